Source: an optimization exercise on an open RTL-to-GDS flow (aim: small area and a short achievable clock period). Production flows keep margins and buffers that such runs may drop. RTL that was checked went through simulation tests only; none was proved equivalent to the original. Runs are listed by start time; runs that overlapped did not see each other's results, and the first one shown may already differ from the original design. Some runs may be left out. An edit can pass the tests and still lose a function that they never use. The RTL of runs 2 to 5 was laid out without a check of its function. No activity file was given, so power comes from the tool's default toggle rates.

==> flow/design.v <==
package riscv_pkg;
  localparam int XLEN = 32;
  localparam logic [XLEN-1:0] PC_INC = 32'd4;
  typedef enum logic [1:0] {
    CTR_SNT = 2'd0,
    CTR_WNT = 2'd1,
    CTR_WT  = 2'd2,
    CTR_ST  = 2'd3
  } ctr_e;
endpackage
import riscv_pkg::*;
module riscv_sat_counter2
(
  input  logic [1:0] ctr,
  input  logic       inc,
  output logic [1:0] ctr_next
);
  always_comb begin
    ctr_next = ctr;
    if (inc) begin
      if (ctr != CTR_ST) ctr_next = ctr + 2'd1;
    end else begin
      if (ctr != CTR_SNT) ctr_next = ctr - 2'd1;
    end
  end
endmodule
import riscv_pkg::*;
module riscv_branch_predictor
#(
  parameter int ENTRIES = 16
) (
  input  logic            clk,
  input  logic            rst,
  input  logic [XLEN-1:0] lookup_pc,
  output logic            pred_taken,
  output logic [XLEN-1:0] pred_target,
  input  logic            upd_valid,
  input  logic [XLEN-1:0] upd_pc,
  input  logic            upd_taken,
  input  logic [XLEN-1:0] upd_target,
  input  logic            upd_pred_taken,
  input  logic [XLEN-1:0] upd_pred_target,
  output logic            mispredict,
  output logic [XLEN-1:0] redirect_pc,
  output logic [XLEN-1:0] mispredict_count
);
  localparam int IDX   = $clog2(ENTRIES);
  localparam int TAG_W = XLEN - IDX - 2;
  logic [ENTRIES-1:0] valid_q;
  logic [TAG_W-1:0]   tag_q    [ENTRIES];
  logic [XLEN-1:0]    target_q [ENTRIES];
  logic [1:0]         ctr_q    [ENTRIES];
  logic [IDX-1:0]   lk_idx, up_idx;
  logic [TAG_W-1:0] lk_tag, up_tag;
  logic             lk_hit, up_hit, wrong;
  logic [1:0]       up_ctr_next;
  assign lk_idx = lookup_pc[IDX+1:2];
  assign lk_tag = lookup_pc[XLEN-1:IDX+2];
  assign up_idx = upd_pc[IDX+1:2];
  assign up_tag = upd_pc[XLEN-1:IDX+2];
  assign lk_hit      = valid_q[lk_idx] && (tag_q[lk_idx] == lk_tag);
  assign pred_taken  = lk_hit && ctr_q[lk_idx][1];
  assign pred_target = pred_taken ? target_q[lk_idx] : lookup_pc + PC_INC;
  assign up_hit = valid_q[up_idx] && (tag_q[up_idx] == up_tag);
  assign wrong  = (upd_taken != upd_pred_taken) ||
                  (upd_taken && (upd_pred_target != upd_target));
  riscv_sat_counter2 u_ctr (
    .ctr      (ctr_q[up_idx]),
    .inc      (upd_taken),
    .ctr_next (up_ctr_next)
  );
  always_ff @(posedge clk) begin
    if (rst) begin
      valid_q <= '0;
      for (int i = 0; i < ENTRIES; i++) begin
        tag_q[i]    <= '0;
        target_q[i] <= '0;
        ctr_q[i]    <= CTR_WNT;
      end
    end else if (upd_valid) begin
      if (up_hit) begin
        ctr_q[up_idx] <= up_ctr_next;
        if (upd_taken) target_q[up_idx] <= upd_target;
      end else if (upd_taken) begin
        valid_q[up_idx]  <= 1'b1;
        tag_q[up_idx]    <= up_tag;
        target_q[up_idx] <= upd_target;
        ctr_q[up_idx]    <= CTR_WT;
      end
    end
  end
  always_ff @(posedge clk) begin
    if (rst) begin
      mispredict       <= 1'b0;
      redirect_pc      <= '0;
      mispredict_count <= '0;
    end else begin
      mispredict <= upd_valid && wrong;
      if (upd_valid && wrong) begin
        redirect_pc <= upd_taken ? upd_target : upd_pc + PC_INC;
        if (mispredict_count != '1) mispredict_count <= mispredict_count + 32'd1;
      end
    end
  end
endmodule
==> flow/run.sh <==
#!/bin/bash
# synth_recipe.tcl (not shown) runs the flow's synth.tcl, then flattens the netlist and writes it again
# the make line also repeats each setting of config.mk as NAME=value (left out here)
make -C /OpenROAD-flow-scripts/flow DESIGN_CONFIG=/design/flow/config.mk WORK_HOME=/design/flow/orfs CLKGATE_MAP_FILE= SYNTH_SCRIPT=/design/flow/synth_recipe.tcl finish
==> flow/config.mk <==
export PLATFORM = sky130hd
export DESIGN_NAME = riscv_branch_predictor
export DESIGN_NICKNAME = riscv_branch_predictor
export VERILOG_FILES = /design/flow/design.v
export SDC_FILE = /design/flow/constraint.sdc
export NUM_CORES = 4
export LEC_CHECK = 0
export CAP_MARGIN = 20
export CORE_MARGIN = 2
export CORE_UTILIZATION = 40
export SLEW_MARGIN = 20
==> flow/constraint.sdc <==
create_clock -name core_clock -period 6.5 [get_ports {clk}]
set_input_delay 1.3000 -clock core_clock [delete_from_list [all_inputs] [get_ports {clk}]]
set_output_delay 1.3000 -clock core_clock [all_outputs]
set_load 0.01 [all_outputs]
==> out/results.ini, run 1 <==
[run_status]
status=complete, no violations

[clock_tree]
clkTransAtPathRegs_ns=0.06
ctsHoldBuffers=0
cts_buffer_depth=3
post_cts_buffers=0
cts_num_sinks=1041
htreeDepth=3
root_buffer=clkbuf_16
cts_resized=0
clock_latency_ns=0.77
numCtsBuffers=112
tritoncts=built

[worst_setup_path]
critical-path-max-stage-delay_ns=0.55
setup.worst_path.start_class=input port
crit_fanout=59
critPathCaptureType=output port
startpoint=lookup_pc[2]
critPathArrivalTime_ns=5.03
crit_slowest_cell=mux4_2
path_cells=buf_8, buf_12, mux4_2, mux4_2, xor2_1, or3b_2, nor3_1, nand3_4, buf_12, mux2_2, clkdlybuf4s50_1
reg2reg_from=tag_q[12][7]
critPathKind=in2out
worstPathRequired_ns=5.20

[sta]
fin_crit_ns=6.33
fin_worst_skew_ns=0.0744
setup-tns-final_ns=0
slew_viol_final=0
slew_headroom_pct=21.0
timing.fmax_mhz=158
worst_pin_slew_ns=1.18
rsz0062_at_grt=no
setup_viol=0
post-route-period-util_pct=97.4
hold_violations=0

[pwr]
ir_drop_mv=0.228
power.leakage_nw=20.8
finalPower_w=0.0162
power.density_nw_per_um2=260

[place]
io_buffers=230
dp_hpwl_mm=122
gp_congestion=0.944

[synthesis]
syn_avg_cell_area_um2=14.0
synth_cells=3837
yosysSeqAreaShare_pct=56.8
async_reset_ff_share_pct=0
synth_nets=3978
synth_cell_types=73
synth_warnings=2
ys_ff_latch=1041
synth_edf_count=960
netlist_area_um2=53600
synth_top_cell_area_share_pct=53.8
yosys.area.top_type=edfxtp_1
synth_top_cells_by_area=edfxtp_1 54%, mux4_2 16%, and2_1 8.3%
synth_ff_type=edfxtp_1

[floorplanning]
initial_core_util_pct=40.2
core_um2=133000
die-area_um2=137000
std_cell_rows=134
ios=231
die_h_um=370
die_x_um=370

[global_routing]
grt_overflow=0
grt_first_pass_wirelength_mm=267
grt_max_degree=137
grt_pass1_vias=35394
antenna_found_initial=11
grt_usage_pct=27.3

[drt]
wl_mm=188
drtIter0Drc=5028
viasPerCell=6.22
dr.pass1.iters=5
ant_nets=0
post_drt_wl_per_cell_um=32.2
drc=0
vias=36386

[flow_run]
cap_violations=0

[cells_and_area]
final_core_util_pct=46.8
final_layout_size_suffix_gt1_share_pct=21.3
nNetsFinal=4121
area.growth.synth_to_final_pct=16.4

[min_path]
hold_path.class=reg2reg
hp-start=valid_q[9]

[report_power, final]
group | switching (W) | internal (W)
Clock | 0.00283 | 0.00365
Combinational | 0.00117 | 0.000794
Sequential | 0.000150 | 0.00765
Total | 0.00414 | 0.0121
[synth_stat cells, drive strengths merged, types with 15 or more instances]
cell / instances
clkbuf: 309
and3: 20
dfxtp: 81
nand4: 27
o21ai: 83
or2: 18
and2: 711
nand3: 54
xnor2: 100
nor4: 236
a211oi: 16
nor3: 38
o211ai: 15
nand2: 129
or3: 19
edfxtp: 960
xor2: 52
mux2i: 104
nor2: 128
inv: 32
a21oi: 62
mux4: 386
buf: 109
[worst max-delay path, delay by kind of cell]
| kind | cells | cell delay, ns |
|---|---|---|
| muxes | 3 | 1.31 |
| xor gates and xnor gates | 1 | 0.23 |
| and+or+nand+nor | 3 | 0.91 |
| buffers and inverters | 4 | 1.19 |
[cell families (layout without fill, tap and decap cells)]
family | Yosys count | after routing | share of synthesized area, %
adders and majority gates | 8 | 8 | 0.187
xor gates and xnor gates | 152 | 152 | 2.48
AOI/OAI and AO/OA | 273 | 273 | 3.32
other | 0 | 2 | 0
muxes | 501 | 501 | 18.4
and+or+nand+nor | 1408 | 1408 | 15.2
buffers and inverters | 454 | 693 | 3.60
DFF | 1041 | 1041 | 56.8
[per-stage QoR]
step	instance area, µm²	hold WS, ns	std cells	setup WS (ns)
6_report	62400	0.486	5846	0.169
3_3_place_gp	58600	0.461	5629	0.162
2_1_floorplan	53600	0.436	3837	0.209
3_5_place_dp	58700	0.470	5633	0.152
5_1_grt	62400	0.508	5844	0.0258
4_1_cts	62300	0.480	5843	0.135
[layout make-up]
cell class / count / area, µm²
Antenna cell: 2 / 5.00
Timing Repair Buffer: 447 / 4290
Inverter: 36 / 135
Clock inverter: 47 / 502
Clock buffer: 163 / 3150
Tap cell: 1768 / 2210
Fill cell: 11573 / 70900
Sequential cell: 1041 / 30400
Multi-Input combinational cell: 2342 / 21600
[metal layers]
layer | up-vias | global-route usage [%] | share of wire (%)
li1 | 14955 | - | -
met1 | 18727 | 37.3 | 39
met2 | 2349 | 42.5 | 46
met3 | 351 | 6.60 | 11
met4 | 4 | 9.48 | 3.5
met5 | - | 0 | 0.015
[layout by cell type (no fill, tap or decap), types with 21 or more instances in the layout]
cell type and n:
edfxtp_1 960, and2_1 707, mux4_2 386, nor4_1 234, clkdlybuf4s50_1 221, buf_4 194
nand2_1 121, clkbuf_16 114, nor2_1 110, mux2i_1 104, xnor2_1 100, dfxtp_1 81
o21ai_0 67, a21oi_1 61, nand3_1 53, xor2_1 52, clkbuf_1 37, nor3_1 30
inv_1 29, nand4_1 27, buf_12 21
[flip-flops by register name, indices dropped and copies added, names as in the netlist]
name,count
target_q,512
tag_q,416
ctr_q,32
mispredict_count,32
redirect_pc,32
valid_q,16
mispredict,1
[path summary, 6_finish.rpt]
path,endpoint,slack [ns],cells after the start
max,pred_target[10],0.17,11
min,valid_q[9],0.49,2
max reg2reg,tag_q[11][8],2.30,11
min reg2reg,valid_q[9],0.49,2
==> run 2: changes to the inputs <==
--- a/flow/design.v
+++ b/flow/design.v
@@ -61,5 +61,5 @@
   assign lk_hit      = valid_q[lk_idx] && (tag_q[lk_idx] == lk_tag);
   assign pred_taken  = lk_hit && ctr_q[lk_idx][1];
-  assign pred_target = pred_taken ? target_q[lk_idx] : lookup_pc + PC_INC;
+  assign pred_target = pred_taken ? target_q[lk_idx] : {lookup_pc[XLEN-1:2] + 30'd1, lookup_pc[1:0]};
   assign up_hit = valid_q[up_idx] && (tag_q[up_idx] == up_tag);
   assign wrong  = (upd_taken != upd_pred_taken) ||
@@ -71,23 +71,19 @@
   );
   always_ff @(posedge clk) begin
-    if (rst) begin
-      valid_q <= '0;
-      for (int i = 0; i < ENTRIES; i++) begin
-        tag_q[i]    <= '0;
-        target_q[i] <= '0;
-        ctr_q[i]    <= CTR_WNT;
+    for (int i = 0; i < ENTRIES; i++) begin
+      if (upd_valid && upd_taken && up_idx == i) begin
+        tag_q[i]    <= up_tag;
+        target_q[i] <= upd_target;
       end
-    end else if (upd_valid) begin
-      if (up_hit) begin
-        ctr_q[up_idx] <= up_ctr_next;
-        if (upd_taken) target_q[up_idx] <= upd_target;
-      end else if (upd_taken) begin
-        valid_q[up_idx]  <= 1'b1;
-        tag_q[up_idx]    <= up_tag;
-        target_q[up_idx] <= upd_target;
-        ctr_q[up_idx]    <= CTR_WT;
-      end
+      if (upd_valid && up_idx == i && (up_hit || upd_taken))
+        ctr_q[i] <= up_hit ? up_ctr_next : CTR_WT;
     end
   end
+  always_ff @(posedge clk) begin
+    if (rst) valid_q <= '0;
+    else if (upd_valid && upd_taken) valid_q[up_idx] <= 1'b1;
+  end
+  logic [XLEN:0] cnt_inc;
+  assign cnt_inc = {1'b0, mispredict_count} + 33'd1;
   always_ff @(posedge clk) begin
     if (rst) begin
@@ -98,6 +94,6 @@
       mispredict <= upd_valid && wrong;
       if (upd_valid && wrong) begin
-        redirect_pc <= upd_taken ? upd_target : upd_pc + PC_INC;
-        if (mispredict_count != '1) mispredict_count <= mispredict_count + 32'd1;
+        redirect_pc <= upd_taken ? upd_target : {upd_pc[XLEN-1:2] + 30'd1, upd_pc[1:0]};
+        if (!cnt_inc[XLEN]) mispredict_count <= cnt_inc[XLEN-1:0];
       end
     end
--- a/flow/config.mk
+++ b/flow/config.mk
@@ -9,3 +9,4 @@
 export CORE_MARGIN = 2
 export CORE_UTILIZATION = 40
+export SETUP_SLACK_MARGIN = 1.5
 export SLEW_MARGIN = 20
==> run 2 against run 1 <==
Via count shrank 1.4%. Worst hold slack gained 0.011 ns. Final area shrank 8.1%. First-iteration DRC count grew 20%. Still clean. Die area shrank 15%. Clock skew grew 0.0014 ns. Combinational power shrank about 10%. Power shrank 4.5%. Register-to-register slack gained 0.57 ns. Largest power group unchanged.
==> out/results.ini, run 2 <==
[run_status]
status=complete, no violations

[sta]
slew_headroom_pct=27.5
timing.fmax_mhz=160
slew_viol_final=0
fin_crit_ns=6.26
hold_violations=0
worst_pin_slew_ns=1.09
setup_viol=0
fin_worst_skew_ns=0.0758
post-route-period-util_pct=96.3
rsz0062_at_grt=yes

[floorplanning]
std_cell_rows=123
core_um2=113000
die_x_um=342
initial_core_util_pct=40.4
ios=231
die-area_um2=117000
die_h_um=342

[synthesis]
syn_avg_cell_area_um2=13.7
synth_top_cell_area_share_pct=63.1
yosys.area.top_type=edfxtp_1
yosys.cell_count.top_type=edfxtp_1
synth_edf_count=960
synth_cells=3335
synth_cell_types=83
async_reset_ff_share_pct=0
synth_top_cells_by_area=edfxtp_1 63%, dfxtp_1 3.5%, mux2i_1 3.2%
synth_warnings=8
synth_nets=3478
netlist_area_um2=45700
yosysSeqAreaShare_pct=66.6
synth_ff_type=edfxtp_1
ys_ff_latch=1041
ys_top_cells_by_count=960 x edfxtp_1, 189 x nor2_1, 174 x nand2_1, 170 x a22oi_1, 145 x mux2i_1

[pwr]
pwr-share-seq_pct=48.0
switching_share_pct=25.3
p_comb_share_pct=11.3
finalPower_w=0.0155
intPower_w=0.0116
power_frac_clock_pct=40.7
power.net_switching_w=0.00392
power.density_nw_per_um2=270
ir_drop_mv=0.221
power.leakage_nw=19.0

[cells_and_area]
layout_common_cells=960 x edfxtp_1, 375 x buf_4, 186 x clkdlybuf4s50_1
final_layout_size_suffix_gt1_share_pct=20.9
regMostFlops=target_q
nNetsFinal=4026
stdcell_area_um2=57300
largest_registers=target_q: 512 flops, tag_q: 416 flops
largest_register_ffs=512
final_common_cell=edfxtp_1
final_core_util_pct=50.7
area.growth.synth_to_final_pct=25.5

[place]
dp_hpwl_mm=130
placed_area_um2=53000
io_buffers=230
gp_congestion=1.06

[worst_setup_path]
critPathArrivalTime_ns=4.96
setup.worst_path.start_class=input port
worstPathRequired_ns=5.20
critPathCaptureType=output port
critPathKind=in2out
crit_fanout=16

[clock_tree]
tritoncts=built
htreeDepth=3
root_buffer=clkbuf_16
cts_buffer_depth=3
ctsHoldBuffers=0
clock_latency_ns=0.75
numCtsBuffers=111
clkTransAtPathRegs_ns=0.06
cts_num_sinks=1041

[global_routing]
grt_pass1_vias=33923
grt_max_degree=82
grt_first_pass_wirelength_mm=274
grt_usage_pct=33.5
antenna_found_initial=10
grt_overflow=0

[drt]
ant_nets=0
vias=35868
wl_mm=200
post_drt_wl_per_cell_um=36.5
viasPerCell=6.55
drtIter0Drc=6043
dr.pass1.iters=7
drc=0

[flow_run]
cap_violations=0

[min_path]
hold_path.class=reg2reg

==> run 2: cell types whose count changed in the layout (fill, tap and decap cells not counted), sizes merged, moves of 46 or more <==
cell	before	now
a22oi	10	170
nand3	54	109
mux4	386	13
nand2	129	175
a22o	12	99
and2	711	4
nor2	128	192
a221oi	7	99
a222oi	0	54
nor4	236	28
o21ai	83	129
buf	226	490
a21oi	62	132
==> run 2: repair_timing <==
item / in CTS / in global routing
setup buffers: 34 / 11
gates cloned: 3 / 0
resized for setup: 186 / 38
pin swaps: 19 / 10
setup endpoints to repair: 96 / 96
==> run 2: worst paths after layout <==
check	start	endpoint	slack (ns)	cells after the start
max	lookup_pc[4]	pred_target[7]	0.24	17
min	valid_q[7]	valid_q[7]	0.50	2
max reg2reg	tag_q[4][9]	ctr_q[14][1]	2.87	11
min reg2reg	valid_q[7]	valid_q[7]	0.50	2
==> run 2: per-stage QoR <==
stage	instances	setup WS [ns]	hold WS [ns]	TNS, ns
after CTS	5459	0.298	0.497	0
after floorplan	3335	0.520	0.448	0
after global placement	5222	-0.524	0.464	-15.44
after global routing	5472	0.117	0.524	0
after detailed placement	5222	-0.580	0.483	-17.44
final	5473	0.241	0.497	0
==> run 2: cell families after synthesis <==
| group | after synthesis | synth area share (%) |
|---|---|---|
| AOI/OAI and AO/OA | 921 | 14.8 |
| xor gates and xnor gates | 131 | 2.51 |
| adders and majority gates | 10 | 0.274 |
| buffers and inverters | 301 | 3.01 |
| DFF | 1041 | 66.6 |
| muxes | 193 | 4.68 |
| and+or+nand+nor | 738 | 8.05 |
==> run 2: cell type report <==
type / instances / area, µm²
flip-flops and latches: 1041 / 30400
inverters: 56 / 220
well taps: 1500 / 1880
repair buffers: 680 / 6430
diodes: 3 / 7.51
multi-input cells: 1993 / 14700
clock buffers: 145 / 3000
clock inverters: 55 / 598
fillers: 9689 / 55600
==> run 2: worst max-delay path: stages <==
cell       delay, ns
buf_6           0.26
buf_4           0.25
nor2b_1         0.38
buf_4           0.24
a32oi_1         0.07
o21ai_0         0.23
a311o_1         0.33
o2111ai_2       0.14
nor4_2          0.37
nand2_1         0.14
nor4_4          0.28
buf_12          0.19
buf_6           0.12
buf_12          0.12
buf_12          0.11
mux2i_4         0.21
buf_2           0.15
==> run 2: metal layers <==
| layer | global-route usage (%) | vias to the layer above | routed length (µm) |
|---|---|---|---|
| met5 | 0 | - | 116 |
| met4 | 12.8 | 8 | 8920 |
| met3 | 10.3 | 504 | 26900 |
| met2 | 49.8 | 2802 | 86600 |
| met1 | 46.0 | 18034 | 77300 |
| li1 | - | 14520 | - |
==> run 2: power by group through the flow <==
stage / Combinational, W / Clock [W] / Sequential, W
global route: 0.00180 / 0.00659 / 0.00744
detailed placement: 0.00165 / 0 / 0.00758
finish: 0.00176 / 0.00631 / 0.00744
CTS: 0.00168 / 0.00636 / 0.00744
global placement: 0.00165 / 0 / 0.00758
floorplan: 0.000691 / 0 / 0.00757
==> run 3: changes to the inputs <==
--- a/flow/design.v
+++ b/flow/design.v
@@ -51,36 +51,58 @@
   logic [XLEN-1:0]    target_q [ENTRIES];
   logic [1:0]         ctr_q    [ENTRIES];
-  logic [IDX-1:0]   lk_idx, up_idx;
   logic [TAG_W-1:0] lk_tag, up_tag;
-  logic             lk_hit, up_hit, wrong;
-  logic [1:0]       up_ctr_next;
-  assign lk_idx = lookup_pc[IDX+1:2];
+  logic [ENTRIES-1:0] lk_sel, up_sel;
+  logic             up_hit, wrong;
   assign lk_tag = lookup_pc[XLEN-1:IDX+2];
-  assign up_idx = upd_pc[IDX+1:2];
   assign up_tag = upd_pc[XLEN-1:IDX+2];
-  assign lk_hit      = valid_q[lk_idx] && (tag_q[lk_idx] == lk_tag);
-  assign pred_taken  = lk_hit && ctr_q[lk_idx][1];
-  assign pred_target = pred_taken ? target_q[lk_idx] : {lookup_pc[XLEN-1:2] + 30'd1, lookup_pc[1:0]};
-  assign up_hit = valid_q[up_idx] && (tag_q[up_idx] == up_tag);
+  always_comb begin
+    for (int i = 0; i < ENTRIES; i++) begin
+      lk_sel[i] = (lookup_pc[IDX+1:2] == i);
+      up_sel[i] = (upd_pc[IDX+1:2] == i);
+    end
+  end
+  logic [TAG_W-1:0] lk_tag_rd, up_tag_rd;
+  logic [XLEN-1:0]  lk_tgt_rd;
+  logic             lk_vt_rd, up_v_rd;
+  always_comb begin
+    lk_tag_rd = '0;
+    lk_tgt_rd = '0;
+    lk_vt_rd  = 1'b0;
+    up_tag_rd = '0;
+    up_v_rd   = 1'b0;
+    for (int i = 0; i < ENTRIES; i++) begin
+      lk_tag_rd = lk_tag_rd | ({TAG_W{lk_sel[i]}} & tag_q[i]);
+      lk_tgt_rd = lk_tgt_rd | ({XLEN{lk_sel[i]}} & target_q[i]);
+      lk_vt_rd  = lk_vt_rd  | (lk_sel[i] & valid_q[i] & ctr_q[i][1]);
+      up_tag_rd = up_tag_rd | ({TAG_W{up_sel[i]}} & tag_q[i]);
+      up_v_rd   = up_v_rd   | (up_sel[i] & valid_q[i]);
+    end
+  end
+  assign pred_taken  = lk_vt_rd && (lk_tag_rd == lk_tag);
+  assign pred_target = pred_taken ? lk_tgt_rd : {lookup_pc[XLEN-1:2] + 30'd1, lookup_pc[1:0]};
+  assign up_hit = up_v_rd && (up_tag_rd == up_tag);
   assign wrong  = (upd_taken != upd_pred_taken) ||
                   (upd_taken && (upd_pred_target != upd_target));
-  riscv_sat_counter2 u_ctr (
-    .ctr      (ctr_q[up_idx]),
-    .inc      (upd_taken),
-    .ctr_next (up_ctr_next)
-  );
+  logic [1:0] ctr_step [ENTRIES];
   always_ff @(posedge clk) begin
     for (int i = 0; i < ENTRIES; i++) begin
-      if (upd_valid && upd_taken && up_idx == i) begin
+      if (upd_valid && upd_taken && up_sel[i]) begin
         tag_q[i]    <= up_tag;
         target_q[i] <= upd_target;
       end
-      if (upd_valid && up_idx == i && (up_hit || upd_taken))
-        ctr_q[i] <= up_hit ? up_ctr_next : CTR_WT;
+      if (upd_valid && up_sel[i] && (up_hit || upd_taken))
+        ctr_q[i] <= up_hit ? ctr_step[i] : CTR_WT;
     end
+  end
+  for (genvar g = 0; g < ENTRIES; g++) begin : g_ctr
+    riscv_sat_counter2 u_ctr (
+      .ctr      (ctr_q[g]),
+      .inc      (upd_taken),
+      .ctr_next (ctr_step[g])
+    );
   end
   always_ff @(posedge clk) begin
     if (rst) valid_q <= '0;
-    else if (upd_valid && upd_taken) valid_q[up_idx] <= 1'b1;
+    else if (upd_valid && upd_taken) valid_q <= valid_q | up_sel;
   end
   logic [XLEN:0] cnt_inc;
==> run 3 against run 2 <==
Combinational power down 12%. Still clean on timing, DRC and antenna. Critical path depth unchanged. Worst hold slack better by 0.0021 ns. Synthesized cell count down 1.8%. Via count down 4.0%. Final area down 1.3%. Fmax down 1.6%. Die area down 0.82%. Wire length down 9.2%. Global-route usage down 3.1 points. Count of clock-buffer cells in the layout down 9. Largest cell class unchanged. Sequential power about the same.
==> out/results.ini, run 3 <==
[sta]
slew_headroom_pct=28.0
setup_viol=0
worst_pin_slew_ns=1.08
rsz0062_at_grt=yes
slew_viol_final=0
fin_crit_ns=6.36
hold_violations=0
fin_worst_skew_ns=0.0539
post-route-period-util_pct=97.8
setup-tns-final_ns=0
holdWs_ns=0.499
timing.fmax_mhz=157

[cells_and_area]
layout_common_cells=960 x edfxtp_1, 308 x buf_4, 213 x a22oi_1
largest_register_ffs=512
final_core_util_pct=50.3
largest_registers=target_q: 512 flops, tag_q: 416 flops
regMostFlops=target_q
nNetsFinal=3904
fin_cells=5361
final_common_cell=edfxtp_1
final_layout_size_suffix_gt1_share_pct=20.0
area.growth.synth_to_final_pct=24.9

[synthesis]
synth_top_cells_by_area=edfxtp_1 64%, a22oi_1 3.6%, dfxtp_1 3.6%
async_reset_ff_share_pct=0
synth_top_cell_area_share_pct=63.6
syn_avg_cell_area_um2=13.8
synth_ff_type=edfxtp_1
synth_cells=3274
synth_cell_types=74
synth_warnings=9
synth_nets=3416
ys_ff_latch=1041
ys_top_cells_by_count=960 x edfxtp_1, 218 x a22oi_1, 193 x nor2_1, 160 x nand2_1, 136 x nand3_1
yosys.cell_count.top_type=edfxtp_1
synth_edf_count=960
netlist_area_um2=45300
yosys.area.top_type=edfxtp_1
yosysSeqAreaShare_pct=67.2

[place]
numPlacedInstances=5090
io_buffers=230
dp_hpwl_mm=114
gp_congestion=0.996

[drt]
post_drt_wl_per_cell_um=33.8
drtIter0Drc=5849
vias=34429
ant_nets=0
dr.pass1.iters=9
drc=0
viasPerCell=6.42
wl_mm=181

[global_routing]
grt_first_pass_wirelength_mm=251
grt_usage_pct=30.3
grt_pass1_vias=32363
grt_overflow=0
grt_max_degree=82
antenna_found_initial=15

[clock_tree]
root_buffer=clkbuf_16
numCtsBuffers=107
htreeDepth=3
clkTransAtPathRegs_ns=0.06
cts_buffer_depth=3
cts_num_sinks=1041
tritoncts=built
clock_latency_ns=0.72
ctsHoldBuffers=0

[pwr]
power.density_nw_per_um2=267
finalPower_w=0.0151
power.leakage_nw=18.6
ir_drop_mv=0.212

[floorplanning]
die-area_um2=116000
die_x_um=341
initial_core_util_pct=40.3
core_um2=112000
ios=231
die_h_um=341
std_cell_rows=123

[worst_setup_path]
critPathKind=in2out
crit_fanout=6
critPathCaptureType=output port
worstPathRequired_ns=5.20
setup.worst_path.start_class=input port
critPathArrivalTime_ns=5.06

[min_path]
hold_path.class=reg2reg

[flow_run]
cap_violations=0

[run_status]
status=complete, no violations

run 3: cell types whose count changed after synthesis, moves of 17 or more:
cell      previous run  this run
inv_1               54        31
buf_2               75        56
a21oi_1            132        72
nand3_1            109       136
buf_1               30        47
a22oi_1            170       218
mux2i_1            145       101
xnor2_1             88       121
clkbuf_1           110       130
xor2_1              43        63
o21ai_0            126        79
a221oi_1            99       127
o22ai_1             54         9
run 3: path summary, 6_finish.rpt:
| path | from | to | slack, ns | depth (start not counted) |
|---|---|---|---|---|
| worst min register to register | redirect_pc[24] | redirect_pc[24] | 0.50 | 2 |
| worst min-delay path | redirect_pc[24] | redirect_pc[24] | 0.50 | 2 |
| worst max register to register | tag_q[0][20] | ctr_q[11][1] | 2.30 | 14 |
| worst max-delay path | lookup_pc[3] | pred_target[17] | 0.14 | 17 |
run 3: repair_timing:
action,4_1_cts,5_1_grt
gates resized for setup,236,55
cloned,4,1
setup buffers,47,11
setup endpoints to repair,92,65
pin swaps,51,32
run 3: report_power, final:
part / switching, W / internal (W) / leakage [nW]
combinational: 0.000966 / 0.000581 / 7.59
sequential: 0.0000403 / 0.00740 / 9.37
clock: 0.00269 / 0.00344 / 1.67
run 3: per-layer routing:
layer / wire length (µm) / GRT usage [%]
met5: 80 / 0
met4: 8060 / 12.6
met3: 23700 / 8.14
met2: 80100 / 45.7
met1: 69500 / 41.6
run 3: area by class of cell:
type	instances	area [µm²]
clock buffer	136	2820
fill	9444	55900
timing repair buffer	621	6060
clock inverter	62	649
antenna	10	25.0
multi-input combinational	1957	14600
sequential	1041	30400
inverter	34	148
tap	1500	1880
run 3: worst max-delay path: stages:
cell       delay, ns
buf_2           0.10
buf_6           0.14
buf_6           0.12
ha_4            0.20
buf_4           0.17
and2_2          0.19
a2111oi_4       0.42
o211ai_1        0.19
xor2_1          0.21
or4_1           0.56
nor4b_2         0.26
and4_4          0.37
buf_6           0.13
buf_12          0.09
buf_12          0.14
mux2_4          0.31
buf_6           0.12
run 3: per-stage QoR:
step / instance area (µm²) / setup slack, ns
after floorplan: 45800 / -0.211
after global placement: 51900 / -0.575
after detailed placement: 51900 / -0.609
after CTS: 56200 / 0.155
after global routing: 56600 / 0.0543
final: 56600 / 0.143
run 3: cells by family (layout without fill, tap and decap cells):
| kind of cell | after synthesis | after routing | share of synthesized area (%) |
|---|---|---|---|
| AOI/OAI and AO/OA | 849 | 849 | 14.4 |
| xor gates and xnor gates | 184 | 184 | 3.56 |
| adders and majority gates | 9 | 9 | 0.249 |
| buffers and inverters | 276 | 853 | 2.53 |
| DFF | 1041 | 1041 | 67.2 |
| muxes | 153 | 153 | 3.65 |
| other | 0 | 10 | 0 |
| and+or+nand+nor | 762 | 762 | 8.38 |
==> run 4: changes to the inputs <==
--- a/flow/design.v
+++ b/flow/design.v
@@ -62,9 +62,12 @@
     end
   end
-  logic [TAG_W-1:0] lk_tag_rd, up_tag_rd;
+  logic [TAG_W-1:0] up_tag_rd;
   logic [XLEN-1:0]  lk_tgt_rd;
   logic             lk_vt_rd, up_v_rd;
+  logic [ENTRIES-1:0] lk_match;
+  always_comb
+    for (int i = 0; i < ENTRIES; i++)
+      lk_match[i] = valid_q[i] && ctr_q[i][1] && (tag_q[i] == lk_tag);
   always_comb begin
-    lk_tag_rd = '0;
     lk_tgt_rd = '0;
     lk_vt_rd  = 1'b0;
@@ -72,12 +75,11 @@
     up_v_rd   = 1'b0;
     for (int i = 0; i < ENTRIES; i++) begin
-      lk_tag_rd = lk_tag_rd | ({TAG_W{lk_sel[i]}} & tag_q[i]);
       lk_tgt_rd = lk_tgt_rd | ({XLEN{lk_sel[i]}} & target_q[i]);
-      lk_vt_rd  = lk_vt_rd  | (lk_sel[i] & valid_q[i] & ctr_q[i][1]);
+      lk_vt_rd  = lk_vt_rd  | (lk_sel[i] & lk_match[i]);
       up_tag_rd = up_tag_rd | ({TAG_W{up_sel[i]}} & tag_q[i]);
       up_v_rd   = up_v_rd   | (up_sel[i] & valid_q[i]);
     end
   end
-  assign pred_taken  = lk_vt_rd && (lk_tag_rd == lk_tag);
+  assign pred_taken  = lk_vt_rd;
   assign pred_target = pred_taken ? lk_tgt_rd : {lookup_pc[XLEN-1:2] + 30'd1, lookup_pc[1:0]};
   assign up_hit = up_v_rd && (up_tag_rd == up_tag);
==> run 4 against run 3 <==
Power grew 5.9%. Sequential cell count is the same. Sequential share of layout area shrank 4.5 points. Final area grew 9.1%. Area after synthesis grew 3.7%. Wire length grew 26%. Critical path depth shrank 3. Largest power group unchanged.
==> out/results.ini, run 4 <==
[sta]
rsz0062_at_grt=yes
fin_worst_skew_ns=0.0603
slew_headroom_pct=21.8
worst_pin_slew_ns=1.17
timing.fmax_mhz=190
post-route-period-util_pct=80.9
slew_viol_final=0
hold_violations=0
fin_crit_ns=5.26
setup_viol=0

[synthesis]
netlist_area_um2=47000
ys_ff_latch=1041
synth_warnings=9
synth_cell_types=74
async_reset_ff_share_pct=0
synth_top_cell_area_share_pct=61.3
yosysSeqAreaShare_pct=64.8
ys_top_cells_by_count=960 x edfxtp_1, 388 x xor2_1, 199 x nor2_1, 180 x a22oi_1, 176 x xnor2_1
synth_top_cells_by_area=edfxtp_1 61%, xor2_1 7.2%, dfxtp_1 3.5%
yosys.area.top_type=edfxtp_1
synth_nets=3598
synth_cells=3456
synth_edf_count=960
synth_ff_type=edfxtp_1
yosys.cell_count.top_type=edfxtp_1
syn_avg_cell_area_um2=13.6

[worst_setup_path]
regToRegSetupSlack_ns=2.52
crit_fanout=7
critPathKind=in2out
critPathCaptureType=output port
r2r_cells=12
reg2reg_to=ctr_q[4][1]
worstPathRequired_ns=5.20
critical-path-max-stage-delay_ns=0.68
reg2reg_from=tag_q[7][9]
setup.worst_path.start_class=input port
path_cells=buf_2, buf_6, xnor2_2, nand4_1, or4_4, o32ai_4, nor4_4, nand2_4, buf_6, buf_12, buf_16, nor2_2, a21oi_2, buf_2
crit_slowest_cell=or4_4
critPathArrivalTime_ns=3.96

[place]
numPlacedInstances=5327
io_buffers=230
gp_congestion=1.11
placed_area_um2=53600
dp_hpwl_mm=154

[global_routing]
grt_usage_pct=37.0
grt_pass1_vias=34454
grt_max_degree=83
grt_first_pass_wirelength_mm=304
antenna_found_initial=17
grt_overflow=0

[floorplanning]
die_x_um=347
die-area_um2=120000
initial_core_util_pct=40.4
core_um2=116000
std_cell_rows=125
die_h_um=347
ios=231

[run_status]
status=complete, no violations

[cells_and_area]
fin_cells=5684
regMostFlops=target_q
layout_common_cells=960 x edfxtp_1, 377 x buf_4, 330 x xor2_1
area.growth.synth_to_final_pct=31.3
largest_register_ffs=512
largest_registers=target_q: 512 flops, tag_q: 416 flops
nNetsFinal=4211
stdcell_area_um2=61700
final_common_cell=edfxtp_1
final_layout_size_suffix_gt1_share_pct=26.6

[drt]
ant_nets=0
wl_mm=228
dr.pass1.iters=7
viasPerCell=6.48
vias=36835
post_drt_wl_per_cell_um=40.1
drc=0
drtIter0Drc=6671

[min_path]
hold_end=redirect_pc[31]
hp-start=redirect_pc[31]
min_path_cells=2
hold_path.class=reg2reg

[clock_tree]
clock_latency_ns=0.78
htreeDepth=3
tritoncts=built
root_buffer=clkbuf_16
numCtsBuffers=112
clkTransAtPathRegs_ns=0.06
cts_buffer_depth=3
cts_num_sinks=1041

[pwr]
power.density_nw_per_um2=259
power.leakage_nw=20.9
ir_drop_mv=0.234

[flow_run]
cap_violations=0

run 4: cell count changes in the layout (fill, tap and decap cells not counted), sizes merged, moves of 28 or more:
cell / delta
o21ai: -45
nor4: +75
a22oi: -38
xnor2: +55
mux2i: -30
buf: +128
xor2: +325
a222oi: -37
a22o: -28
nand2: -47
run 4: worst max-delay path: cells and delay by family:
family / cells / cell delay (ns)
buf+inv: 6 / 0.75
simple gates: 5 / 1.37
compound gates: 2 / 0.39
xor+xnor: 1 / 0.11
run 4: worst max path at each step:
stage | startpoint | to | slack, ns | depth (start not counted)
after floorplan | upd_taken | tag_q[12][0] | -0.12 | 4
after global placement | lookup_pc[22] | pred_target[31] | -0.16 | 12
after detailed placement | lookup_pc[8] | pred_target[22] | -0.03 | 13
after CTS | lookup_pc[7] | pred_target[0] | 1.37 | 14
after global routing | lookup_pc[16] | pred_target[0] | 1.23 | 16
final | lookup_pc[29] | pred_target[3] | 1.24 | 14
run 4: what timing repair did:
action | 4_1_cts | 5_1_grt
gates cloned | 23 | 2
pin swaps | 99 | 31
gates resized for setup | 642 | 111
setup endpoints to repair | 76 | 96
setup buffers | 108 | 19
hold buffers | 0 | 0
run 4: layout make-up:
type,instances,area (µm²)
repair buffers,733,7570
clock buffers,127,2890
clock inverters,75,932
inverters,21,78.8
fillers,9802,54600
well taps,1524,1910
diodes,3,7.51
multi-input cells,2160,17900
flip-flops and latches,1041,30400
run 4: routing by layer:
layer  track usage (%)  part of all wire [%]  up-vias
met2              52.3                    41     3031
met1              50.5                    38    18668
met3              13.0                    14      545
li1                  -                     -    14585
met5                 0                 0.020        -
met4              18.1                   5.9        6
run 4: cell families after synthesis:
group	after synthesis	synth area share, %
buffers and inverters	255	2.51
adder cells (fa/ha/maj)	9	0.240
AO/OA/AOI/OAI	653	10.6
AND/OR/NAND/NOR	843	9.34
multiplexers	91	1.99
flip-flops	1041	64.8
XOR/XNOR	564	10.5
run 4: power breakdown:
group | leakage (nW) | switching [W] | internal, W | total (W)
Clock | 1.85 | 0.00286 | 0.00391 | 0.00676
Combinational | 9.67 | 0.00114 | 0.000645 | 0.00179
Sequential | 9.37 | 0.0000587 | 0.00740 | 0.00746
run 4: through the flow:
| step | TNS, ns | power [W] | worst slack [ns] | hold WS (ns) | util, % |
|---|---|---|---|---|---|
| 2_1_floorplan | -13.74 | 0.00818 | -0.119 | 0.462 | - |
| 3_3_place_gp | -0.241 | 0.00907 | -0.158 | 0.474 | 46.1 |
| 3_5_place_dp | -0.0272 | 0.00907 | -0.0272 | 0.483 | 46.1 |
| 4_1_cts | 0 | 0.0159 | 1.37 | 0.497 | 52.4 |
| 5_1_grt | 0 | 0.0163 | 1.23 | 0.520 | 53.0 |
| 6_report | 0 | 0.0160 | 1.24 | 0.492 | 53.0 |
==> run 5: changes to the inputs <==
--- a/flow/config.mk
+++ b/flow/config.mk
@@ -8,5 +8,5 @@
 export CAP_MARGIN = 20
 export CORE_MARGIN = 2
-export CORE_UTILIZATION = 40
-export SETUP_SLACK_MARGIN = 1.5
+export CORE_UTILIZATION = 55
+export SETUP_SLACK_MARGIN = 3
 export SLEW_MARGIN = 20
==> run 5 against run 4 <==
Now fails the layout checks on antenna violations. Die area is 27% lower. Sequential power hardly changed. Setup slack worse by 0.24 ns. Cell count is 6.9% lower. Synthesized cell count stayed put. First-iteration DRC count is 16% higher. Critical path type unchanged. Largest cell class unchanged.
==> out/results.ini, run 5 <==
[run_status]
status=complete, but fails checks
so_faults=antenna violations

[cells_and_area]
final_core_util_pct=73.4
final_common_cell=edfxtp_1
layout_common_cells=960 x edfxtp_1, 320 x xor2_1, 310 x buf_4
area.growth.synth_to_final_pct=32.5
final_layout_size_suffix_gt1_share_pct=28.7
nNetsFinal=4187
stdcell_area_um2=62300
largest_register_ffs=512
regMostFlops=target_q
fill_cells=5341
largest_registers=target_q: 512 flops, tag_q: 416 flops

[clock_tree]
tritoncts=built
htreeDepth=3
clkTransAtPathRegs_ns=0.06
root_buffer=clkbuf_16
numCtsBuffers=104
cts_buffer_depth=3
cts_num_sinks=1041
clock_latency_ns=0.75
ctsHoldBuffers=0

[place]
dp_hpwl_mm=142
io_buffers=230
place_ws_ns=-0.0765
gp_congestion=1.13
placed_area_um2=53200

[synthesis]
synth_warnings=9
async_reset_ff_share_pct=0
synth_ff_type=edfxtp_1
synth_top_cells_by_area=edfxtp_1 61%, xor2_1 7.2%, dfxtp_1 3.5%
ys_ff_latch=1041
synth_edf_count=960
ys_top_cells_by_count=960 x edfxtp_1, 388 x xor2_1, 199 x nor2_1, 180 x a22oi_1, 176 x xnor2_1
syn_avg_cell_area_um2=13.6
synth_top_cell_area_share_pct=61.3
yosysSeqAreaShare_pct=64.8
yosys.area.top_type=edfxtp_1
yosys.cell_count.top_type=edfxtp_1
synth_cell_types=74
netlist_area_um2=47000
synth_nets=3598
synth_cells=3456

[worst_setup_path]
reg2reg_from=tag_q[13][5]
critPathCaptureType=output port
crit_fanout=6
reg2reg_to=ctr_q[10][1]
setup.worst_path.start_class=input port
worstPathRequired_ns=5.20
critPathKind=in2out
startpoint=lookup_pc[7]
critPathArrivalTime_ns=4.19
r2r_cells=13
regToRegSetupSlack_ns=2.49

[sta]
rsz0062_at_grt=yes
setup-tns-final_ns=0
holdWs_ns=0.506
fin_ws_ns=1.01
post-route-period-util_pct=84.5
slew_headroom_pct=30.8
fin_crit_ns=5.49
fin_worst_skew_ns=0.0456
setup_viol=0
worst_pin_slew_ns=1.03
slew_viol_final=0
timing.fmax_mhz=182
hold_violations=0

[pwr]
ir_drop_mv=0.366
power.leakage_nw=21.4
power.density_nw_per_um2=253

[floorplanning]
initial_core_util_pct=55.4
ios=231
die_h_um=296
core_um2=84900
std_cell_rows=107
die-area_um2=87800
die_x_um=296

[min_path]
min_path_cells=2
hold_end=redirect_pc[27]
hold_path.class=reg2reg
hp-start=redirect_pc[27]

[global_routing]
grt_first_pass_wirelength_mm=297
antenna_found_initial=20
grt_max_degree=62
grt_pass1_vias=35513
grt_usage_pct=50.3
grt_overflow=0

[drt]
dr.pass1.iters=6
viasPerCell=7.37
drc=0
vias=38997
ant_nets=1
drtIter0Drc=7742
wl_mm=230
post_drt_wl_per_cell_um=43.5

[flow_run]
cap_violations=0

## run 5: cell counts after synthesis
No cell type changed its count.
## run 5: critical path, cell delays in order
cell	delay, ns
buf_8	0.10
buf_4	0.13
buf_4	0.13
bufbuf_16	0.27
xor2_1	0.19
nor4_4	0.36
nand4b_1	0.28
o32ai_4	0.36
nor4_4	0.11
nand2_4	0.13
buf_6	0.12
buf_12	0.12
buf_6	0.11
mux2_4	0.33
buf_6	0.13
## run 5: layer usage
metal	up-vias	global-route usage (%)	share of wire [%]
met5	-	0	0.065
met4	20	38.8	11
met3	1174	18.4	16
met2	4189	72.3	42
met1	19081	61.9	32
li1	14533	-	-
## run 5: area by class of cell
| type | instances | area [µm²] | share of cell area, % |
|---|---|---|---|
| well taps | 1144 | 1430 | 2.30 |
| clock buffers | 128 | 2750 | 4.42 |
| multi-input cells | 2162 | 18600 | 29.9 |
| clock inverters | 65 | 835 | 1.34 |
| flip-flops and latches | 1041 | 30400 | 48.9 |
| diodes | 16 | 40.0 | 0.0643 |
| inverters | 21 | 128 | 0.205 |
| repair buffers | 715 | 8020 | 12.9 |
## run 5: logic make-up after synthesis
kind of cell    Yosys count  share of synthesized area [%]
compound gates          653                           10.6
simple gates            843                           9.34
buf+inv                 255                           2.51
xor+xnor                564                           10.5
fa+ha+maj                 9                          0.240
mux                      91                           1.99
flops                  1041                           64.8
## run 5: worst max path at each step
stage / endpoint / slack [ns] / cells after the start
final: pred_target[30] / 1.01 / 15
after detailed placement: pred_target[31] / -0.08 / 8
after global routing: pred_target[30] / 0.94 / 15
after CTS: ctr_q[10][1] / 0.86 / 15
after floorplan: pred_target[22] / 2.14 / 9
after global placement: pred_target[31] / -0.09 / 8
## run 5: report_power, final
part	total [W]	internal [W]	switching, W	leakage, nW
Sequential	0.00746	0.00740	0.0000608	9.37
Combinational	0.00187	0.000670	0.00120	10.3
Clock	0.00641	0.00364	0.00278	1.74
Total	0.0157	0.0117	0.00403	21.4
## run 5: what timing repair did
item                                    in CTS  in global routing
pin swaps                                   49                 57
cloned                                      30                  8
endpoints found under the setup margin     884               1064
hold endpoints to repair                     0                  0
setup buffers                               97                 72
gates resized for setup                    546                306
## run 5: metrics by stage
| step | total power (W) | std cells |
|---|---|---|
| finish | 0.0157 | 5292 |
| global route | 0.0159 | 5276 |
| CTS | 0.0155 | 5195 |
| detailed placement | 0.00904 | 4875 |
| global placement | 0.00903 | 4875 |
| floorplan | 0.00825 | 3456 |
==> run 6: changes to the inputs <==
--- a/flow/design.v
+++ b/flow/design.v
@@ -51,36 +51,54 @@
   logic [XLEN-1:0]    target_q [ENTRIES];
   logic [1:0]         ctr_q    [ENTRIES];
-  logic [TAG_W-1:0] lk_tag, up_tag;
-  logic [ENTRIES-1:0] lk_sel, up_sel;
-  logic             up_hit, wrong;
+  logic [TAG_W-1:0]   lk_tag, up_tag;
+  logic [IDX-1:0]     lk_idx, up_idx;
+  logic [ENTRIES-1:0] lk_sel, lk_hsel, up_sel;
+  logic               up_hit, wrong;
   assign lk_tag = lookup_pc[XLEN-1:IDX+2];
+  assign lk_idx = lookup_pc[IDX+1:2];
   assign up_tag = upd_pc[XLEN-1:IDX+2];
-  always_comb begin
-    for (int i = 0; i < ENTRIES; i++) begin
-      lk_sel[i] = (lookup_pc[IDX+1:2] == i);
-      up_sel[i] = (upd_pc[IDX+1:2] == i);
-    end
-  end
-  logic [TAG_W-1:0] up_tag_rd;
-  logic [XLEN-1:0]  lk_tgt_rd;
-  logic             lk_vt_rd, up_v_rd;
-  logic [ENTRIES-1:0] lk_match;
-  always_comb
-    for (int i = 0; i < ENTRIES; i++)
-      lk_match[i] = valid_q[i] && ctr_q[i][1] && (tag_q[i] == lk_tag);
+  assign up_idx = upd_pc[IDX+1:2];
+  for (genvar g = 0; g < ENTRIES; g++) begin : g_sel
+    assign lk_sel[g]  = (lk_idx == g);
+    assign up_sel[g]  = (up_idx == g);
+    riscv_btb_dec4 #(.V(g)) u_hdec (.a(lk_idx), .y(lk_hsel[g]));
+  end
+  logic [ENTRIES-1:0] lk_nhit;
+  for (genvar g = 0; g < ENTRIES; g++) begin : g_match
+    riscv_btb_match #(.W(TAG_W)) u_match (
+      .tag  (tag_q[g]),
+      .key  (lk_tag),
+      .en   (valid_q[g] & ctr_q[g][1]),
+      .sel  (lk_hsel[g]),
+      .nhit (lk_nhit[g])
+    );
+  end
+  logic [3:0]      lk_pt;
+  for (genvar c = 0; c < 4; c++) begin : g_pt
+    riscv_btb_any16 u_any (.nhit(lk_nhit), .any(lk_pt[c]));
+  end
+  assign pred_taken = lk_pt[0];
+  logic [XLEN-1:0] lk_tgt_rd, lk_inc;
   always_comb begin
     lk_tgt_rd = '0;
-    lk_vt_rd  = 1'b0;
+    for (int i = 0; i < ENTRIES; i++)
+      lk_tgt_rd = lk_tgt_rd | ({XLEN{lk_sel[i]}} & target_q[i]);
+  end
+  riscv_btb_inc30 u_lk_inc (.a(lookup_pc[XLEN-1:2]), .y(lk_inc[XLEN-1:2]));
+  assign lk_inc[1:0] = lookup_pc[1:0];
+  for (genvar b = 0; b < XLEN; b++) begin : g_out
+    riscv_g_mux2i u_out (.s(lk_pt[b/8]), .a0(~lk_inc[b]), .a1(~lk_tgt_rd[b]),
+                         .y(pred_target[b]));
+  end
+  logic [TAG_W-1:0] up_tag_rd;
+  logic             up_v_rd;
+  always_comb begin
     up_tag_rd = '0;
     up_v_rd   = 1'b0;
     for (int i = 0; i < ENTRIES; i++) begin
-      lk_tgt_rd = lk_tgt_rd | ({XLEN{lk_sel[i]}} & target_q[i]);
-      lk_vt_rd  = lk_vt_rd  | (lk_sel[i] & lk_match[i]);
       up_tag_rd = up_tag_rd | ({TAG_W{up_sel[i]}} & tag_q[i]);
       up_v_rd   = up_v_rd   | (up_sel[i] & valid_q[i]);
     end
   end
-  assign pred_taken  = lk_vt_rd;
-  assign pred_target = pred_taken ? lk_tgt_rd : {lookup_pc[XLEN-1:2] + 30'd1, lookup_pc[1:0]};
   assign up_hit = up_v_rd && (up_tag_rd == up_tag);
   assign wrong  = (upd_taken != upd_pred_taken) ||
@@ -124,2 +142,81 @@
   end
 endmodule
+module riscv_btb_match
+#(
+  parameter int W = 26
+) (
+  input  logic [W-1:0] tag,
+  input  logic [W-1:0] key,
+  input  logic         en,
+  input  logic         sel,
+  output logic         nhit
+);
+  logic [27:0] eq;
+  logic [6:0]  n;
+  logic [3:0]  a;
+  for (genvar b = 0; b < W; b++) begin : g_eq
+    riscv_g_xnor2 u_eq (.a(tag[b]), .b(key[b]), .y(eq[b]));
+  end
+  assign eq[26] = en;
+  assign eq[27] = sel;
+  for (genvar k = 0; k < 7; k++) begin : g_n
+    riscv_g_nand4 u_n (.a(eq[4*k+3:4*k]), .y(n[k]));
+  end
+  riscv_g_nor2  u_a0 (.a(n[1:0]), .y(a[0]));
+  riscv_g_nor2  u_a1 (.a(n[3:2]), .y(a[1]));
+  riscv_g_nor2  u_a2 (.a(n[5:4]), .y(a[2]));
+  riscv_g_inv   u_a3 (.a(n[6]),   .y(a[3]));
+  riscv_g_nand4 u_h  (.a(a), .y(nhit));
+endmodule
+module riscv_btb_any16 (
+  input  logic [15:0] nhit,
+  output logic        any
+);
+  logic [7:0] p;
+  logic [3:0] q;
+  for (genvar k = 0; k < 8; k++) begin : g_p
+    riscv_g_nand2 u_p (.a(nhit[2*k+1:2*k]), .y(p[k]));
+  end
+  for (genvar k = 0; k < 4; k++) begin : g_q
+    riscv_g_nor2 u_q (.a(p[2*k+1:2*k]), .y(q[k]));
+  end
+  riscv_g_nand4 u_any (.a(q), .y(any));
+endmodule
+module riscv_btb_inc30 (
+  input  logic [29:0] a,
+  output logic [29:0] y
+);
+  logic [29:0] c;
+  assign c[0] = 1'b1;
+  for (genvar k = 1; k < 30; k++) begin : g_c
+    assign c[k] = &a[k-1:0];
+  end
+  assign y = a ^ c;
+endmodule
+module riscv_btb_dec4
+#(
+  parameter int V = 0
+) (
+  input  logic [3:0] a,
+  output logic       y
+);
+  assign y = (a == V);
+endmodule
+module riscv_g_xnor2 (input logic a, input logic b, output logic y);
+  assign y = ~(a ^ b);
+endmodule
+module riscv_g_nand2 (input logic [1:0] a, output logic y);
+  assign y = ~&a;
+endmodule
+module riscv_g_nand4 (input logic [3:0] a, output logic y);
+  assign y = ~&a;
+endmodule
+module riscv_g_nor2 (input logic [1:0] a, output logic y);
+  assign y = ~|a;
+endmodule
+module riscv_g_inv (input logic a, output logic y);
+  assign y = ~a;
+endmodule
+module riscv_g_mux2i (input logic s, input logic a0, input logic a1, output logic y);
+  assign y = ~(s ? a1 : a0);
+endmodule
==> flow/flow/run.sh (new file) <==
#!/bin/bash
# Standard layout with small port buffers and no dummy loads in the clock tree.
export BUFFER_PORTS_ARGS="-buffer_cell sky130_fd_sc_hd__buf_2"
export CTS_ARGS="-sink_clustering_enable -repair_clock_nets -dont_use_dummy_load"
bash standard.sh > standard_run.log 2>&1
==> flow/standard.sh (new file) <==
#!/bin/bash
# synth_recipe.tcl (not shown) runs the flow's synth.tcl, then flattens the netlist and writes it again
# the make line also repeats each setting of config.mk as NAME=value (left out here)
make -C /OpenROAD-flow-scripts/flow DESIGN_CONFIG=/design/flow/config.mk WORK_HOME=/design/flow/orfs CLKGATE_MAP_FILE= SYNTH_SCRIPT=/design/flow/synth_recipe.tcl "${@:-finish}"
--- a/flow/config.mk
+++ b/flow/config.mk
@@ -8,5 +8,6 @@
 export CAP_MARGIN = 20
 export CORE_MARGIN = 2
-export CORE_UTILIZATION = 55
-export SETUP_SLACK_MARGIN = 3
+export CORE_UTILIZATION = 40
+export SETUP_SLACK_MARGIN = 2.5
 export SLEW_MARGIN = 20
+export SYNTH_HIERARCHICAL = 1
removed: flow/run.sh
==> run 6 against run 5 <==
Now clean on timing, DRC and antenna. Non-clock buffer count decreased by 235. Area after synthesis rose by 0.14%. Cell count increased by 1.9%. Combinational power down 23%. Global-route usage fell by 21 points. Sequential cell count is the same. Sequential share of layout area grew 4.7 points. Die area grew 37%. Fmax is 14% higher. Count of clock-buffer cells in the layout shrank 19. Worst hold slack got worse by 0.057 ns. Final area fell by 8.7%. Highest routed layer unchanged.
==> out/results.ini, run 6 <==
[synthesis]
yosysSeqAreaShare_pct=64.7
netlist_area_um2=47100
synth_nets=3578
ys_ff_latch=1041
yosys.cell_count.top_type=edfxtp_1
synth_warnings=15
syn_avg_cell_area_um2=13.7
async_reset_ff_share_pct=0
synth_top_cell_area_share_pct=61.3
synth_edf_count=960
yosys.area.top_type=edfxtp_1
synth_top_cells_by_area=edfxtp_1 61%, xnor2_1 8.9%, a22oi_1 3.5%
ys_top_cells_by_count=960 x edfxtp_1, 480 x xnor2_1, 218 x a22oi_1, 203 x nor2_1, 188 x nand4_1
synth_cell_types=83
synth_cells=3435
synth_ff_type=edfxtp_1

[floorplanning]
std_cell_rows=125
die_h_um=347
ios=231
initial_core_util_pct=40.4
core_um2=117000
die-area_um2=120000
die_x_um=347

[sta]
slew_viol_final=0
fin_worst_skew_ns=0.0648
hold_violations=0
worst_pin_slew_ns=1.13
setup_viol=0
rsz0062_at_grt=yes
slew_headroom_pct=24.5
post-route-period-util_pct=74.2
timing.fmax_mhz=207
holdWs_ns=0.448
fin_crit_ns=4.83
setup-tns-final_ns=0

[global_routing]
grt_max_degree=86
grt_overflow=0
grt_first_pass_wirelength_mm=250
antenna_found_initial=10
grt_usage_pct=29.1
grt_pass1_vias=32743

[drt]
wl_mm=180
ant_nets=0
dr.pass1.iters=8
viasPerCell=6.38
vias=34376
drc=0
post_drt_wl_per_cell_um=33.4
drtIter0Drc=5295

[worst_setup_path]
setup.worst_path.start_class=input port
critPathKind=in2out
critPathArrivalTime_ns=3.53
reg2reg_to=ctr_q[9][1]
reg2reg_from=tag_q[11][3]
regToRegSetupSlack_ns=2.95
critPathCaptureType=output port
worstPathRequired_ns=5.20
r2r_cells=9
crit_fanout=7

[min_path]
hold_end=redirect_pc[12]
min_path_cells=2
hold_path.class=reg2reg
hp-start=redirect_pc[12]

[cells_and_area]
fill_cells=10040
final_common_cell=edfxtp_1
regMostFlops=target_q
largest_registers=target_q: 512 flops, tag_q: 416 flops
final_layout_size_suffix_gt1_share_pct=23.2
largest_register_ffs=512
nNetsFinal=4008
area.growth.synth_to_final_pct=20.8
layout_common_cells=960 x edfxtp_1, 447 x xnor2_1, 214 x a22oi_1
stdcell_area_um2=56800

[clock_tree]
cts_buffer_depth=3
htreeDepth=3
tritoncts=built
numCtsBuffers=109
clock_latency_ns=0.71
root_buffer=clkbuf_16
cts_num_sinks=1041
clkTransAtPathRegs_ns=0.05

[pwr]
ir_drop_mv=0.211
power.density_nw_per_um2=250
finalPower_w=0.0142
power.leakage_nw=19.0

[run_status]
status=complete, no violations

[place]
io_buffers=230
dp_hpwl_mm=112
placed_area_um2=50800
gp_congestion=0.985

[flow_run]
cap_violations=0

-- run 6: cell count changes in the layout (fill, tap and decap cells not counted), moves of 35 or more --
cell | before | now
a22oi_1 | 179 | 214
buf_12 | 82 | 45
buf_2 | 24 | 182
buf_4 | 310 | 170
clkdlybuf4s50_1 | 123 | 0
inv_1 | 14 | 78
nand2_1 | 101 | 139
nand3_1 | 132 | 88
nand4_1 | 76 | 188
nor4_1 | 55 | 9
xnor2_1 | 128 | 447
xor2_1 | 320 | 45
xor2_2 | 53 | 2
-- run 6: per-module statistics from Yosys (local to each module, per instance), a selection --
module                  cells  copies in the design  cell area (µm²)  flip-flops and latches
riscv_branch_predictor   2608                     1            40700                    1041
riscv_g_nand2               1                    32             3.75                       0
riscv_g_nand4               1                   132             6.26                       0
riscv_g_inv                 1                    16             3.75                       0
riscv_sat_counter2          3                    16             26.3                       0
riscv_g_xnor2               1                   416             8.76                       0
riscv_btb_inc30            71                     1              532                       0
riscv_g_nor2                1                    64             3.75                       0
riscv_g_mux2i               1                    32             10.0                       0
-- run 6: area by class of cell --
cell class | instances | area (µm²) | share of cell area (%)
multi-input combinational | 2150 | 17200 | 30.2
tap | 1524 | 1910 | 3.35
sequential | 1041 | 30400 | 53.6
clock buffer | 109 | 2730 | 4.80
inverter | 83 | 329 | 0.579
antenna | 5 | 12.5 | 0.0220
timing repair buffer | 480 | 4240 | 7.45
-- run 6: how the worst max path moves through the flow --
stage / from / end / slack (ns) / depth (start not counted)
after CTS: lookup_pc[22] / pred_target[27] / 1.78 / 13
after global routing: lookup_pc[31] / pred_target[27] / 1.67 / 12
final: lookup_pc[22] / pred_target[22] / 1.67 / 12
after global placement: upd_pc[2] / ctr_q[9][1] / 0.37 / 12
after floorplan: upd_pc[5] / tag_q[0][0] / 1.68 / 5
after detailed placement: upd_pc[2] / ctr_q[9][0] / 0.33 / 12
-- run 6: critical path, stage by stage --
cell	delay, ns
buf_12	0.12
buf_12	0.15
xnor2_2	0.19
nand4_1	0.21
nor2_4	0.22
nand4_1	0.21
nand2_1	0.15
nor2_1	0.05
nand4_1	0.20
buf_12	0.22
mux2i_4	0.31
buf_2	0.18
-- run 6: stage by stage --
step	utilization, %	worst slack, ns	instances
2_1_floorplan	-	1.68	3435
5_1_grt	48.8	1.67	5389
3_5_place_dp	43.6	0.330	5155
3_3_place_gp	43.6	0.372	5154
6_report	48.8	1.67	5392
4_1_cts	48.0	1.78	5364
-- run 6: report_power, final --
group	switching, W	internal [W]
registers	0.0000465	0.00740
clock network	0.00240	0.00291
logic	0.000924	0.000516
-- run 6: what timing repair did --
action / CTS / global route
hold buffers: 0 / 0
pin swaps: 88 / 87
setup buffers: 97 / 19
cloned: 3 / 4
endpoints found under the setup margin: 100 / 112
resized for setup: 347 / 118
-- run 6: cell families (layout without fill, tap and decap cells) --
group                      count (synthesis)  after routing  share of synthesized area (%)
DFF                                     1041           1041                           64.7
xor gates and xnor gates                 527            527                           9.81
AOI/OAI and AO/OA                        595            595                           9.66
adders and majority gates                 42             42                           1.03
and+or+nand+nor                          879            879                           10.1
muxes                                    107            107                           2.42
buffers and inverters                    244            672                           2.24
other                                      0              5                              0
-- run 6: metal layers --
| layer | share of wire (%) | global-route usage (%) |
|---|---|---|
| met1 | 39 | 40.2 |
| met2 | 46 | 45.3 |
| met3 | 11 | 5.39 |
| met4 | 4.4 | 11.6 |
| met5 | 0.016 | 0 |
==> run 7: changes to the inputs <==
==> flow/flow/run.sh (replaced) <==
#!/bin/bash
# Standard layout with small port buffers, larger clock sink clusters and no
# dummy loads in the clock tree.
export BUFFER_PORTS_ARGS="-buffer_cell sky130_fd_sc_hd__buf_2"
export CTS_ARGS="-sink_clustering_enable -repair_clock_nets -dont_use_dummy_load -sink_clustering_size 30 -sink_clustering_max_diameter 80"
bash standard.sh > standard_run.log 2>&1
==> run 7 against run 6 <==
Global-route usage decreased by 0.095 points. Sequential power about the same. Clock power decreased by 37%. Critical endpoint unchanged. Area after synthesis unchanged. Still clean.
==> out/results.ini, run 7 <==
[clock_tree]
numCtsBuffers=46
cts_buffer_depth=3
clkTransAtPathRegs_ns=0.09
htreeDepth=2
cts_num_sinks=1041
clock_latency_ns=0.69
ctsHoldBuffers=0
tritoncts=built
root_buffer=clkbuf_16

[drt]
wl_mm=179
dr.pass1.iters=6
viasPerCell=6.38
drc=0
vias=33951
ant_nets=0
drtIter0Drc=5101
post_drt_wl_per_cell_um=33.7

[synthesis]
synth_top_cells_by_area=edfxtp_1 61%, xnor2_1 8.9%, a22oi_1 3.5%
ys_ff_latch=1041
synth_top_cell_area_share_pct=61.3
yosys.area.top_type=edfxtp_1
synth_warnings=15
netlist_area_um2=47100
synth_nets=3578
synth_cell_types=83
synth_edf_count=960
yosysSeqAreaShare_pct=64.7
ys_top_cells_by_count=960 x edfxtp_1, 480 x xnor2_1, 218 x a22oi_1, 203 x nor2_1, 188 x nand4_1
synth_ff_type=edfxtp_1
synth_cells=3435
yosys.cell_count.top_type=edfxtp_1
async_reset_ff_share_pct=0
syn_avg_cell_area_um2=13.7

[worst_setup_path]
crit_fanout=10
critPathTopFamily=simple AND/OR/NAND/NOR gates
crit_buf_inv=4
path_cells=buf_6, buf_12, xnor2_2, nand4_1, nor2_2, nand4_1, nand2_1, nor2_1, nand4_1, buf_12, mux2i_4, buf_2
crit_slowest_cell=mux2i_4
setup.worst_path.start_class=input port
cpMostUsedCell=nand4_1
reg2reg_to=ctr_q[9][1]
critPathCaptureType=output port
reg2reg_from=tag_q[13][25]
worstPathRequired_ns=5.20
regToRegSetupSlack_ns=3.05
critPathKind=in2out
critPathArrivalTime_ns=3.57
r2r_cells=11
critical-path-max-stage-delay_ns=0.32

[min_path]
hp-start=redirect_pc[12]
min_path_cells=2
hold_end=redirect_pc[12]
hold_path.class=reg2reg

[pwr]
ir_drop_mv=0.256
power.density_nw_per_um2=221
power.leakage_nw=18.2

[sta]
rsz0062_at_grt=yes
timing.fmax_mhz=206
fin_crit_ns=4.87
holdWs_ns=0.454
hold_violations=0
worst_pin_slew_ns=1.12
setup-tns-final_ns=0
post-route-period-util_pct=74.8
slew_viol_final=0
setup_viol=0
fin_worst_skew_ns=0.109
slew_headroom_pct=25.5

[global_routing]
grt_usage_pct=29.0
antenna_found_initial=14
grt_overflow=0
grt_pass1_vias=32223
grt_first_pass_wirelength_mm=250
grt_max_degree=86

[cells_and_area]
largest_register_ffs=512
largest_registers=target_q: 512 flops, tag_q: 416 flops
regMostFlops=target_q
fill_cells=10214
nNetsFinal=3941
final_common_cell=edfxtp_1
final_core_util_pct=47.4
layout_common_cells=960 x edfxtp_1, 444 x xnor2_1, 214 x a22oi_1
area.growth.synth_to_final_pct=17.3
final_layout_size_suffix_gt1_share_pct=21.3

[place]
gp_congestion=0.985
dp_hpwl_mm=112
io_buffers=230

[floorplanning]
ios=231
initial_core_util_pct=40.4
die_x_um=347
die_h_um=347
die-area_um2=120000
core_um2=117000
std_cell_rows=125

[flow_run]
cap_violations=0

[run_status]
status=complete, no violations

==> run 7: changes by cell type in the layout (fill, tap and decap cells not counted), moves of 4 or more <==
cell and delta:
and2_1 +9, and2_4 -9, buf_4 -4, buf_6 -6
clkbuf_16 -64, nand2b_1 +12, nand2b_4 -13
==> run 7: modules after synthesis (local to each module, per instance), excerpt <==
module,cells inside,flip-flops and latches
riscv_branch_predictor,2608,1041
riscv_g_mux2i,1,0
riscv_g_nand2,1,0
riscv_g_nand4,1,0
riscv_g_nor2,1,0
riscv_g_xnor2,1,0
==> run 7: how the worst max path moves through the flow <==
stage	endpoint	slack, ns	cells past startpoint	startpoint
after global routing	pred_target[27]	1.64	13	lookup_pc[15]
after CTS	pred_target[27]	1.77	13	lookup_pc[22]
final	pred_target[22]	1.63	12	lookup_pc[23]
after floorplan	tag_q[0][0]	1.68	5	upd_pc[5]
after global placement	ctr_q[9][1]	0.37	12	upd_pc[2]
after detailed placement	ctr_q[9][0]	0.33	12	upd_pc[2]
==> run 7: layout make-up <==
type | count | area (µm²) | share of cell area (%)
Clock buffer | 46 | 1150 | 2.08
Inverter | 83 | 324 | 0.587
Antenna cell | 4 | 10.0 | 0.0181
Tap cell | 1524 | 1910 | 3.45
Timing Repair Buffer | 476 | 4300 | 7.78
Multi-Input combinational cell | 2150 | 17100 | 30.9
Sequential cell | 1041 | 30400 | 55.1
==> run 7: routing by layer <==
| layer | routed length (µm) | GRT usage [%] | vias up |
|---|---|---|---|
| li1 | - | - | 13947 |
| met1 | 70300 | 40.3 | 17201 |
| met2 | 81500 | 45.1 | 2381 |
| met3 | 19800 | 5.24 | 410 |
| met4 | 7840 | 11.4 | 12 |
| met5 | 69 | 0 | - |
==> run 7: repair_timing <==
item | 4_1_cts | 5_1_grt
resized for setup | 336 | 98
cloned | 7 | 2
pin swaps | 73 | 64
setup buffers | 95 | 15
endpoints found under the setup margin | 101 | 111
==> run 7: where the power goes <==
| group | internal (W) | switching [W] |
|---|---|---|
| sequential | 0.00739 | 0.0000467 |
| clock | 0.00127 | 0.00206 |
| combinational | 0.000524 | 0.000929 |
| total | 0.00918 | 0.00304 |
==> run 7: kinds of logic after synthesis <==
group / count (synthesis) / share of synthesized area [%]
flops: 1041 / 64.7
fa+ha+maj: 42 / 1.03
simple gates: 879 / 10.1
mux: 107 / 2.42
buf+inv: 244 / 2.24
compound gates: 595 / 9.66
xor+xnor: 527 / 9.81
==> run 7: through the flow <==
step                power (W)  setup slack, ns  cell area [µm²]  instances
floorplan             0.00815             1.68            47300       3435
global placement      0.00877            0.372            50800       5154
detailed placement    0.00878            0.330            50800       5155
CTS                    0.0122             1.77            54500       5303
global route           0.0125             1.64            55200       5322
finish                 0.0122             1.63            55200       5324
==> run 7: worst register-to-register path: stages (launching register included) <==
cell,delay (ns)
edfxtp_1,0.45
a22oi_2,0.21
o22ai_1,0.11
a2111o_1,0.37
or3_4,0.39
a211oi_4,0.36
nand4_1,0.15
buf_6,0.17
o41ai_4,0.30
buf_4,0.20
buf_8,0.14
and4_4,0.27
==> run 8: changes to the inputs <==
==> flow/flow/run.sh (replaced) <==
#!/bin/bash
# Standard layout with small port buffers, larger clock sink clusters and no
# dummy loads in the clock tree.
export BUFFER_PORTS_ARGS="-buffer_cell sky130_fd_sc_hd__buf_2"
export CTS_ARGS="-sink_clustering_enable -repair_clock_nets -dont_use_dummy_load -sink_clustering_size 30 -sink_clustering_max_diameter 70"
bash standard.sh > standard_run.log 2>&1
--- a/flow/config.mk
+++ b/flow/config.mk
@@ -9,5 +9,6 @@
 export CORE_MARGIN = 2
 export CORE_UTILIZATION = 40
-export SETUP_SLACK_MARGIN = 2.5
+export PLACE_DENSITY = 0.75
+export SETUP_SLACK_MARGIN = 3.5
 export SLEW_MARGIN = 20
 export SYNTH_HIERARCHICAL = 1
==> run 8 against run 7 <==
Still clean on timing, DRC and antenna. Global-route usage fell by 0.45 points. Clock power up 1%. Sequential share of layout area decreased by 0.81 points. Area after synthesis did not move. Wire length down 0.66%. Register-to-register slack lost 0.19 ns. Non-clock buffer count grew 39. Critical path type unchanged. Highest routed layer unchanged.
==> out/results.ini, run 8 <==
[run_status]
status=complete, no violations

[synthesis]
synth_top_cells_by_area=edfxtp_1 61%, xnor2_1 8.9%, a22oi_1 3.5%
synth_edf_count=960
synth_ff_type=edfxtp_1
syn_avg_cell_area_um2=13.7
synth_nets=3578
yosysSeqAreaShare_pct=64.7
netlist_area_um2=47100
ys_top_cells_by_count=960 x edfxtp_1, 480 x xnor2_1, 218 x a22oi_1, 203 x nor2_1, 188 x nand4_1
synth_top_cell_area_share_pct=61.3
yosys.cell_count.top_type=edfxtp_1
async_reset_ff_share_pct=0
synth_cells=3435
synth_warnings=15
synth_cell_types=83
ys_ff_latch=1041
yosys.area.top_type=edfxtp_1

[global_routing]
grt_usage_pct=28.5
grt_overflow=0
grt_max_degree=86
antenna_found_initial=34
grt_pass1_vias=33455
grt_first_pass_wirelength_mm=248

[worst_setup_path]
crit_fanout=8
critPathKind=in2out
setup.worst_path.start_class=input port
r2r_cells=10
critPathArrivalTime_ns=4.01
reg2reg_from=tag_q[13][14]
reg2reg_to=ctr_q[14][1]
regToRegSetupSlack_ns=2.86
critPathCaptureType=output port
worstPathRequired_ns=5.20

[min_path]
min_path_cells=2
hp-start=redirect_pc[4]
hold_end=redirect_pc[4]
hold_path.class=reg2reg

[pwr]
power_frac_clock_pct=27.4
power.leakage_nw=18.6
intPower_w=0.00926
ir_drop_mv=0.223
pwr-share-seq_pct=60.4
p_comb_share_pct=12.1
power.density_nw_per_um2=219
switching_share_pct=24.7
power.net_switching_w=0.00304

[cells_and_area]
final_layout_size_suffix_gt1_share_pct=22.6
final_common_cell=edfxtp_1
regMostFlops=target_q
fill_cells=9803
layout_common_cells=960 x edfxtp_1, 451 x xnor2_1, 215 x a22oi_1
largest_registers=target_q: 512 flops, tag_q: 416 flops
nNetsFinal=3987
fin_cells=5386
stdcell_area_um2=56000
area.growth.synth_to_final_pct=19.1
largest_register_ffs=512

[sta]
setup_viol=0
setup-tns-final_ns=0
worst_pin_slew_ns=0.977
fin_ws_ns=1.19
hold_violations=0
rsz0062_at_grt=yes
fin_worst_skew_ns=0.127
slew_headroom_pct=34.9
slew_viol_final=0
post-route-period-util_pct=81.7
fin_crit_ns=5.31
timing.fmax_mhz=188

[clock_tree]
cts_num_sinks=1041
htreeDepth=2
numCtsBuffers=48
tritoncts=built
clkTransAtPathRegs_ns=0.08
clock_latency_ns=0.72
cts_buffer_depth=3
root_buffer=clkbuf_16

[flow_run]
cap_violations=0

[place]
numPlacedInstances=5159
place_ws_ns=0.500
gp_congestion=1.02
io_buffers=230
dp_hpwl_mm=111
placed_area_um2=51000

[drt]
ant_nets=0
drc=0
drtIter0Drc=6721
dr.pass1.iters=9
post_drt_wl_per_cell_um=33.1
viasPerCell=6.56
vias=35342
wl_mm=178

[floorplanning]
core_um2=117000
die-area_um2=120000
die_h_um=347
ios=231
std_cell_rows=125
die_x_um=347
initial_core_util_pct=40.4

-- run 8: cell count changes in the layout (fill, tap and decap cells not counted), sizes merged --
| cell | change |
|---|---|
| bufbuf | +7 |
| a31o | +1 |
| clkinv | -1 |
| diode | +16 |
| clkbuf | +7 |
| clkinvlp | +2 |
| buf | +27 |
| and3 | +1 |
| nor2 | +2 |
-- run 8: per-layer routing --
metal	global-route usage (%)	share of wire (%)
met5	0	0.089
met4	15.7	6.9
met3	9.74	16
met2	43.3	44
met1	35.9	34
-- run 8: power groups by stage --
stage / sequential (W) / clock, W / combinational (W)
final: 0.00743 / 0.00337 / 0.00149
after floorplan: 0.00758 / 0 / 0.000583
after global routing: 0.00743 / 0.00357 / 0.00153
after global placement: 0.00757 / 0 / 0.00117
after CTS: 0.00743 / 0.00335 / 0.00138
after detailed placement: 0.00758 / 0 / 0.00119
-- run 8: how the worst max path moves through the flow --
stage	startpoint	to
after global placement	lookup_pc[2]	pred_target[19]
after detailed placement	lookup_pc[2]	pred_target[19]
after CTS	lookup_pc[10]	pred_target[22]
after global routing	lookup_pc[13]	pred_target[16]
after floorplan	upd_pc[2]	ctr_q[5][0]
final	lookup_pc[13]	pred_target[16]
-- run 8: modules after synthesis (local to each module, per instance), excerpt --
module                  copies in the design  cell area (µm²)
riscv_g_inv                               16             3.75
riscv_btb_inc30                            1              532
riscv_g_nor2                              64             3.75
riscv_g_nand2                             32             3.75
riscv_g_nand4                            132             6.26
riscv_branch_predictor                     1            40700
riscv_g_mux2i                             32             10.0
riscv_sat_counter2                        16             26.3
-- run 8: cells by family (layout without fill, tap and decap cells) --
kind of cell / after synthesis / after routing / synth area share, %
muxes: 107 / 107 / 2.42
other: 0 / 20 / 0
adders and majority gates: 42 / 42 / 1.03
buffers and inverters: 244 / 647 / 2.24
DFF: 1041 / 1041 / 64.7
AOI/OAI and AO/OA: 595 / 596 / 9.66
xor gates and xnor gates: 527 / 527 / 9.81
and+or+nand+nor: 879 / 882 / 10.1
-- run 8: critical path, stage by stage --
cell     delay [ns]
buf_16         0.11
xnor2_4        0.15
nand4_1        0.46
nor2_4         0.39
nand4_1        0.26
nand2_1        0.15
nor2_2         0.06
nand4_1        0.34
buf_12         0.25
mux2i_4        0.32
buf_2          0.18
-- run 8: repair_timing --
| action | in CTS | in global routing |
|---|---|---|
| hold buffers | 0 | 0 |
| cloned | 20 | 5 |
| gates resized for setup | 346 | 95 |
| pin swaps | 85 | 39 |
| endpoints found under the setup margin | 911 | 164 |
| setup buffers | 106 | 28 |
-- run 8: area by class of cell --
| class | count | area, µm² | share of cell area (%) |
|---|---|---|---|
| Tap cell | 1524 | 1910 | 3.40 |
| Multi-Input combinational cell | 2154 | 17100 | 30.5 |
| Antenna cell | 20 | 50.0 | 0.0893 |
| Timing Repair inverter | 1 | 5.00 | 0.00893 |
| Inverter | 83 | 353 | 0.630 |
| Clock buffer | 48 | 1200 | 2.14 |
| Sequential cell | 1041 | 30400 | 54.3 |
| Timing Repair Buffer | 515 | 4970 | 8.86 |
-- run 8: stage by stage --
step                      util, %  hold WS, ns  power [W]
final                        48.1        0.457     0.0123
after global routing         48.1        0.483     0.0125
after CTS                    47.4        0.455     0.0122
after detailed placement     43.7        0.443    0.00876
after global placement       43.7        0.439    0.00875
after floorplan                 -        0.454    0.00816
==> run 9: changes to the inputs <==
--- a/flow/config.mk
+++ b/flow/config.mk
@@ -10,5 +10,5 @@
 export CORE_UTILIZATION = 40
 export PLACE_DENSITY = 0.75
-export SETUP_SLACK_MARGIN = 3.5
+export SETUP_SLACK_MARGIN = 2.5
 export SLEW_MARGIN = 20
 export SYNTH_HIERARCHICAL = 1
==> run 9 against run 8 <==
Worst hold slack about the same. Area after synthesis stayed put. Cell count is 0.82% lower. Sequential share of layout area grew 0.35 points. Via count is 0.56% lower. Final area down 0.63%. Count of clock-buffer cells in the layout increased by 1. Die area stayed put. Clock power about the same. Critical endpoint is now pred_target[20].
==> out/results.ini, run 9 <==
[cells_and_area]
area.growth.synth_to_final_pct=18.3
largest_register_ffs=512
nNetsFinal=3956
largest_registers=target_q: 512 flops, tag_q: 416 flops
layout_common_cells=960 x edfxtp_1, 447 x xnor2_1, 214 x a22oi_1
final_common_cell=edfxtp_1
final_core_util_pct=47.8
regMostFlops=target_q
final_layout_size_suffix_gt1_share_pct=22.2

[sta]
fin_ws_ns=1.62
setup_viol=0
worst_pin_slew_ns=1.19
fin_worst_skew_ns=0.124
post-route-period-util_pct=75.0
rsz0062_at_grt=yes
slew_headroom_pct=20.4
hold_violations=0
setup-tns-final_ns=0
slew_viol_final=0
timing.fmax_mhz=205
fin_crit_ns=4.88
holdWs_ns=0.457

[synthesis]
synth_cell_types=83
synth_top_cell_area_share_pct=61.3
syn_avg_cell_area_um2=13.7
async_reset_ff_share_pct=0
netlist_area_um2=47100
synth_cells=3435
synth_ff_type=edfxtp_1
yosys.cell_count.top_type=edfxtp_1
synth_warnings=15
yosysSeqAreaShare_pct=64.7
synth_nets=3578
synth_top_cells_by_area=edfxtp_1 61%, xnor2_1 8.9%, a22oi_1 3.5%
yosys.area.top_type=edfxtp_1
ys_top_cells_by_count=960 x edfxtp_1, 480 x xnor2_1, 218 x a22oi_1, 203 x nor2_1, 188 x nand4_1
ys_ff_latch=1041
synth_edf_count=960

[worst_setup_path]
crit_fanout=18
crit_slowest_cell=mux2i_4
setup.worst_path.start_class=input port
critical-path-max-stage-delay_ns=0.32
critPathCaptureType=output port
path_cells=buf_6, xnor2_1, nand4_1, nor2_1, nand4_1, nand2_1, nor2_1, nand4_1, buf_12, mux2i_4, buf_2
worstPathRequired_ns=5.20
cpMostUsedCell=nand4_1
critPathArrivalTime_ns=3.58
critPathKind=in2out

[pwr]
finalPower_w=0.0123
p_comb_share_pct=12.0
ir_drop_mv=0.216
switching_share_pct=24.6
intPower_w=0.00927
pwr-share-seq_pct=60.5
power_frac_clock_pct=27.5
power.net_switching_w=0.00303
power.density_nw_per_um2=221
power.leakage_nw=18.4

[clock_tree]
cts_buffer_depth=3
clkTransAtPathRegs_ns=0.09
tritoncts=built
clock_latency_ns=0.70
cts_num_sinks=1041
htreeDepth=2
numCtsBuffers=49
root_buffer=clkbuf_16

[drt]
drc=0
viasPerCell=6.58
dr.pass1.iters=7
ant_nets=0
post_drt_wl_per_cell_um=33.3
wl_mm=178
drtIter0Drc=6462
vias=35144

[floorplanning]
die-area_um2=120000
initial_core_util_pct=40.4
die_h_um=347
std_cell_rows=125
die_x_um=347
ios=231
core_um2=117000

[global_routing]
grt_overflow=0
antenna_found_initial=20
grt_first_pass_wirelength_mm=245
grt_usage_pct=28.3
grt_max_degree=86
grt_pass1_vias=33000

[run_status]
status=complete, no violations

[place]
place_ws_ns=0.0524
gp_congestion=1.02
dp_hpwl_mm=110
io_buffers=230

[min_path]
hold_path.class=reg2reg

[flow_run]
cap_violations=0

==> run 9: cell counts after synthesis <==
Identical to the previous run, type by type.
==> run 9: path summary, 6_finish.rpt <==
check                   from         endpoint  slack [ns]  cells past startpoint
max reg2reg     tag_q[9][12]      ctr_q[3][1]        2.99                     10
min reg2reg  redirect_pc[16]  redirect_pc[16]        0.46                      2
max            lookup_pc[10]  pred_target[20]        1.62                     11
min          redirect_pc[16]  redirect_pc[16]        0.46                      2
==> run 9: final cells by class <==
class	count	area (µm²)
Fill cell	9843	60800
Sequential cell	1041	30400
Multi-Input combinational cell	2153	17200
Timing Repair Buffer	485	4580
Tap cell	1524	1910
Clock buffer	49	1230
Inverter	83	342
Antenna cell	7	17.5
==> run 9: routing by layer <==
layer | global-route usage [%] | wire length (µm)
met1 | 36.0 | 60300
met2 | 41.5 | 76000
met3 | 10.5 | 29500
met4 | 15.8 | 12200
met5 | 0 | 53
==> run 9: logic make-up (layout without fill, tap and decap cells) <==
kind of cell / count (synthesis) / in the layout / share of synthesized area [%]
muxes: 107 / 107 / 2.42
other: 0 / 7 / 0
xor gates and xnor gates: 527 / 527 / 9.81
and+or+nand+nor: 879 / 882 / 10.1
adders and majority gates: 42 / 42 / 1.03
AOI/OAI and AO/OA: 595 / 595 / 9.66
buffers and inverters: 244 / 617 / 2.24
DFF: 1041 / 1041 / 64.7
==> run 9: worst max-delay path: cells and delay by family <==
kind,cells,cell delay [ns]
buffers and inverters,3,0.56
xor gates and xnor gates,1,0.30
and+or+nand+nor,6,1.05
muxes,1,0.32
==> run 9: modules after synthesis (local to each module, per instance), a selection <==
module	cell area (µm²)	copies in the design	flip-flops and latches
riscv_g_mux2i	10.0	32	0
riscv_sat_counter2	26.3	16	0
riscv_btb_inc30	532	1	0
riscv_g_xnor2	8.76	416	0
riscv_branch_predictor	40700	1	1041
riscv_g_nand4	6.26	132	0
riscv_g_nor2	3.75	64	0
riscv_g_nand2	3.75	32	0
riscv_g_inv	3.75	16	0
==> run 9: what timing repair did <==
item,4_1_cts,5_1_grt
endpoints found under the setup margin,97,104
gates cloned,14,9
hold endpoints to repair,0,0
hold buffers,0,0
pin swaps,95,51
gates resized for setup,384,89
setup buffers,73,40
==> run 9: per-stage QoR <==
step | instance area [µm²] | instances
finish | 55700 | 5342
global route | 55700 | 5337
CTS | 54700 | 5286
detailed placement | 50800 | 5150
global placement | 50800 | 5150
floorplan | 47300 | 3435
==> run 9: power groups by stage <==
stage	registers, W	logic (W)	clock network (W)
floorplan	0.00758	0.000569	0
global placement	0.00758	0.00116	0
detailed placement	0.00759	0.00117	0
CTS	0.00744	0.00137	0.00336
global route	0.00745	0.00150	0.00359
finish	0.00744	0.00147	0.00339
==> run 10: changes to the inputs <==
--- a/flow/config.mk
+++ b/flow/config.mk
@@ -9,6 +9,5 @@
 export CORE_MARGIN = 2
 export CORE_UTILIZATION = 40
-export PLACE_DENSITY = 0.75
-export SETUP_SLACK_MARGIN = 2.5
+export SETUP_SLACK_MARGIN = 2.0
 export SLEW_MARGIN = 20
 export SYNTH_HIERARCHICAL = 1
==> run 10 against run 9 <==
Clock skew shrank 0.029 ns. Critical endpoint is now pred_target[26]. Area after synthesis is the same. Sequential cell count is the same. Synthesized cell count unchanged. Count of clock-buffer cells in the layout increased by 20. Register-to-register slack worse by 0.03 ns. Core utilization fell by 0.22 points. Still clean. Cell count about the same. Non-clock buffer count is 24 lower.
==> out/results.ini, run 10 <==
[pwr]
power.leakage_nw=18.3
intPower_w=0.00978
power_frac_clock_pct=31.6
power.net_switching_w=0.00315
pwr-share-seq_pct=57.4
power.density_nw_per_um2=233
switching_share_pct=24.4
ir_drop_mv=0.192
p_comb_share_pct=11.0

[worst_setup_path]
crit_fanout=8
critPathKind=in2out
crit_buf_inv=4
reg2reg_from=tag_q[8][9]
regToRegSetupSlack_ns=2.96
reg2reg_to=ctr_q[7][0]
path_cells=bufbuf_16, and4bb_2, nand4_1, inv_2, nand4_1, nand2_1, nor2_2, nand4_1, buf_12, mux2i_2, buf_2
crit_cells=11
critPathTopFamily=simple AND/OR/NAND/NOR gates
crit_end=pred_target[26]
critical-path-max-stage-delay_ns=0.46
worstPathRequired_ns=5.20
setup.worst_path.start_class=input port
startpoint=lookup_pc[4]
crit_slowest_cell=nand4_1
r2r_cells=11
critPathCaptureType=output port
critPathArrivalTime_ns=3.69
cpMostUsedCell=nand4_1

[clock_tree]
numCtsBuffers=69
ctsHoldBuffers=0
tritoncts=built
htreeDepth=3
root_buffer=clkbuf_16
cts_num_sinks=1041
clkTransAtPathRegs_ns=0.08
cts_buffer_depth=3
clock_latency_ns=0.69

[synthesis]
yosys.cell_count.top_type=edfxtp_1
syn_avg_cell_area_um2=13.7
ys_top_cells_by_count=960 x edfxtp_1, 480 x xnor2_1, 218 x a22oi_1, 203 x nor2_1, 188 x nand4_1
ys_ff_latch=1041
yosysSeqAreaShare_pct=64.7
synth_warnings=15
synth_nets=3578
synth_ff_type=edfxtp_1
synth_top_cells_by_area=edfxtp_1 61%, xnor2_1 8.9%, a22oi_1 3.5%
yosys.area.top_type=edfxtp_1
netlist_area_um2=47100
synth_edf_count=960
synth_cell_types=83
synth_cells=3435
async_reset_ff_share_pct=0
synth_top_cell_area_share_pct=61.3

[sta]
setup_viol=0
fin_worst_skew_ns=0.0954
hold_violations=0
holdWs_ns=0.455
setup-tns-final_ns=0
slew_headroom_pct=30.0
post-route-period-util_pct=76.7
rsz0062_at_grt=yes
timing.fmax_mhz=201
worst_pin_slew_ns=1.05
fin_crit_ns=4.99
slew_viol_final=0

[global_routing]
antenna_found_initial=14
grt_overflow=0
grt_usage_pct=29.2
grt_first_pass_wirelength_mm=250
grt_pass1_vias=31769
grt_max_degree=86

[drt]
drt-met1-wl_mm=69.5
ant_nets=0
dr.pass1.iters=7
vias=33605
wl_met2_mm=81.5
wl_mm=180
met3_length_mm=19.9
top_layer_used=met5
drtIter0Drc=5125
drc=0
post_drt_wl_per_cell_um=33.7
viasPerCell=6.29

[cells_and_area]
layout_common_cells=960 x edfxtp_1, 446 x xnor2_1, 217 x a22oi_1
multi_input_area_um2=16700
nNetsFinal=3953
final_core_util_pct=47.6
largest_registers=target_q: 512 flops, tag_q: 416 flops
largest_register_ffs=512
fill_cells=10173
regMostFlops=target_q
final_common_cell=edfxtp_1
area.growth.synth_to_final_pct=17.8
final_layout_size_suffix_gt1_share_pct=21.0
ff_latch_area_um2=30400

[min_path]
min_path_cells=2
hold_path.class=reg2reg

[floorplanning]
initial_core_util_pct=40.4
ios=231
die_h_um=347
die-area_um2=120000
die_x_um=347
std_cell_rows=125
core_um2=117000

[place]
gp_congestion=0.976
dp_hpwl_mm=112
io_buffers=230

[run_status]
status=complete, no violations

[flow_run]
cap_violations=0

## run 10: layout make-up
type | count | share of cell area [%]
clock buffers | 69 | 3.11
well taps | 1524 | 3.44
repair buffers | 461 | 7.71
flip-flops and latches | 1041 | 54.9
multi-input cells | 2154 | 30.2
inverters | 83 | 0.576
diodes | 8 | 0.0361
## run 10: kinds of logic after synthesis
family / count (synthesis) / synth area share, %
adder cells (fa/ha/maj): 42 / 1.03
AO/OA/AOI/OAI: 595 / 9.66
XOR/XNOR: 527 / 9.81
multiplexers: 107 / 2.42
buffers and inverters: 244 / 2.24
flip-flops: 1041 / 64.7
AND/OR/NAND/NOR: 879 / 10.1
## run 10: worst min-delay path by stage
stage                     slack, ns            start         endpoint
after detailed placement       0.44  redirect_pc[17]  redirect_pc[17]
after global routing           0.47   redirect_pc[9]   redirect_pc[9]
after CTS                      0.45  redirect_pc[17]  redirect_pc[17]
after global placement         0.44   redirect_pc[7]   redirect_pc[7]
after floorplan                0.45      valid_q[13]      valid_q[13]
final                          0.45   redirect_pc[7]   redirect_pc[7]
## run 10: metal layers
| layer | track usage [%] | vias to the layer above |
|---|---|---|
| met2 | 45.2 | 2177 |
| met4 | 12.8 | 8 |
| met3 | 5.91 | 394 |
| li1 | - | 14006 |
| met1 | 39.9 | 17020 |
| met5 | 0 | - |
## run 10: stage by stage
stage | std cells | cell area, µm² | worst slack [ns] | total power, W
2_1_floorplan | 3435 | 47200 | 1.16 | 0.00814
3_3_place_gp | 5162 | 50900 | 0.109 | 0.00878
3_5_place_dp | 5162 | 50900 | 0.227 | 0.00879
4_1_cts | 5306 | 55000 | 1.75 | 0.0129
5_1_grt | 5334 | 55400 | 1.54 | 0.0132
6_report | 5340 | 55400 | 1.51 | 0.0129
## run 10: modules after synthesis (local to each module, per instance), a selection
module,area (µm²),flops+latches,cells inside,times used
riscv_branch_predictor,40700,1041,2608,1
riscv_g_nor2,3.75,0,1,64
riscv_g_xnor2,8.76,0,1,416
riscv_g_nand2,3.75,0,1,32
riscv_g_nand4,6.26,0,1,132
riscv_g_inv,3.75,0,1,16
riscv_btb_inc30,532,0,71,1
riscv_sat_counter2,26.3,0,3,16
riscv_g_mux2i,10.0,0,1,32
## run 10: repair_timing
action                                  4_1_cts  5_1_grt
gates resized for setup                     318       45
cloned                                       21        2
setup buffers                                54       24
pin swaps                                   103       28
endpoints found under the setup margin       97       65
## run 10: worst min-delay path: cells and delay by family (launching register included)
family / cells / cell delay, ns
flops: 1 / 0.32
simple gates: 1 / 0.05
compound gates: 1 / 0.05
## run 10: power by group through the flow
stage                     clock [W]  sequential [W]  combinational, W
final                       0.00408         0.00743           0.00142
after global routing        0.00434         0.00744           0.00147
after CTS                   0.00412         0.00743           0.00136
after detailed placement          0         0.00758           0.00121
after global placement            0         0.00758           0.00121
after floorplan                   0         0.00758          0.000563
==> run 11: changes to the inputs <==
==> flow/flow/run.sh (replaced) <==
#!/bin/bash
# Standard layout with small port buffers, larger clock sink clusters, no
# dummy loads in the clock tree, and pessimistic wire RC for the timing
# repair after global routing.
HERE=$(cd "$(dirname "$0")" && pwd)
export BUFFER_PORTS_ARGS="-buffer_cell sky130_fd_sc_hd__buf_2"
export CTS_ARGS="-sink_clustering_enable -repair_clock_nets -dont_use_dummy_load -sink_clustering_size 25 -sink_clustering_max_diameter 60"
export PRE_GLOBAL_ROUTE_TCL="$HERE/grt_rc.tcl"
bash standard.sh > standard_run.log 2>&1
==> flow/flow/grt_rc.tcl (new file) <==
set_layer_rc -layer li1 -capacitance 0.00019487 -resistance 0.093288
set_layer_rc -layer met1 -capacitance 0.000224088 -resistance 0.00116077
set_layer_rc -layer met2 -capacitance 0.000177103 -resistance 0.00116077
set_layer_rc -layer met3 -capacitance 0.000279451 -resistance 0.00020371
set_layer_rc -layer met4 -capacitance 0.000192566 -resistance 0.00020371
set_layer_rc -layer met5 -capacitance 0.000200313 -resistance 2.3153e-05
# end correlate

set_layer_rc -via mcon -resistance 9.249146E-3
set_layer_rc -via via -resistance 4.5E-3
set_layer_rc -via via2 -resistance 3.368786E-3
set_layer_rc -via via3 -resistance 0.376635E-3
set_layer_rc -via via4 -resistance 0.00580E-3

set_wire_rc -signal -layer met1
set_wire_rc -clock -layer met3
==> run 11 against run 10 <==
Still clean. Sequential cell count is the same. Via count is 0.77% higher. Worst hold slack worse by 0.0029 ns. Combinational power about the same. First-iteration DRC count decreased by 2.6%. Non-clock buffer count grew 6. Die area unchanged. Fmax grew 2.5%. Critical path depth rose by 2. Global-route usage fell by 0.058 points. Sequential power about the same. Core utilization grew 0.56 points. Critical path type unchanged. Critical endpoint is now pred_target[0]. Largest cell class unchanged. Highest routed layer unchanged.
==> out/results.ini, run 11 <==
[run_status]
status=complete, no violations

[min_path]
hold_end=redirect_pc[7]
min_path_cells=2
hold_path.class=reg2reg
hp-start=redirect_pc[7]

[worst_setup_path]
regToRegSetupSlack_ns=3.14
critPathArrivalTime_ns=3.57
r2r_cells=10
critPathCaptureType=output port
crit_buf_inv=5
reg2reg_from=tag_q[12][17]
cpMostUsedCell=nand4_1
path_cells=buf_16, xnor2_2, nand4_1, nor2_4, nand4_1, buf_4, nand2_1, nor2_2, nand4_1, buf_12, buf_12, mux2i_4, buf_2
setup.worst_path.start_class=input port
critical-path-max-stage-delay_ns=0.29
critPathKind=in2out
crit_fanout=6
reg2reg_to=ctr_q[9][1]
critPathTopFamily=simple AND/OR/NAND/NOR gates
startpoint=lookup_pc[12]
crit_slowest_cell=nor2_4
worstPathRequired_ns=5.20

[floorplanning]
std_cell_rows=125
die_h_um=347
die-area_um2=120000
initial_core_util_pct=40.4
core_um2=117000
die_x_um=347
ios=231

[clock_tree]
numCtsBuffers=87
root_buffer=clkbuf_16
clkTransAtPathRegs_ns=0.05
clock_latency_ns=0.69
tritoncts=built
htreeDepth=3
cts_num_sinks=1041
cts_buffer_depth=3

[sta]
slew_headroom_pct=36.4
slew_viol_final=0
fin_worst_skew_ns=0.0743
rsz0062_at_grt=yes
fin_ws_ns=1.63
setup_viol=0
fin_crit_ns=4.87
worst_pin_slew_ns=0.954
post-route-period-util_pct=74.8
timing.fmax_mhz=206
setup-tns-final_ns=0
hold_violations=0

[global_routing]
grt_first_pass_wirelength_mm=250
grt_overflow=0
grt_pass1_vias=32005
grt_max_degree=86
grt_usage_pct=29.2
antenna_found_initial=14

[drt]
drtIter0Drc=4991
dr.pass1.iters=7
met3_length_mm=20.1
viasPerCell=6.32
vias=33865
top_layer_used=met5
drt-met1-wl_mm=68.7
wl_mm=180
ant_nets=0
post_drt_wl_per_cell_um=33.6
wl_met2_mm=82.0
drc=0

[pwr]
finalPower_w=0.0135
power.density_nw_per_um2=241
power.leakage_nw=18.6
ir_drop_mv=0.268

[place]
place_ws_ns=0.227
dp_hpwl_mm=112
io_buffers=230
gp_congestion=0.976

[cells_and_area]
regMostFlops=target_q
layout_common_cells=960 x edfxtp_1, 449 x xnor2_1, 217 x a22oi_1
largest_register_ffs=512
area.growth.synth_to_final_pct=19.2
final_common_cell=edfxtp_1
largest_registers=target_q: 512 flops, tag_q: 416 flops
final_layout_size_suffix_gt1_share_pct=21.9
nNetsFinal=3977

[synthesis]
synth_ff_type=edfxtp_1
synth_cells=3435
ys_top_cells_by_count=960 x edfxtp_1, 480 x xnor2_1, 218 x a22oi_1, 203 x nor2_1, 188 x nand4_1
netlist_area_um2=47100
yosys.cell_count.top_type=edfxtp_1
async_reset_ff_share_pct=0
synth_edf_count=960
synth_cell_types=83
syn_avg_cell_area_um2=13.7
yosys.area.top_type=edfxtp_1
ys_ff_latch=1041
synth_nets=3578
synth_warnings=15
yosysSeqAreaShare_pct=64.7
synth_top_cell_area_share_pct=61.3
synth_top_cells_by_area=edfxtp_1 61%, xnor2_1 8.9%, a22oi_1 3.5%

[flow_run]
cap_violations=0

[run 11: cell counts after synthesis]
Identical to the previous run, type by type.
[run 11: logic make-up after synthesis]
family | share of synthesized area, %
DFF | 64.7
adders and majority gates | 1.03
buffers and inverters | 2.24
xor gates and xnor gates | 9.81
muxes | 2.42
and+or+nand+nor | 10.1
AOI/OAI and AO/OA | 9.66
[run 11: area by class of cell]
type	instances	area, µm²
timing repair buffer	467	4320
multi-input combinational	2154	16900
fill	10123	60400
sequential	1041	30400
inverter	83	322
tap	1524	1910
antenna	5	12.5
clock buffer	87	2180
[run 11: Yosys stat by module, one instance, submodules excluded, excerpt]
module                  cells  area, µm²  times used
riscv_branch_predictor   2608      40700           1
riscv_g_inv                 1       3.75          16
riscv_g_nor2                1       3.75          64
riscv_g_nand2               1       3.75          32
riscv_btb_inc30            71        532           1
riscv_sat_counter2          3       26.3          16
riscv_g_nand4               1       6.26         132
riscv_g_mux2i               1       10.0          32
riscv_g_xnor2               1       8.76         416
[run 11: per-stage QoR]
stage          utilization, %  hold slack (ns)  std cells  area (µm²)
6_report                 48.1            0.452       5361       56100
3_5_place_dp             43.7            0.444       5162       50900
4_1_cts                  47.3            0.452       5315       55200
2_1_floorplan               -            0.454       3435       47200
3_3_place_gp             43.7            0.436       5162       50900
5_1_grt                  48.1            0.480       5358       56100
[run 11: what timing repair did]
| action | CTS | global route |
|---|---|---|
| endpoints found under the setup margin | 97 | 97 |
| gates cloned | 17 | 5 |
| hold endpoints to repair | 0 | 0 |
| setup buffers | 49 | 36 |
| hold buffers | 0 | 0 |
| pin swaps | 90 | 39 |
| resized for setup | 295 | 105 |
[run 11: worst max-delay path by stage]
stage	to	slack, ns	cells past startpoint
final	pred_target[0]	1.63	13
after global routing	pred_target[30]	1.35	11
after CTS	pred_target[30]	1.75	11
after detailed placement	pred_target[20]	0.23	9
after global placement	pred_target[14]	0.11	9
after floorplan	tag_q[8][0]	1.16	7
[run 11: report_power, final]
group | internal, W | switching (W) | leakage, nW
sequential | 0.00739 | 0.0000446 | 9.32
combinational | 0.000518 | 0.000915 | 8.17
clock | 0.00235 | 0.00229 | 1.07
[run 11: worst register-to-register path: stages (launching register included)]
cell      delay [ns]
edfxtp_1        0.41
a222oi_1        0.56
nor2_2          0.14
or4_4           0.55
a211oi_2        0.22
nand4_1         0.11
buf_4           0.17
o41ai_4         0.33
buf_4           0.20
buf_4           0.17
and4_1          0.25
[run 11: routing by layer]
layer,track usage [%],vias up
li1,-,14050
met1,39.6,17125
met2,45.1,2265
met3,6.11,415
met4,13.0,10
met5,0,-
==> run 12: changes to the inputs <==
==> flow/flow/grt_rc.tcl (replaced) <==
set_layer_rc -layer li1 -capacitance 0.00023984 -resistance 0.114816
set_layer_rc -layer met1 -capacitance 0.0002758 -resistance 0.00142864
set_layer_rc -layer met2 -capacitance 0.000217973 -resistance 0.00142864
set_layer_rc -layer met3 -capacitance 0.000343939 -resistance 0.00025072
set_layer_rc -layer met4 -capacitance 0.000237005 -resistance 0.00025072
set_layer_rc -layer met5 -capacitance 0.000246539 -resistance 2.8496e-05
# end correlate

set_layer_rc -via mcon -resistance 9.249146E-3
set_layer_rc -via via -resistance 4.5E-3
set_layer_rc -via via2 -resistance 3.368786E-3
set_layer_rc -via via3 -resistance 0.376635E-3
set_layer_rc -via via4 -resistance 0.00580E-3

set_wire_rc -signal -layer met1
set_wire_rc -clock -layer met3
==> run 12 against run 11 <==
Critical path depth decreased by 2. Sequential share of layout area decreased by 0.46 points. Largest power group unchanged. Sequential cell count unchanged. Area after synthesis unchanged. Fmax decreased by 0.90%. Die area unchanged. Power increased by 0.28%. Clock power about the same. Sequential power about the same. Still clean. Register-to-register slack got worse by 0.02 ns. Wire length increased by 0.61%. Synthesized cell count unchanged.
==> out/results.ini, run 12 <==
[clock_tree]
clock_latency_ns=0.69
ctsHoldBuffers=0
cts_num_sinks=1041
cts_buffer_depth=3
clkTransAtPathRegs_ns=0.05
tritoncts=built
htreeDepth=3
root_buffer=clkbuf_16
numCtsBuffers=87

[synthesis]
synth_edf_count=960
yosys.area.top_type=edfxtp_1
async_reset_ff_share_pct=0
synth_cell_types=83
ys_top_cells_by_count=960 x edfxtp_1, 480 x xnor2_1, 218 x a22oi_1, 203 x nor2_1, 188 x nand4_1
synth_warnings=15
ys_ff_latch=1041
yosys.cell_count.top_type=edfxtp_1
netlist_area_um2=47100
synth_top_cells_by_area=edfxtp_1 61%, xnor2_1 8.9%, a22oi_1 3.5%
syn_avg_cell_area_um2=13.7
yosysSeqAreaShare_pct=64.7
synth_nets=3578
synth_cells=3435
synth_top_cell_area_share_pct=61.3
synth_ff_type=edfxtp_1

[drt]
drc=0
post_drt_wl_per_cell_um=33.7
drtIter0Drc=5034
vias=34066
ant_nets=0
wl_mm=181
viasPerCell=6.34
dr.pass1.iters=8

[worst_setup_path]
crit_fanout=8
setup.worst_path.start_class=input port
critPathCaptureType=output port
worstPathRequired_ns=5.20
critPathArrivalTime_ns=3.61
critPathKind=in2out

[floorplanning]
initial_core_util_pct=40.4
die-area_um2=120000
ios=231
std_cell_rows=125
core_um2=117000
die_h_um=347
die_x_um=347

[sta]
slew_headroom_pct=38.8
timing.fmax_mhz=204
setup-tns-final_ns=0
fin_worst_skew_ns=0.0757
post-route-period-util_pct=75.5
setup_viol=0
hold_violations=0
worst_pin_slew_ns=0.918
fin_crit_ns=4.91
rsz0062_at_grt=yes
slew_viol_final=0

[global_routing]
grt_pass1_vias=32005
grt_usage_pct=29.2
grt_max_degree=86
grt_first_pass_wirelength_mm=250
antenna_found_initial=14
grt_overflow=0

[cells_and_area]
largest_register_ffs=512
fill_cells=10074
nNetsFinal=3991
layout_common_cells=960 x edfxtp_1, 444 x xnor2_1, 215 x a22oi_1
final_layout_size_suffix_gt1_share_pct=22.7
largest_registers=target_q: 512 flops, tag_q: 416 flops
final_common_cell=edfxtp_1
final_core_util_pct=48.5
area.growth.synth_to_final_pct=20.2
regMostFlops=target_q

[flow_run]
cap_violations=0

[pwr]
power.leakage_nw=18.8
power.density_nw_per_um2=240
ir_drop_mv=0.268

[place]
io_buffers=230
dp_hpwl_mm=112
gp_congestion=0.976

[min_path]
hold_path.class=reg2reg

[run_status]
status=complete, no violations

-- run 12: changes by cell type in the layout (fill, tap and decap cells not counted), moves of 5 or more --
cell     before  now
nor2_1      147  142
buf_6        34   41
buf_12       39   44
mux2i_1      70   65
xnor2_1     449  444
nor2_2       30   35
-- run 12: routing by layer --
metal | wire length (µm) | GRT usage [%] | vias to the layer above
met2 | 82000 | 45.1 | 2352
met3 | 20700 | 6.11 | 446
met4 | 9630 | 13.0 | 12
met1 | 68800 | 39.6 | 17183
met5 | 80 | 0 | -
li1 | - | - | 14073
-- run 12: cell families (layout without fill, tap and decap cells) --
logic type               after synthesis  count (layout)  synth area share, %
AO/OA/AOI/OAI                        595             595                 9.66
XOR/XNOR                             527             527                 9.81
adder cells (fa/ha/maj)               42              42                 1.03
buffers and inverters                244             651                 2.24
flip-flops                          1041            1041                 64.7
multiplexers                         107             107                 2.42
other                                  0               5                    0
AND/OR/NAND/NOR                      879             883                 10.1
-- run 12: timing repair --
item                                    in CTS  in global routing
endpoints found under the setup margin      97                113
cloned                                      17                  6
pin swaps                                   90                 58
setup buffers                               49                 47
resized for setup                          295                172
-- run 12: critical path, stage by stage --
cell and delay [ns]:
bufbuf_16 0.26, and4bb_2 0.23, nand4_1 0.11, inv_2 0.10, nand4_1 0.17, nand2_2 0.10, nor2_4 0.14, nand4_1 0.46
buf_12 0.36, mux2i_1 0.20, buf_2 0.16
-- run 12: layout make-up --
type | instances | area (µm²) | share of cell area, %
Antenna cell | 5 | 12.5 | 0.0221
Clock buffer | 87 | 2180 | 3.85
Inverter | 83 | 332 | 0.586
Multi-Input combinational cell | 2154 | 17100 | 30.2
Sequential cell | 1041 | 30400 | 53.8
Tap cell | 1524 | 1910 | 3.37
Timing Repair Buffer | 481 | 4580 | 8.10
-- run 12: where the power goes --
| group | switching (W) | internal, W | leakage (nW) | total (W) |
|---|---|---|---|---|
| combinational | 0.000930 | 0.000540 | 8.37 | 0.00147 |
| clock | 0.00229 | 0.00235 | 1.07 | 0.00464 |
| sequential | 0.0000446 | 0.00739 | 9.32 | 0.00744 |
| total | 0.00327 | 0.0103 | 18.8 | 0.0135 |
-- run 12: worst paths after layout --
kind | from | to | slack [ns] | cells past startpoint
setup / recovery | lookup_pc[4] | pred_target[28] | 1.59 | 11
setup reg to reg | tag_q[0][16] | ctr_q[9][1] | 3.12 | 10
hold reg to reg | redirect_pc[7] | redirect_pc[7] | 0.45 | 2
hold / removal | redirect_pc[7] | redirect_pc[7] | 0.45 | 2
-- run 12: per-module statistics from Yosys, one instance, submodules excluded, excerpt --
module / cell area (µm²) / cells inside / times used
riscv_branch_predictor: 40700 / 2608 / 1
riscv_btb_inc30: 532 / 71 / 1
riscv_g_inv: 3.75 / 1 / 16
riscv_g_mux2i: 10.0 / 1 / 32
riscv_g_nand2: 3.75 / 1 / 32
riscv_g_nor2: 3.75 / 1 / 64
riscv_sat_counter2: 26.3 / 3 / 16
-- run 12: stage by stage --
stage / area [µm²] / cells / setup WS (ns) / hold slack (ns) / power [W]
finish: 56600 / 5375 / 1.59 / 0.448 / 0.0135
global route: 56600 / 5372 / 1.12 / 0.491 / 0.0150
CTS: 55200 / 5315 / 1.75 / 0.452 / 0.0134
detailed placement: 50900 / 5162 / 0.227 / 0.444 / 0.00879
global placement: 50900 / 5162 / 0.109 / 0.436 / 0.00878
floorplan: 47200 / 3435 / 1.16 / 0.454 / 0.00814
==> run 13: changes to the inputs <==
==> flow/flow/grt_rc.tcl (replaced) <==
set_layer_rc -layer li1 -capacitance 0.00019487 -resistance 0.093288
set_layer_rc -layer met1 -capacitance 0.000224088 -resistance 0.00116077
set_layer_rc -layer met2 -capacitance 0.000177103 -resistance 0.00116077
set_layer_rc -layer met3 -capacitance 0.000279451 -resistance 0.00020371
set_layer_rc -layer met4 -capacitance 0.000192566 -resistance 0.00020371
set_layer_rc -layer met5 -capacitance 0.000200313 -resistance 2.3153e-05
# end correlate

set_layer_rc -via mcon -resistance 9.249146E-3
set_layer_rc -via via -resistance 4.5E-3
set_layer_rc -via via2 -resistance 3.368786E-3
set_layer_rc -via via3 -resistance 0.376635E-3
set_layer_rc -via via4 -resistance 0.00580E-3

set_wire_rc -signal -layer met1
set_wire_rc -clock -layer met3
--- a/flow/config.mk
+++ b/flow/config.mk
@@ -9,5 +9,5 @@
 export CORE_MARGIN = 2
 export CORE_UTILIZATION = 40
-export SETUP_SLACK_MARGIN = 2.0
+export SETUP_SLACK_MARGIN = 2.5
 export SLEW_MARGIN = 20
 export SYNTH_HIERARCHICAL = 1
==> run 13 against run 12 <==
Still clean. Critical path depth up 2. First-iteration DRC count up 9.6%. Clock skew up 0.0055 ns. Count of clock-buffer cells in the layout down 3. Clock power down 2%. Area after synthesis unchanged. Critical endpoint is now pred_target[22]. Largest cell class unchanged. Highest routed layer unchanged.
==> out/results.ini, run 13 <==
[synthesis]
synth_edf_count=960
ys_ff_latch=1041
syn_avg_cell_area_um2=13.7
yosys.cell_count.top_type=edfxtp_1
ys_top_cells_by_count=960 x edfxtp_1, 480 x xnor2_1, 218 x a22oi_1, 203 x nor2_1, 188 x nand4_1
synth_ff_type=edfxtp_1
yosysSeqAreaShare_pct=64.7
synth_warnings=15
synth_top_cells_by_area=edfxtp_1 61%, xnor2_1 8.9%, a22oi_1 3.5%
synth_top_cell_area_share_pct=61.3
yosys.area.top_type=edfxtp_1
synth_nets=3578
synth_cell_types=83
synth_cells=3435
async_reset_ff_share_pct=0
netlist_area_um2=47100

[drt]
wl_mm=181
viasPerCell=6.34
drc=0
vias=34128
ant_nets=0
dr.pass1.iters=6
drtIter0Drc=5515
post_drt_wl_per_cell_um=33.6

[global_routing]
grt_usage_pct=29.2
grt_max_degree=86
grt_pass1_vias=32581
grt_first_pass_wirelength_mm=251
grt_overflow=0
antenna_found_initial=14

[sta]
worst_pin_slew_ns=1.03
hold_violations=0
post-route-period-util_pct=74.0
slew_headroom_pct=31.3
setup_viol=0
fin_crit_ns=4.81
setup-tns-final_ns=0
fin_ws_ns=1.69
rsz0062_at_grt=yes
slew_viol_final=0
timing.fmax_mhz=208
fin_worst_skew_ns=0.0812

[cells_and_area]
largest_registers=target_q: 512 flops, tag_q: 416 flops
final_layout_size_suffix_gt1_share_pct=24.1
final_common_cell=edfxtp_1
largest_register_ffs=512
nNetsFinal=3998
stdcell_area_um2=56900
regMostFlops=target_q
area.growth.synth_to_final_pct=20.9
layout_common_cells=960 x edfxtp_1, 442 x xnor2_1, 212 x a22oi_1
fin_cells=5384

[worst_setup_path]
worstPathRequired_ns=5.20
critPathKind=in2out
critPathCaptureType=output port
crit_buf_inv=5
path_cells=buf_12, buf_16, buf_12, xnor2_4, nand4_1, nor2_2, nand4_1, nand2_1, nor2_2, nand4_1, buf_12, mux2i_4, buf_2
critPathTopFamily=simple AND/OR/NAND/NOR gates
setup.worst_path.start_class=input port
crit_slowest_cell=mux2i_4
crit_fanout=7
critPathArrivalTime_ns=3.51
critical-path-max-stage-delay_ns=0.31

[floorplanning]
ios=231
die-area_um2=120000
die_x_um=347
die_h_um=347
std_cell_rows=125
initial_core_util_pct=40.4
core_um2=117000

[clock_tree]
cts_num_sinks=1041
root_buffer=clkbuf_16
htreeDepth=3
numCtsBuffers=84
ctsHoldBuffers=0
tritoncts=built
cts_buffer_depth=3
clkTransAtPathRegs_ns=0.05
clock_latency_ns=0.68

[pwr]
switching_share_pct=24.2
power.net_switching_w=0.00326
power.density_nw_per_um2=237
ir_drop_mv=0.184
p_comb_share_pct=11.0
intPower_w=0.0102
pwr-share-seq_pct=55.2
power.leakage_nw=18.9
power_frac_clock_pct=33.7

[place]
place_ws_ns=0.330
dp_hpwl_mm=112
placed_area_um2=50800
numPlacedInstances=5155
io_buffers=230
gp_congestion=0.985

[run_status]
status=complete, no violations

[flow_run]
cap_violations=0

[min_path]
hold_path.class=reg2reg

run 13: cell counts after synthesis:
Identical to the previous run, type by type.
run 13: per-layer routing:
metal,share of wire [%],GRT usage (%),up-vias,wire [µm]
met2,46,45.2,2330,82500
met1,39,40.5,17259,70600
met4,4.4,11.4,6,8010
met3,11,5.45,447,19900
met5,0.019,0,-,35
li1,-,-,14086,-
run 13: final cells by class:
| class | count | area [µm²] |
|---|---|---|
| Antenna cell | 7 | 17.5 |
| Clock buffer | 84 | 2100 |
| Fill cell | 10012 | 59600 |
| Inverter | 83 | 327 |
| Multi-Input combinational cell | 2150 | 17500 |
| Sequential cell | 1041 | 30400 |
| Tap cell | 1524 | 1910 |
| Timing Repair Buffer | 495 | 4610 |
run 13: final timing paths:
| check | startpoint | to | cells after the start | slack, ns |
|---|---|---|---|---|
| setup / recovery | lookup_pc[22] | pred_target[22] | 13 | 1.69 |
| hold reg to reg | redirect_pc[12] | redirect_pc[12] | 2 | 0.45 |
| setup reg to reg | tag_q[12][17] | ctr_q[9][0] | 10 | 3.05 |
| hold / removal | redirect_pc[12] | redirect_pc[12] | 2 | 0.45 |
run 13: per-stage QoR:
step | util (%) | power (W) | hold slack, ns
after floorplan | - | 0.00815 | 0.454
after global placement | 43.6 | 0.00877 | 0.438
after detailed placement | 43.6 | 0.00878 | 0.442
after CTS | 47.6 | 0.0134 | 0.447
after global routing | 48.8 | 0.0143 | 0.478
final | 48.8 | 0.0135 | 0.447
run 13: Yosys stat by module, one instance, submodules excluded, a selection:
| module | flip-flops and latches | copies in the design | cells inside | cell area (µm²) |
|---|---|---|---|---|
| riscv_g_nand4 | 0 | 132 | 1 | 6.26 |
| riscv_g_mux2i | 0 | 32 | 1 | 10.0 |
| riscv_g_inv | 0 | 16 | 1 | 3.75 |
| riscv_branch_predictor | 1041 | 1 | 2608 | 40700 |
| riscv_sat_counter2 | 0 | 16 | 3 | 26.3 |
| riscv_btb_inc30 | 0 | 1 | 71 | 532 |
| riscv_g_nand2 | 0 | 32 | 1 | 3.75 |
| riscv_g_nor2 | 0 | 64 | 1 | 3.75 |
| riscv_g_xnor2 | 0 | 416 | 1 | 8.76 |
run 13: logic make-up (layout without fill, tap and decap cells):
| logic type | Yosys count | in the layout | synth area share [%] |
|---|---|---|---|
| multiplexers | 107 | 107 | 2.42 |
| AO/OA/AOI/OAI | 595 | 595 | 9.66 |
| flip-flops | 1041 | 1041 | 64.7 |
| XOR/XNOR | 527 | 527 | 9.81 |
| adder cells (fa/ha/maj) | 42 | 42 | 1.03 |
| buffers and inverters | 244 | 662 | 2.24 |
| AND/OR/NAND/NOR | 879 | 879 | 10.1 |
| other | 0 | 7 | 0 |
run 13: repair_timing:
action | in CTS | in global routing
pin swaps | 69 | 117
setup endpoints to repair | 101 | 143
gates resized for setup | 347 | 203
gates cloned | 5 | 4
endpoints found under the hold margin | 0 | 0
setup buffers | 108 | 20
run 13: power groups by stage:
stage / combinational (W) / clock, W / sequential, W
2_1_floorplan: 0.000569 / 0 / 0.00758
3_3_place_gp: 0.00119 / 0 / 0.00758
3_5_place_dp: 0.00120 / 0 / 0.00758
4_1_cts: 0.00137 / 0.00458 / 0.00744
5_1_grt: 0.00169 / 0.00519 / 0.00745
6_report: 0.00148 / 0.00454 / 0.00744
run 13: worst min-delay path: cells and delay by family (launching register included):
kind | cells | cell delay [ns]
flops | 1 | 0.30
simple gates | 1 | 0.05
compound gates | 1 | 0.05
==> run 14: changes to the inputs <==
==> flow/flow/run.sh (replaced) <==
#!/bin/bash
# Standard layout with small port buffers, larger clock sink clusters and no
# dummy loads in the clock tree.
export BUFFER_PORTS_ARGS="-buffer_cell sky130_fd_sc_hd__buf_2"
export CTS_ARGS="-sink_clustering_enable -repair_clock_nets -dont_use_dummy_load -sink_clustering_size 25 -sink_clustering_max_diameter 60"
bash standard.sh > standard_run.log 2>&1
--- a/flow/config.mk
+++ b/flow/config.mk
@@ -8,6 +8,6 @@
 export CAP_MARGIN = 20
 export CORE_MARGIN = 2
-export CORE_UTILIZATION = 40
-export SETUP_SLACK_MARGIN = 2.5
+export CORE_UTILIZATION = 45
+export SETUP_SLACK_MARGIN = 2.0
 export SLEW_MARGIN = 20
 export SYNTH_HIERARCHICAL = 1
removed: flow/flow/grt_rc.tcl
==> run 14 against run 13 <==
Register-to-register slack worse by 0.12 ns. Worst hold slack better by 0.0069 ns. Clock skew decreased by 0.017 ns. Combinational power shrank 5%. Clock power is 2% lower. Critical path depth is 1 lower. Critical path type unchanged. Area after synthesis did not move. Setup slack better by 0.0044 ns.
==> out/results.ini, run 14 <==
[synthesis]
synth_cells=3435
synth_comb_area_leader=simple AND/OR/NAND/NOR gates
yosys.area.top_type=edfxtp_1
synth_ff_type=edfxtp_1
yosysSeqAreaShare_pct=64.7
synth_xor_area_share_pct=9.81
ys_top_cells_by_count=960 x edfxtp_1, 480 x xnor2_1, 218 x a22oi_1, 203 x nor2_1, 188 x nand4_1
synthMuxAreaShare_pct=2.42
synth_warnings=15
netlist_area_um2=47100
syn_avg_cell_area_um2=13.7
ys_ff_latch=1041
async_reset_ff_share_pct=0
synth_edf_count=960
yosys.area_share.simple_pct=10.1
synthAdderAreaFrac_pct=1.03
synth_cell_types=83
synth_top_cell_area_share_pct=61.3
yosys.cell_count.top_type=edfxtp_1
synth_nets=3578
synth_top_cells_by_area=edfxtp_1 61%, xnor2_1 8.9%, a22oi_1 3.5%
synth_compound_area_share_pct=9.66

[cells_and_area]
multi_input_area_um2=17000
layout_common_cells=960 x edfxtp_1, 440 x xnor2_1, 218 x a22oi_1
fin_cells=5201
largest_registers=target_q: 512 flops, tag_q: 416 flops
nNetsFinal=3956
ff_latch_area_um2=30400
final_layout_size_suffix_gt1_share_pct=21.6
regMostFlops=target_q
final_common_cell=edfxtp_1
area.growth.synth_to_final_pct=18.0
largest_register_ffs=512
fill_cells=8617

[sta]
slew_headroom_pct=25.3
post-route-period-util_pct=74.0
hold_violations=0
setup_viol=0
fin_worst_skew_ns=0.0639
slew_viol_final=0
rsz0062_at_grt=yes
timing.fmax_mhz=208
fin_crit_ns=4.81
worst_pin_slew_ns=1.12
setup-tns-final_ns=0

[global_routing]
grt_first_pass_wirelength_mm=246
antenna_found_initial=24
grt_usage_pct=32.3
grt_max_degree=61
grt_overflow=0
grt_pass1_vias=32121

[worst_setup_path]
reg2reg_from=tag_q[9][12]
r2r_cells=10
worstPathRequired_ns=5.20
setup.worst_path.start_class=input port
regToRegSetupSlack_ns=2.93
startpoint=lookup_pc[18]
critPathKind=in2out
critPathCaptureType=output port
crit_end=pred_target[15]
reg2reg_to=ctr_q[13][1]
crit_fanout=19
critPathArrivalTime_ns=3.51

[floorplanning]
die-area_um2=107000
die_x_um=327
ios=231
core_um2=104000
initial_core_util_pct=45.4
std_cell_rows=118
die_h_um=327

[clock_tree]
cts_buffer_depth=3
numCtsBuffers=81
tritoncts=built
root_buffer=clkbuf_16
clock_latency_ns=0.66
clkTransAtPathRegs_ns=0.07
htreeDepth=3
cts_num_sinks=1041

[min_path]
hold_path.class=reg2reg

[drt]
post_drt_wl_per_cell_um=34.1
vias=33885
dr.pass1.iters=6
top_layer_used=met5
drt-met1-wl_mm=69.3
drtIter0Drc=5557
met3_length_mm=22.5
viasPerCell=6.52
drc=0
wl_mm=177
ant_nets=0
wl_met2_mm=77.0

[place]
io_buffers=230
numPlacedInstances=5021
dp_hpwl_mm=113
gp_congestion=1.00

[pwr]
ir_drop_mv=0.192
power.density_nw_per_um2=240
power.leakage_nw=18.4

[flow_run]
cap_violations=0

[run_status]
status=complete, no violations

## run 14: cell count changes in the layout (fill, tap and decap cells not counted), moves of 14 or more
cell      previous run  this run
buf_6               55        29
and2_1              19        38
and2_4              18         0
buf_8               24         8
nand2b_1             5        21
nand2b_4            18         2
buf_12              53        39
## run 14: final cells by class
type                       instances  share of cell area, %
sequential                      1041                   54.8
multi-input combinational       2151                   30.5
timing repair buffer             455                   7.23
clock buffer                      81                   3.65
tap                             1380                   3.11
inverter                          83                  0.577
antenna                           10                 0.0451
## run 14: cells by family after synthesis
group,after synthesis
flops,1041
fa+ha+maj,42
xor+xnor,527
buf+inv,244
simple gates,879
mux,107
compound gates,595
## run 14: report_power, final
part / leakage, nW / internal (W) / switching, W
clock: 0.998 / 0.00220 / 0.00227
combinational: 8.08 / 0.000498 / 0.000907
sequential: 9.32 / 0.00739 / 0.0000423
## run 14: worst min-delay path by stage
stage,startpoint,endpoint,slack (ns),cells past startpoint
finish,redirect_pc[12],redirect_pc[12],0.45,2
global route,redirect_pc[8],redirect_pc[8],0.48,2
detailed placement,redirect_pc[8],redirect_pc[8],0.45,2
floorplan,valid_q[13],valid_q[13],0.45,2
CTS,redirect_pc[16],redirect_pc[16],0.46,2
global placement,redirect_pc[7],redirect_pc[7],0.44,2
## run 14: timing repair
item | CTS | global route
endpoints found under the setup margin | 97 | 69
gates resized for setup | 327 | 69
pin swaps | 106 | 32
setup buffers | 53 | 26
hold buffers | 0 | 0
hold endpoints to repair | 0 | 0
gates cloned | 6 | 4
## run 14: per-module statistics from Yosys (local to each module, per instance), a selection
module | area (µm²) | cells | flops+latches
riscv_branch_predictor | 40700 | 2608 | 1041
riscv_btb_inc30 | 532 | 71 | 0
riscv_g_inv | 3.75 | 1 | 0
riscv_g_mux2i | 10.0 | 1 | 0
riscv_g_nand2 | 3.75 | 1 | 0
riscv_g_nand4 | 6.26 | 1 | 0
riscv_g_nor2 | 3.75 | 1 | 0
riscv_g_xnor2 | 8.76 | 1 | 0
riscv_sat_counter2 | 26.3 | 3 | 0
## run 14: per-stage QoR
stage / setup WS, ns / total power (W) / hold slack [ns] / area [µm²] / utilization [%]
3_3_place_gp: 0.312 / 0.00877 / 0.436 / 50700 / 48.9
5_1_grt: 1.64 / 0.0136 / 0.479 / 55500 / 53.6
3_5_place_dp: 0.395 / 0.00877 / 0.447 / 50700 / 48.9
6_report: 1.69 / 0.0133 / 0.454 / 55500 / 53.6
4_1_cts: 1.79 / 0.0132 / 0.458 / 54900 / 52.9
2_1_floorplan: 1.16 / 0.00814 / 0.454 / 47200 / -
## run 14: worst max-delay path: stages
cell     delay, ns
buf_12        0.15
xnor2_1       0.18
nand4_1       0.23
nor2_2        0.26
nand4_1       0.22
nand2_1       0.13
nor2_1        0.06
nand4_1       0.27
buf_12        0.22
buf_6         0.11
mux2i_1       0.19
buf_2         0.15
## run 14: routing by layer
layer	GRT usage [%]	vias up
met3	7.19	401
met2	47.4	2386
met5	0	-
met1	46.1	17089
met4	14.2	12
li1	-	13997
==> run 15: changes to the inputs <==
--- a/flow/config.mk
+++ b/flow/config.mk
@@ -8,5 +8,5 @@
 export CAP_MARGIN = 20
 export CORE_MARGIN = 2
-export CORE_UTILIZATION = 45
+export CORE_UTILIZATION = 50
 export SETUP_SLACK_MARGIN = 2.0
 export SLEW_MARGIN = 20
==> run 15 against run 14 <==
Still clean. Register-to-register slack better by 0.15 ns. Clock skew is 0.015 ns lower. Cell count is 3.2% lower. Critical path type unchanged. Critical endpoint is now pred_target[20]. Largest cell class unchanged.
==> out/results.ini, run 15 <==
[run_status]
status=complete, no violations

[pwr]
pwr-share-seq_pct=55.5
switching_share_pct=23.9
power_frac_clock_pct=34.2
finalPower_w=0.0134
intPower_w=0.0102
power.density_nw_per_um2=243
p_comb_share_pct=10.3
power.leakage_nw=18.3
ir_drop_mv=0.275
power.net_switching_w=0.00320

[floorplanning]
initial_core_util_pct=50.4
die_h_um=311
std_cell_rows=112
die-area_um2=96600
die_x_um=311
ios=231
core_um2=93300

[place]
gp_congestion=1.05
io_buffers=230
dp_hpwl_mm=111

[synthesis]
yosys.cell_count.top_type=edfxtp_1
synth_cells=3435
synth_cell_types=83
netlist_area_um2=47100
synth_top_cell_area_share_pct=61.3
async_reset_ff_share_pct=0
syn_avg_cell_area_um2=13.7
synth_warnings=15
yosysSeqAreaShare_pct=64.7
synth_ff_type=edfxtp_1
synth_top_cells_by_area=edfxtp_1 61%, xnor2_1 8.9%, a22oi_1 3.5%
ys_ff_latch=1041
yosys.area.top_type=edfxtp_1
ys_top_cells_by_count=960 x edfxtp_1, 480 x xnor2_1, 218 x a22oi_1, 203 x nor2_1, 188 x nand4_1
synth_nets=3578
synth_edf_count=960

[clock_tree]
numCtsBuffers=86
cts_buffer_depth=3
tritoncts=built
cts_num_sinks=1041
htreeDepth=3
root_buffer=clkbuf_16
ctsHoldBuffers=0
clock_latency_ns=0.68
clkTransAtPathRegs_ns=0.05

[cells_and_area]
area.growth.synth_to_final_pct=17.0
final_layout_size_suffix_gt1_share_pct=20.4
largest_registers=target_q: 512 flops, tag_q: 416 flops
regMostFlops=target_q
layout_common_cells=960 x edfxtp_1, 424 x xnor2_1, 218 x a22oi_1
nNetsFinal=3918
largest_register_ffs=512
final_common_cell=edfxtp_1
fill_cells=7435

[global_routing]
use_met3_pct=6.42
gr-max-usage-layer=met2
grt_pass1_vias=32946
grt_usage_pct=36.3
grt_util_met1_pct=48.2
grt_first_pass_wirelength_mm=250
grt_overflow=0
met2_usage_pct=58.2
grt_max_degree=74
antenna_found_initial=10

[sta]
post-route-period-util_pct=74.0
rsz0062_at_grt=yes
setup_viol=0
slew_headroom_pct=23.1
slew_viol_final=0
fin_crit_ns=4.81
worst_pin_slew_ns=1.14
fin_worst_skew_ns=0.0485
timing.fmax_mhz=208
hold_violations=0
setup-tns-final_ns=0

[drt]
drtIter0Drc=4763
wl_mm=180
vias=33911
post_drt_wl_per_cell_um=35.7
ant_nets=0
drc=0
dr.pass1.iters=9
viasPerCell=6.74

[worst_setup_path]
critPathCaptureType=output port
critPathTopFamily=simple AND/OR/NAND/NOR gates
critical-path-max-stage-delay_ns=0.38
crit_fanout=8
path_cells=buf_16, xnor2_2, nand4_1, nor2_2, nand4_1, nand2_1, nor2_1, nand4_1, buf_12, mux2i_4, buf_6
crit_slowest_cell=nand4_1
critPathKind=in2out
crit_buf_inv=3
cpMostUsedCell=nand4_1
setup.worst_path.start_class=input port
critPathArrivalTime_ns=3.51
worstPathRequired_ns=5.20

[flow_run]
cap_violations=0

[min_path]
hold_path.class=reg2reg

## run 15: cell count changes in the layout (fill, tap and decap cells not counted), sizes merged
cell      before  now
clkinvlp       2    1
inv           80   81
bufbuf         1    3
diode         10    5
buf          450  408
clkbuf        85   87
## run 15: through the flow
step,std cells,area [µm²],hold WS (ns),setup slack [ns],util [%]
5_1_grt,5031,55100,0.471,1.66,59.0
2_1_floorplan,3435,47200,0.454,1.16,-
3_3_place_gp,4872,50400,0.443,0.491,54.0
3_5_place_dp,4872,50400,0.443,0.483,54.0
4_1_cts,5014,54700,0.449,1.85,58.6
6_report,5032,55100,0.450,1.69,59.0
## run 15: routing by layer
layer / share of wire, % / vias to the layer above
met1: 38 / 17197
met4: 5.5 / 8
met5: 0.031 / -
li1: - / 13928
met2: 47 / 2317
met3: 10 / 461
## run 15: Yosys stat by module, one instance, submodules excluded, excerpt
module	area, µm²	times used
riscv_btb_inc30	532	1
riscv_g_nand2	3.75	32
riscv_g_inv	3.75	16
riscv_sat_counter2	26.3	16
riscv_g_mux2i	10.0	32
riscv_branch_predictor	40700	1
riscv_g_xnor2	8.76	416
riscv_g_nand4	6.26	132
riscv_g_nor2	3.75	64
## run 15: worst min-delay path: cells and delay by family (launching register included)
family | cells | cell delay [ns]
DFF | 1 | 0.30
and+or+nand+nor | 1 | 0.05
AOI/OAI and AO/OA | 1 | 0.05
## run 15: power by group through the flow
stage | clock (W) | sequential [W] | combinational (W)
2_1_floorplan | 0 | 0.00758 | 0.000563
3_3_place_gp | 0 | 0.00758 | 0.00118
3_5_place_dp | 0 | 0.00758 | 0.00118
4_1_cts | 0.00462 | 0.00744 | 0.00132
5_1_grt | 0.00483 | 0.00744 | 0.00142
6_report | 0.00458 | 0.00744 | 0.00138
## run 15: cell type report
type	count	area (µm²)	share of cell area (%)
diodes	5	12.5	0.0227
flip-flops and latches	1041	30400	55.3
multi-input cells	2151	16900	30.7
repair buffers	412	3680	6.68
inverters	83	317	0.575
clock buffers	86	2150	3.91
well taps	1254	1570	2.85
## run 15: cell families after synthesis
group	synth area share [%]
multiplexers	2.42
AO/OA/AOI/OAI	9.66
flip-flops	64.7
buffers and inverters	2.24
adder cells (fa/ha/maj)	1.03
XOR/XNOR	9.81
AND/OR/NAND/NOR	10.1
## run 15: timing repair
item	4_1_cts	5_1_grt
pin swaps	122	24
gates cloned	11	2
setup buffers	45	11
endpoints found under the setup margin	97	65
gates resized for setup	323	33
## run 15: final timing paths
check | start | end | depth (start not counted) | slack, ns
max | lookup_pc[13] | pred_target[20] | 11 | 1.69
min | redirect_pc[6] | redirect_pc[6] | 2 | 0.45
max reg2reg | tag_q[9][19] | ctr_q[14][1] | 10 | 3.08
min reg2reg | redirect_pc[6] | redirect_pc[6] | 2 | 0.45
==> run 16: changes to the inputs <==
--- a/flow/config.mk
+++ b/flow/config.mk
@@ -8,5 +8,5 @@
 export CAP_MARGIN = 20
 export CORE_MARGIN = 2
-export CORE_UTILIZATION = 50
+export CORE_UTILIZATION = 55
 export SETUP_SLACK_MARGIN = 2.0
 export SLEW_MARGIN = 20
==> run 16 against run 15 <==
Critical endpoint is now pred_target[27]. Global-route usage grew 3.4 points. Cell count down 2.3%. Sequential power about the same. Sequential cell count unchanged. Synthesized cell count unchanged. Critical path depth is 1 higher. Die area decreased by 9.0%. Highest routed layer unchanged. Via count about the same.
==> out/results.ini, run 16 <==
[run_status]
status=complete, no violations

[clock_tree]
tritoncts=built
htreeDepth=3
root_buffer=clkbuf_16
cts_num_sinks=1041
clock_latency_ns=0.66
numCtsBuffers=83
clkTransAtPathRegs_ns=0.07
cts_buffer_depth=3

[sta]
hold_violations=0
holdWs_ns=0.456
worst_pin_slew_ns=1.22
slew_headroom_pct=18.8
fin_worst_skew_ns=0.0504
slew_viol_final=0
setup-tns-final_ns=0
timing.fmax_mhz=200
setup_viol=0
rsz0062_at_grt=yes
fin_crit_ns=5.00
post-route-period-util_pct=77.0

[cells_and_area]
area.growth.synth_to_final_pct=15.6
regMostFlops=target_q
layout_common_cells=960 x edfxtp_1, 459 x xnor2_1, 218 x a22oi_1
stdcell_area_um2=54400
largest_register_ffs=512
largest_registers=target_q: 512 flops, tag_q: 416 flops
final_common_cell=edfxtp_1
nNetsFinal=3911
final_layout_size_suffix_gt1_share_pct=19.2

[drt]
dr.pass1.iters=6
ant_nets=0
viasPerCell=6.90
post_drt_wl_per_cell_um=36.0
vias=33934
drc=0
drtIter0Drc=4969
wl_mm=177

[worst_setup_path]
r2r_cells=10
critPathKind=in2out
path_cells=buf_16, buf_8, xnor2_2, nand4_1, nor2_2, nand4_1, nand2_1, nor2_2, nand4_1, buf_12, mux2i_4, buf_6
cpMostUsedCell=nand4_1
crit_slowest_cell=nand4_1
worstPathRequired_ns=5.20
startpoint=lookup_pc[26]
crit_fanout=8
reg2reg_to=ctr_q[10][0]
critPathCaptureType=output port
regToRegSetupSlack_ns=2.96
reg2reg_from=tag_q[13][14]
critPathArrivalTime_ns=3.70
setup.worst_path.start_class=input port
critical-path-max-stage-delay_ns=0.39
crit_end=pred_target[27]

[place]
dp_hpwl_mm=107
placed_area_um2=50300
gp_congestion=1.01
io_buffers=230

[synthesis]
synth_ff_type=edfxtp_1
netlist_area_um2=47100
synth_cells=3435
synth_top_cells_by_area=edfxtp_1 61%, xnor2_1 8.9%, a22oi_1 3.5%
synth_nets=3578
async_reset_ff_share_pct=0
synth_edf_count=960
synth_cell_types=83
synth_warnings=15
ys_ff_latch=1041
yosys.area.top_type=edfxtp_1
syn_avg_cell_area_um2=13.7
yosysSeqAreaShare_pct=64.7
ys_top_cells_by_count=960 x edfxtp_1, 480 x xnor2_1, 218 x a22oi_1, 203 x nor2_1, 188 x nand4_1
yosys.cell_count.top_type=edfxtp_1
synth_top_cell_area_share_pct=61.3

[floorplanning]
die-area_um2=87900
std_cell_rows=107
core_um2=85000
initial_core_util_pct=55.4
ios=231
die_x_um=297
die_h_um=297

[global_routing]
grt_pass1_vias=32650
grt_usage_pct=39.7
grt_max_degree=86
antenna_found_initial=16
grt_first_pass_wirelength_mm=244
grt_overflow=0

[pwr]
power.density_nw_per_um2=244
power.leakage_nw=17.9
ir_drop_mv=0.229

[min_path]
hold_path.class=reg2reg

[flow_run]
cap_violations=0

-- run 16: logic make-up (layout without fill, tap and decap cells) --
logic type | Yosys count | count (layout) | synth area share [%]
AO/OA/AOI/OAI | 595 | 595 | 9.66
flip-flops | 1041 | 1041 | 64.7
adder cells (fa/ha/maj) | 42 | 42 | 1.03
AND/OR/NAND/NOR | 879 | 883 | 10.1
other | 0 | 7 | 0
XOR/XNOR | 527 | 527 | 9.81
buffers and inverters | 244 | 571 | 2.24
multiplexers | 107 | 107 | 2.42
-- run 16: power breakdown --
group	total [W]	switching [W]	internal [W]
Sequential	0.00744	0.0000460	0.00739
Combinational	0.00136	0.000888	0.000468
Clock	0.00450	0.00226	0.00225
-- run 16: worst min path at each step --
stage	depth (start not counted)	slack, ns	end	from
final	2	0.46	redirect_pc[5]	redirect_pc[5]
after global routing	2	0.49	redirect_pc[16]	redirect_pc[16]
after CTS	2	0.46	redirect_pc[5]	redirect_pc[5]
after detailed placement	2	0.45	redirect_pc[5]	redirect_pc[5]
after global placement	2	0.45	redirect_pc[13]	redirect_pc[13]
after floorplan	2	0.45	valid_q[13]	valid_q[13]
-- run 16: final cells by class --
type / count / area [µm²]
inverters: 83 / 323
well taps: 1144 / 1430
repair buffers: 405 / 3460
diodes: 7 / 17.5
flip-flops and latches: 1041 / 30400
multi-input cells: 2154 / 16600
clock buffers: 83 / 2080
fillers: 6395 / 30600
-- run 16: critical path: cells and delay by family --
kind	cells	cell delay [ns]
simple gates	6	1.30
mux	1	0.30
xor+xnor	1	0.13
buf+inv	4	0.65
-- run 16: layer usage --
layer  GRT usage, %  vias up  routed length (µm)
li1               -    13925                   -
met1           53.2    16978               65100
met2           62.2     2527               81200
met3           7.45      496               20100
met4           20.1        8               10300
met5              0        -                  48
-- run 16: repair_timing --
action | CTS | global route
setup buffers | 34 | 17
endpoints found under the setup margin | 97 | 65
hold endpoints to repair | 0 | 0
cloned | 7 | 5
hold buffers | 0 | 0
pin swaps | 66 | 58
gates resized for setup | 234 | 71
-- run 16: stage by stage --
stage | total power [W] | worst slack, ns | std cells | util (%)
after global placement | 0.00875 | 0.581 | 4764 | 59.2
after CTS | 0.0132 | 1.65 | 4888 | 63.3
after floorplan | 0.00814 | 1.16 | 3435 | -
after detailed placement | 0.00876 | 0.568 | 4764 | 59.2
after global routing | 0.0136 | 1.53 | 4914 | 64.0
final | 0.0133 | 1.50 | 4917 | 64.0
-- run 16: Yosys stat by module (local to each module, per instance), excerpt --
module | cells | times used | flops+latches
riscv_g_mux2i | 1 | 32 | 0
riscv_g_inv | 1 | 16 | 0
riscv_g_nand2 | 1 | 32 | 0
riscv_g_nor2 | 1 | 64 | 0
riscv_btb_inc30 | 71 | 1 | 0
riscv_sat_counter2 | 3 | 16 | 0
riscv_branch_predictor | 2608 | 1 | 1041
riscv_g_xnor2 | 1 | 416 | 0
riscv_g_nand4 | 1 | 132 | 0

[port drivers added, routing unchanged]
The results above use ideal ports. As a check the final layouts listed here were re-extracted and re-timed, cells and wires unchanged.
Step 1, drivers: a clkbuf_16 drives clk and a buf_2 each remaining input, both assumed.
Step 2 also shifts input and output timing later by t, the mid clock arrival at the registers, as if the neighbouring blocks saw the same clock.
a / b / c = ideal ports / drivers / drivers and shift; a / b = the first two.
run	t, ns	setup WS [ns]	latest minus earliest clock arrival (ns)
run 1	0.811	0.169 / 0.118 / 0.118	0.075 / 0.076
run 2	0.792	0.241 / 0.195 / 0.195	0.079 / 0.079
run 3	0.778	0.143 / 0.119 / 0.119	0.065 / 0.066
run 4	0.816	1.245 / 1.212 / 0.773	0.062 / 0.061
run 5	0.794	1.008 / 0.966 / 0.951	0.059 / 0.059
run 6	0.758	1.674 / 1.607 / 1.420	0.085 / 0.085
run 7	0.716	1.635 / 1.588 / 1.536	0.115 / 0.115
run 8	0.728	1.192 / 1.061 / 1.061	0.134 / 0.134
run 9	0.723	1.624 / 1.349 / 1.349	0.131 / 0.131
run 10	0.722	1.515 / 1.247 / 1.199	0.119 / 0.119
run 11	0.744	1.635 / 1.304 / 1.223	0.117 / 0.117
run 12	0.742	1.591 / 1.276 / 1.276	0.117 / 0.116
run 13	0.722	1.688 / 1.621 / 1.554	0.090 / 0.090
run 14	0.711	1.693 / 1.499 / 1.336	0.076 / 0.076
run 15	0.728	1.688 / 1.425 / 1.244	0.064 / 0.065
run 16	0.723	1.498 / 1.305 / 1.207	0.077 / 0.077
The setup slack of run 4, which loses most, moves by -0.033 ns with the drivers and by -0.472 ns with both steps.
